This design comes from an exercise in tuning for small area, a short achievable clock period and few clock cycles per item on the open sky130 flow, not from production work. RTL that was checked went through simulation tests only; none was proved equivalent to the original. Order is by start time. A run may have started before the one above it ended, and the first run may already hold edits. Some runs may be left out. An edit can pass the tests and still lose a function that they never use. Only the layout flow was run in runs 3 and 4; the RTL was not checked for function there.

$ cat design/flow/run.sh
#!/bin/bash
# synth_recipe.tcl (not shown) runs the flow's synth.tcl, then flattens the netlist and writes it again
# the make line also repeats each setting of config.mk as NAME=value (left out here)
make -C /OpenROAD-flow-scripts/flow DESIGN_CONFIG=/design/flow/config.mk WORK_HOME=/design/flow/orfs CLKGATE_MAP_FILE= SYNTH_SCRIPT=/design/flow/synth_recipe.tcl finish
$ cat design/flow/config.mk
export PLATFORM = sky130hd
export DESIGN_NAME = ordered_table_insert_remove_search
export DESIGN_NICKNAME = ordered_table_insert_remove_search
export VERILOG_FILES = /design/flow/design.v
export SDC_FILE = /design/flow/constraint.sdc
export NUM_CORES = 4
export LEC_CHECK = 0
export CAP_MARGIN = 20
export CORE_MARGIN = 2
export CORE_UTILIZATION = 40
export SLEW_MARGIN = 20
$ cat design/flow/constraint.sdc
create_clock -name core_clock -period 5.5 [get_ports {clk}]
set_input_delay 1.1000 -clock core_clock [delete_from_list [all_inputs] [get_ports {clk}]]
set_output_delay 1.1000 -clock core_clock [all_outputs]
set_load 0.01 [all_outputs]
$ cat design/flow/design.v
package otis_pkg;
	localparam int DEPTH_DEF = 16;
	localparam int REQ_W     = 3;
	localparam int POS_W     = 5;
	localparam int KEY_W     = 16;
	localparam int PAY_W     = 32;
	localparam int STAT_W    = 2;
	localparam int FPOS_W    = 4;
	localparam int CNT_OUT_W = 5;
	localparam logic [REQ_W-1:0] REQ_INSERT     = 3'd0;
	localparam logic [REQ_W-1:0] REQ_READ       = 3'd1;
	localparam logic [REQ_W-1:0] REQ_WRITE      = 3'd2;
	localparam logic [REQ_W-1:0] REQ_FIND       = 3'd3;
	localparam logic [REQ_W-1:0] REQ_REMOVE_AT  = 3'd4;
	localparam logic [REQ_W-1:0] REQ_REMOVE_KEY = 3'd5;
	localparam logic [STAT_W-1:0] STAT_OK    = 2'd0;
	localparam logic [STAT_W-1:0] STAT_RANGE = 2'd1;
	localparam logic [STAT_W-1:0] STAT_FULL  = 2'd2;
	localparam logic [STAT_W-1:0] STAT_MISS  = 2'd3;
	typedef struct packed {
		logic [REQ_W-1:0] req_type;
		logic [POS_W-1:0] position;
		logic [KEY_W-1:0] entry_key;
		logic [PAY_W-1:0] entry_payload;
	} req_t;
	typedef struct packed {
		logic [STAT_W-1:0]    status;
		logic [FPOS_W-1:0]    found_position;
		logic [KEY_W-1:0]     out_key;
		logic [PAY_W-1:0]     out_payload;
		logic [CNT_OUT_W-1:0] entry_count;
		logic                 is_empty;
	} res_t;
	typedef struct packed {
		logic [KEY_W-1:0] key;
		logic [PAY_W-1:0] payload;
	} slot_t;
	typedef enum logic [1:0] {
		RD_IDX,
		RD_IDX_DN,
		RD_IDX_UP
	} rd_sel_t;
	typedef struct packed {
		logic              load_req;
		logic              idx_ld_cnt;
		logic              idx_ld_pos;
		logic              idx_ld_zero;
		logic              idx_inc;
		logic              idx_dec;
		logic              rd_en;
		rd_sel_t           rd_sel;
		logic              wr_en;
		logic              wr_new;
		logic              cnt_inc;
		logic              cnt_dec;
		logic              cap_out;
		logic              cap_fpos;
		logic              set_status;
		logic [STAT_W-1:0] status_code;
		logic              out_load;
	} ctl_cmd_t;
	typedef struct packed {
		logic [REQ_W-1:0] req_type;
		logic             ins_bad;
		logic             pos_bad;
		logic             full;
		logic             idx_gt_pos;
		logic             idx_end;
		logic             idx_last;
		logic             key_hit;
		logic             out_free;
	} dp_sts_t;
endpackage
module otis_ram #(
	parameter int WIDTH = 8,
	parameter int DEPTH = 16
) (
	input  logic                     clk,
	input  logic                     wr_en,
	input  logic [$clog2(DEPTH)-1:0] wr_addr,
	input  logic [WIDTH-1:0]         wr_data,
	input  logic                     rd_en,
	input  logic [$clog2(DEPTH)-1:0] rd_addr,
	output logic [WIDTH-1:0]         rd_data
);
	logic [WIDTH-1:0] mem_q [DEPTH];
	logic [WIDTH-1:0] rd_data_q;
	always_ff @(posedge clk) begin
		if (wr_en) begin
			mem_q[wr_addr] <= wr_data;
		end
		if (rd_en) begin
			rd_data_q <= mem_q[rd_addr];
		end
	end
	assign rd_data = rd_data_q;
endmodule
module otis_dp #(
	parameter int DEPTH = otis_pkg::DEPTH_DEF
) (
	input  logic               clk,
	input  logic               arst_n,
	input  otis_pkg::req_t     req_data,
	input  otis_pkg::ctl_cmd_t cmd,
	output otis_pkg::dp_sts_t  sts,
	output otis_pkg::res_t     res_data,
	output logic               res_valid,
	input  logic               res_stall
);
	localparam int AW    = $clog2(DEPTH);
	localparam int CW    = $clog2(DEPTH + 1);
	localparam int CMP_W = (CW > otis_pkg::POS_W) ? CW : otis_pkg::POS_W;
	otis_pkg::req_t                 req_q;
	logic [CW-1:0]                  cnt_q;
	logic [CW-1:0]                  idx_q;
	logic [otis_pkg::STAT_W-1:0]    status_q;
	logic [otis_pkg::FPOS_W-1:0]    fpos_q;
	logic [otis_pkg::KEY_W-1:0]     okey_q;
	logic [otis_pkg::PAY_W-1:0]     opay_q;
	otis_pkg::res_t                 res_q;
	logic                           res_valid_q;
	logic [CW-1:0]                  rd_idx;
	logic [AW-1:0]                  rd_addr;
	otis_pkg::slot_t                rd_slot;
	otis_pkg::slot_t                wr_slot;
	logic [CMP_W-1:0]               pos_x;
	logic [CMP_W-1:0]               cnt_x;
	logic [CMP_W-1:0]               idx_x;
	logic [CW:0]                    idx_nxt;
	always_comb begin
		unique case (cmd.rd_sel)
			otis_pkg::RD_IDX:    rd_idx = idx_q;
			otis_pkg::RD_IDX_DN: rd_idx = idx_q - CW'(1);
			otis_pkg::RD_IDX_UP: rd_idx = idx_q + CW'(1);
			default:             rd_idx = idx_q;
		endcase
	end
	assign rd_addr = rd_idx[AW-1:0];
	assign wr_slot = cmd.wr_new ? {req_q.entry_key, req_q.entry_payload} : rd_slot;
	otis_ram #(
		.WIDTH(otis_pkg::KEY_W + otis_pkg::PAY_W),
		.DEPTH(DEPTH)
	) u_slots (
		.clk     (clk),
		.wr_en   (cmd.wr_en),
		.wr_addr (idx_q[AW-1:0]),
		.wr_data (wr_slot),
		.rd_en   (cmd.rd_en),
		.rd_addr (rd_addr),
		.rd_data (rd_slot)
	);
	always_ff @(posedge clk) begin
		if (cmd.load_req) begin
			req_q <= req_data;
		end
		if (cmd.load_req) begin
			status_q <= otis_pkg::STAT_OK;
			fpos_q   <= '0;
			okey_q   <= '0;
			opay_q   <= '0;
		end else begin
			if (cmd.set_status) begin
				status_q <= cmd.status_code;
			end
			if (cmd.cap_fpos) begin
				fpos_q <= otis_pkg::FPOS_W'(idx_q);
			end
			if (cmd.cap_out) begin
				okey_q <= rd_slot.key;
				opay_q <= rd_slot.payload;
			end
		end
		if (cmd.out_load) begin
			res_q.status         <= status_q;
			res_q.found_position <= fpos_q;
			res_q.out_key        <= okey_q;
			res_q.out_payload    <= opay_q;
			res_q.entry_count    <= otis_pkg::CNT_OUT_W'(cnt_q);
			res_q.is_empty       <= (cnt_q == '0);
		end
	end
	always_ff @(posedge clk or negedge arst_n) begin
		if (!arst_n) begin
			cnt_q       <= '0;
			idx_q       <= '0;
			res_valid_q <= 1'b0;
		end else begin
			if (cmd.cnt_inc) begin
				cnt_q <= cnt_q + CW'(1);
			end else if (cmd.cnt_dec) begin
				cnt_q <= cnt_q - CW'(1);
			end
			priority if (cmd.idx_ld_cnt) begin
				idx_q <= cnt_q;
			end else if (cmd.idx_ld_pos) begin
				idx_q <= CW'(req_q.position);
			end else if (cmd.idx_ld_zero) begin
				idx_q <= '0;
			end else if (cmd.idx_inc) begin
				idx_q <= idx_q + CW'(1);
			end else if (cmd.idx_dec) begin
				idx_q <= idx_q - CW'(1);
			end
			if (cmd.out_load) begin
				res_valid_q <= 1'b1;
			end else if (!res_stall) begin
				res_valid_q <= 1'b0;
			end
		end
	end
	assign pos_x   = CMP_W'(req_q.position);
	assign cnt_x   = CMP_W'(cnt_q);
	assign idx_x   = CMP_W'(idx_q);
	assign idx_nxt = (CW + 1)'(idx_q) + (CW + 1)'(1);
	always_comb begin
		sts.req_type   = req_q.req_type;
		sts.ins_bad    = pos_x > cnt_x;
		sts.pos_bad    = pos_x >= cnt_x;
		sts.full       = cnt_q == CW'(DEPTH);
		sts.idx_gt_pos = idx_x > pos_x;
		sts.idx_end    = idx_q >= cnt_q;
		sts.idx_last   = idx_nxt >= (CW + 1)'(cnt_q);
		sts.key_hit    = rd_slot.key == req_q.entry_key;
		sts.out_free   = !res_valid_q || !res_stall;
	end
	assign res_data  = res_q;
	assign res_valid = res_valid_q;
endmodule
module otis_ctrl (
	input  logic               clk,
	input  logic               arst_n,
	input  logic               req_valid,
	output logic               req_stall,
	input  otis_pkg::dp_sts_t  sts,
	output otis_pkg::ctl_cmd_t cmd
);
	typedef enum logic [3:0] {
		IDLE,
		DECODE,
		INS_CHK,
		INS_WR,
		PUT,
		POS_RD,
		POS_USE,
		SCAN_CHK,
		SCAN_USE,
		REM_RD,
		REM_USE,
		SHIFT_CHK,
		SHIFT_WR,
		FINISH
	} state_t;
	state_t state_q;
	state_t state_nxt;
	always_ff @(posedge clk or negedge arst_n) begin
		if (!arst_n) begin
			state_q <= IDLE;
		end else begin
			state_q <= state_nxt;
		end
	end
	assign req_stall = (state_q != IDLE);
	always_comb begin
		cmd             = '0;
		cmd.rd_sel      = otis_pkg::RD_IDX;
		cmd.status_code = otis_pkg::STAT_OK;
		state_nxt       = state_q;
		unique case (state_q)
			IDLE: begin
				if (req_valid) begin
					cmd.load_req = 1'b1;
					state_nxt    = DECODE;
				end
			end
			DECODE: begin
				unique case (sts.req_type)
					otis_pkg::REQ_INSERT: begin
						if (sts.ins_bad) begin
							cmd.set_status  = 1'b1;
							cmd.status_code = otis_pkg::STAT_RANGE;
							state_nxt       = FINISH;
						end else if (sts.full) begin
							cmd.set_status  = 1'b1;
							cmd.status_code = otis_pkg::STAT_FULL;
							state_nxt       = FINISH;
						end else begin
							cmd.idx_ld_cnt = 1'b1;
							state_nxt      = INS_CHK;
						end
					end
					otis_pkg::REQ_READ, otis_pkg::REQ_WRITE: begin
						if (sts.pos_bad) begin
							cmd.set_status  = 1'b1;
							cmd.status_code = otis_pkg::STAT_RANGE;
							state_nxt       = FINISH;
						end else begin
							cmd.idx_ld_pos = 1'b1;
							state_nxt      = POS_RD;
						end
					end
					otis_pkg::REQ_FIND, otis_pkg::REQ_REMOVE_KEY: begin
						cmd.idx_ld_zero = 1'b1;
						state_nxt       = SCAN_CHK;
					end
					otis_pkg::REQ_REMOVE_AT: begin
						if (sts.pos_bad) begin
							cmd.set_status  = 1'b1;
							cmd.status_code = otis_pkg::STAT_RANGE;
							state_nxt       = FINISH;
						end else begin
							cmd.idx_ld_pos = 1'b1;
							state_nxt      = REM_RD;
						end
					end
					default: begin
						state_nxt = FINISH;
					end
				endcase
			end
			INS_CHK: begin
				if (sts.idx_gt_pos) begin
					cmd.rd_en  = 1'b1;
					cmd.rd_sel = otis_pkg::RD_IDX_DN;
					state_nxt  = INS_WR;
				end else begin
					state_nxt = PUT;
				end
			end
			INS_WR: begin
				cmd.wr_en   = 1'b1;
				cmd.idx_dec = 1'b1;
				state_nxt   = INS_CHK;
			end
			PUT: begin
				cmd.wr_en   = 1'b1;
				cmd.wr_new  = 1'b1;
				cmd.cnt_inc = 1'b1;
				state_nxt   = FINISH;
			end
			POS_RD: begin
				cmd.rd_en = 1'b1;
				state_nxt = POS_USE;
			end
			POS_USE: begin
				cmd.cap_out = 1'b1;
				if (sts.req_type == otis_pkg::REQ_WRITE) begin
					cmd.wr_en  = 1'b1;
					cmd.wr_new = 1'b1;
				end
				state_nxt = FINISH;
			end
			SCAN_CHK: begin
				if (sts.idx_end) begin
					cmd.set_status  = 1'b1;
					cmd.status_code = otis_pkg::STAT_MISS;
					state_nxt       = FINISH;
				end else begin
					cmd.rd_en = 1'b1;
					state_nxt = SCAN_USE;
				end
			end
			SCAN_USE: begin
				if (sts.key_hit) begin
					cmd.cap_fpos = 1'b1;
					if (sts.req_type == otis_pkg::REQ_REMOVE_KEY) begin
						state_nxt = REM_RD;
					end else begin
						state_nxt = FINISH;
					end
				end else begin
					cmd.idx_inc = 1'b1;
					state_nxt   = SCAN_CHK;
				end
			end
			REM_RD: begin
				cmd.rd_en = 1'b1;
				state_nxt = REM_USE;
			end
			REM_USE: begin
				cmd.cap_out = 1'b1;
				state_nxt   = SHIFT_CHK;
			end
			SHIFT_CHK: begin
				if (sts.idx_last) begin
					cmd.cnt_dec = 1'b1;
					state_nxt   = FINISH;
				end else begin
					cmd.rd_en  = 1'b1;
					cmd.rd_sel = otis_pkg::RD_IDX_UP;
					state_nxt  = SHIFT_WR;
				end
			end
			SHIFT_WR: begin
				cmd.wr_en   = 1'b1;
				cmd.idx_inc = 1'b1;
				state_nxt   = SHIFT_CHK;
			end
			FINISH: begin
				if (sts.out_free) begin
					cmd.out_load = 1'b1;
					state_nxt    = IDLE;
				end
			end
			default: begin
				state_nxt = IDLE;
			end
		endcase
	end
endmodule
module ordered_table_insert_remove_search #(
	parameter int DEPTH = otis_pkg::DEPTH_DEF
) (
	input  logic           clk,
	input  logic           arst_n,
	input  logic           req_valid,
	output logic           req_stall,
	input  otis_pkg::req_t req_data,
	output logic           res_valid,
	input  logic           res_stall,
	output otis_pkg::res_t res_data
);
	otis_pkg::ctl_cmd_t cmd;
	otis_pkg::dp_sts_t  sts;
	otis_ctrl u_ctrl (
		.clk       (clk),
		.arst_n    (arst_n),
		.req_valid (req_valid),
		.req_stall (req_stall),
		.sts       (sts),
		.cmd       (cmd)
	);
	otis_dp #(
		.DEPTH(DEPTH)
	) u_dp (
		.clk       (clk),
		.arst_n    (arst_n),
		.req_data  (req_data),
		.cmd       (cmd),
		.sts       (sts),
		.res_data  (res_data),
		.res_valid (res_valid),
		.res_stall (res_stall)
	);
endmodule
==> summary.txt, run 1 <==
Fillers: 7931
post-synth cell types: 69
Crit. End Element: register
nets: 2271
port bufs: 121
fin crit share: 91.88%
die area: 0.09982 mm2
most frequent cells in the layout: 932 x edfxtp_1, 192 x mux4_2, 122 x nand2_1
vias per cell: 5.458
commonest non-fill, non-tap cell in the layout: edfxtp_1
largest area contributor in the netlist: edfxtp_1
# IOs: 122
Fmax: 0.1979 GHz
Synth top area share: 71.90%
Post-synth EDFFs: 932
Synth-to-Final Area Change: 17.34%
clk latency of the worst-skew pair: 0.69 ns
Final Util: 47.30%
Slew Limit Fails: 0
Die X: 315.9 um
yosys warns: 3
global route total overflow: 0
Inserted Diodes: 0
Sink Count: 1001
first drt pass iteration count: 5
reg2reg end: u_dp.u_slots.rd_data_q[34]
Critical R2R Launch: u_dp.idx_q[0]
CP required: 5.91 ns
crit path launch: u_dp.idx_q[0]
Seq/Total Area, Yosys: 75.64%
Clock Pin Slew Worst Setup and Hold Paths: 0.06 ns
#FFs+latches synth: 1001
vias in the first global route: 20.18k
Slew HR: 24.11%
met3 Resource Use GR: 3.476%
Die Height: 315.9 um
crit-path max FO: 22
root buffer cell: clkbuf_16
CP arrival: 5.46 ns
Reg2Reg Setup Slack: 0.45 ns
Worst setup SP type: register
pin count of the biggest net entering global routing: 97
Async SR Flop Fraction: 1.499%
Initial Util: 40.31%
CTS Buf Count: 102
status: complete, no violations
Setup violations, final: 0
grt met1 use: 24.22%
Post-CTS Hold Fix Bufs: 0
Layout Skew: 0.03186 ns
H-tree depth: 3
Tmin final: 5.053 ns
row cnt: 114
Global Route met2 Usage: 29.94%
Final ANT Viol Nets: 0
CTS tree: built
RSZ-0062 raised after global routing: no
Worst Setup EP: u_dp.u_slots.rd_data_q[34]
DRT iter0 DRCs: 1731
share of cells above drive strength 1: 21.99%
gate count of the mapped netlist: 1999
Synth Cell Area: 0.03892 mm2
Vias: 19.35k
Worst Reg-to-Reg Cells: 19
Worst Tran Pin Value: 1.138 ns
WL/cell: 25.08 um
global-route wire length before repair: 131900 um
Placer Congestion: 0.8162
syn_nets: 2090
Hold Crit Class: reg -> reg
Avg Inst Size Synth: 19.47 um2
wirelength, routed: 88900 um
Setup Fix Bufs, Post-CTS: 0
CTS max path bufs: 3
initial antenna violation count: 2
Final TNS setup: 0 ns
Top Usage Layer GRT: met2
Core ar.: 0.09657 mm2
dominant synthesized flop cell: edfxtp_1
WS Path Type: reg -> reg
hpwl dp: 49260 um
GR Util All Layers: 17.97%
hold violation total from the final report: 0
worst hold stages: 0
max-cap viol count: 0
Area contributors post-synth: edfxtp_1 72%, mux4_2 11%, dfxtp_1 2.8%
DRC: 0
==> flip-flops by register name, summed over array words and instances, names as in the netlist <==
signal,count
u_ctrl.state_q,4
u_dp.opay_q,32
u_dp.idx_q,5
u_dp.status_q,2
u_dp.okey_q,16
u_dp.res_valid_q,1
u_dp.u_slots.mem_q,768
u_dp.fpos_q,4
u_dp.res_q,60
u_dp.req_q,56
u_dp.u_slots.rd_data_q,48
u_dp.cnt_q,5
==> what timing repair did <==
action,4_1_cts,5_1_grt
endpoints found under the hold margin,0,0
resized for setup,0,1
endpoints found under the setup margin,0,2
==> worst max-delay path, cell delays in order (launching register included) <==
cell and delay, ns:
dfrtp_1 0.54, inv_1 0.21, ha_1 0.40, ha_1 0.29, a21boi_0 0.12, o21a_1 0.17
o21a_1 0.16, o21ai_0 0.15, nand2_1 0.12, nor3_1 0.30, inv_1 0.09, ha_2 0.45
nand2_1 0.13, o21ai_4 0.15, buf_4 0.25, buf_12 0.23, mux4_2 0.52, nor2b_1 0.14
a211oi_1 0.27, a21oi_1 0.07
==> cell type report <==
type | instances | area, um2 | share of cell area [%]
sequential | 1001 | 29440 | 64.47
tap | 1276 | 1597 | 3.496
timing repair buffer | 178 | 1927 | 4.219
clock buffer | 134 | 2803 | 6.136
inverter | 26 | 97.59 | 0.2137
clock inverter | 59 | 705.7 | 1.545
multi-input combinational | 871 | 9100 | 19.92
==> per-stage QoR <==
step	std cells	setup slack, ns	hold WS (ns)	instance area [um2]
6_report	3545	0.4467	0.4306	45670
5_1_grt	3545	0.08480	0.4411	45670
4_1_cts	3545	0.3692	0.4314	45670
3_5_place_dp	3352	0.3738	0.4167	42160
3_3_place_gp	3352	0.4169	0.4160	42160
2_1_floorplan	1999	0.4067	0.4080	38930
==> cells in the mapped netlist, types with 5 or more instances <==
library cell / n
nand2_1: 123
ha_1: 30
dfrtp_1: 15
o31ai_1: 5
mux2i_1: 54
a21oi_1: 119
mux4_2: 192
nand3_1: 14
mux2_2: 51
nor2_1: 46
xnor2_1: 22
buf_1: 5
buf_2: 32
inv_1: 26
a31oi_1: 5
a211oi_1: 52
buf_4: 6
a21o_1: 5
nand4_1: 7
o21ai_0: 16
nor2b_1: 52
edfxtp_1: 932
clkbuf_1: 54
nor3_1: 10
dfxtp_1: 54
==> cells by family (layout without fill, tap and decap cells) <==
family          count (synthesis)  count (layout)  share of synthesized area, %
xor+xnor                       26              26                        0.5850
compound gates                241             241                         3.915
simple gates                  276             276                         3.404
flops                        1001            1001                         75.64
mux                           297             297                         13.97
buf+inv                       127             397                         1.463
fa+ha+maj                      31              31                         1.016
==> layer usage <==
layer / wire length, um / vias up / share of wire [%]
li1: - / 8448 / -
met2: 43680 / 590 / 49
met3: 5409 / 138 / 6.1
met4: 1784 / 0 / 2.0
met1: 38030 / 10170 / 43
met5: 0 / - / 0
==> worst min-delay path by stage <==
stage	from	endpoint	slack, ns
2_1_floorplan	u_dp.fpos_q[2]	u_dp.res_q[56]	0.41
6_report	u_dp.opay_q[10]	u_dp.res_q[16]	0.43
3_3_place_gp	u_dp.okey_q[6]	u_dp.res_q[44]	0.42
3_5_place_dp	u_dp.okey_q[0]	u_dp.res_q[38]	0.42
5_1_grt	u_dp.okey_q[0]	u_dp.res_q[38]	0.44
4_1_cts	u_dp.okey_q[3]	u_dp.res_q[41]	0.43
Testbench counts, summed over its fixed seeds: cycles 70,000, items 4,800.
Power of run 1 is not shown: the default activity estimate is doubtful for this run.
==> inputs of run 2 (changes only) <==
==> design/flow/design.v (replaced) <==
package otis_pkg;
	localparam int DEPTH_DEF = 16;
	localparam int REQ_W     = 3;
	localparam int POS_W     = 5;
	localparam int KEY_W     = 16;
	localparam int PAY_W     = 32;
	localparam int STAT_W    = 2;
	localparam int FPOS_W    = 4;
	localparam int CNT_OUT_W = 5;
	localparam logic [REQ_W-1:0] REQ_INSERT     = 3'd0;
	localparam logic [REQ_W-1:0] REQ_READ       = 3'd1;
	localparam logic [REQ_W-1:0] REQ_WRITE      = 3'd2;
	localparam logic [REQ_W-1:0] REQ_FIND       = 3'd3;
	localparam logic [REQ_W-1:0] REQ_REMOVE_AT  = 3'd4;
	localparam logic [REQ_W-1:0] REQ_REMOVE_KEY = 3'd5;
	localparam logic [STAT_W-1:0] STAT_OK    = 2'd0;
	localparam logic [STAT_W-1:0] STAT_RANGE = 2'd1;
	localparam logic [STAT_W-1:0] STAT_FULL  = 2'd2;
	localparam logic [STAT_W-1:0] STAT_MISS  = 2'd3;
	typedef struct packed {
		logic [REQ_W-1:0] req_type;
		logic [POS_W-1:0] position;
		logic [KEY_W-1:0] entry_key;
		logic [PAY_W-1:0] entry_payload;
	} req_t;
	typedef struct packed {
		logic [STAT_W-1:0]    status;
		logic [FPOS_W-1:0]    found_position;
		logic [KEY_W-1:0]     out_key;
		logic [PAY_W-1:0]     out_payload;
		logic [CNT_OUT_W-1:0] entry_count;
		logic                 is_empty;
	} res_t;
	typedef struct packed {
		logic [KEY_W-1:0] key;
		logic [PAY_W-1:0] payload;
	} slot_t;
	typedef enum logic [1:0] {
		RD_IDX,
		RD_IDX_DN,
		RD_IDX_UP
	} rd_sel_t;
	typedef struct packed {
		logic              load_req;
		logic              idx_ld_cnt;
		logic              idx_ld_pos;
		logic              idx_ld_zero;
		logic              idx_inc;
		logic              idx_dec;
		logic              rd_en;
		rd_sel_t           rd_sel;
		logic              wr_en;
		logic              wr_new;
		logic              cnt_inc;
		logic              cnt_dec;
		logic              cap_out;
		logic              cap_fpos;
		logic              set_status;
		logic [STAT_W-1:0] status_code;
		logic              out_load;
	} ctl_cmd_t;
	typedef struct packed {
		logic [REQ_W-1:0] req_type;
		logic             ins_bad;
		logic             pos_bad;
		logic             full;
		logic             idx_gt_pos;
		logic             idx_end;
		logic             idx_last;
		logic             key_hit;
		logic             out_free;
	} dp_sts_t;
endpackage
module ordered_table_insert_remove_search #(
	parameter int DEPTH = otis_pkg::DEPTH_DEF
) (
	input  logic           clk,
	input  logic           arst_n,
	input  logic           req_valid,
	output logic           req_stall,
	input  otis_pkg::req_t req_data,
	output logic           res_valid,
	input  logic           res_stall,
	output otis_pkg::res_t res_data
);
	localparam int N  = 16;
	localparam int KW = otis_pkg::KEY_W;
	localparam int PW = otis_pkg::PAY_W;
	logic           v_q;
	otis_pkg::req_t rq_q;
	logic           o_v, s_v;
	otis_pkg::res_t o_q, s_q, r;
	logic           fire;
	assign fire      = v_q & ~s_v;
	assign req_stall = v_q & s_v;
	always_ff @(posedge clk or negedge arst_n) begin
		if (!arst_n) begin
			v_q <= 1'b0;
		end else if (!req_stall) begin
			v_q <= req_valid;
		end
	end
	always_ff @(posedge clk) begin
		if (!req_stall) begin
			rq_q <= req_data;
		end
	end
	logic [KW-1:0] key_q [N];
	logic [PW-1:0] pay_q [N];
	logic [4:0]    cnt_q;
	logic [2:0]    typ;
	logic [4:0]    pos;
	logic          pos_lt_cnt, pos_le_cnt, full;
	logic          is_ins, is_rd, is_wr, is_find, is_rat, is_rk;
	logic          ins_ok, rd_ok, wr_ok, rat_ok, rk_ok, hit;
	logic [N-1:0]  eq, pre, first, pos_oh, pos_ge, valid_e;
	logic [N-1:0]  sh_up, sh_dn, ld_new;
	logic [3:0]    fenc;
	logic [4:0]    cnt_nxt;
	logic [KW-1:0] okey;
	logic [PW-1:0] opay;
	assign typ     = rq_q.req_type;
	assign pos     = rq_q.position;
	assign is_ins  = (typ == otis_pkg::REQ_INSERT);
	assign is_rd   = (typ == otis_pkg::REQ_READ);
	assign is_wr   = (typ == otis_pkg::REQ_WRITE);
	assign is_find = (typ == otis_pkg::REQ_FIND);
	assign is_rat  = (typ == otis_pkg::REQ_REMOVE_AT);
	assign is_rk   = (typ == otis_pkg::REQ_REMOVE_KEY);
	assign pos_lt_cnt = pos < cnt_q;
	assign pos_le_cnt = pos <= cnt_q;
	assign full       = cnt_q[4];
	assign ins_ok = is_ins & pos_le_cnt & ~full;
	assign rd_ok  = (is_rd | is_wr | is_rat) & pos_lt_cnt;
	assign wr_ok  = is_wr & pos_lt_cnt;
	assign rat_ok = is_rat & pos_lt_cnt;
	always_comb begin
		for (int i = 0; i < N; i++) begin
			valid_e[i] = 5'(i) < cnt_q;
			eq[i]      = (key_q[i] == rq_q.entry_key) & valid_e[i];
			pos_oh[i]  = (pos == 5'(i));
			pos_ge[i]  = (pos <= 5'(i));
		end
		pre[0] = eq[0];
		for (int i = 1; i < N; i++) pre[i] = pre[i-1] | eq[i];
		first[0] = eq[0];
		for (int i = 1; i < N; i++) first[i] = eq[i] & ~pre[i-1];
		fenc = '0;
		for (int i = 0; i < N; i++) if (first[i]) fenc = fenc | 4'(i);
	end
	assign hit   = pre[N-1];
	assign rk_ok = is_rk & hit;
	always_comb begin
		for (int i = 0; i < N; i++) begin
			sh_up[i]  = ins_ok & pos_ge[i] & ~pos_oh[i];
			ld_new[i] = (ins_ok | wr_ok) & pos_oh[i];
			sh_dn[i]  = (rat_ok & pos_ge[i]) | (is_rk & pre[i]);
		end
	end
	always_ff @(posedge clk) begin
		if (fire) begin
			for (int i = 0; i < N; i++) begin
				if (ld_new[i]) begin
					key_q[i] <= rq_q.entry_key;
					pay_q[i] <= rq_q.entry_payload;
				end else if (sh_up[i] && i > 0) begin
					key_q[i] <= key_q[(i > 0) ? i - 1 : 0];
					pay_q[i] <= pay_q[(i > 0) ? i - 1 : 0];
				end else if (sh_dn[i] && i < N - 1) begin
					key_q[i] <= key_q[(i < N - 1) ? i + 1 : N - 1];
					pay_q[i] <= pay_q[(i < N - 1) ? i + 1 : N - 1];
				end
			end
		end
	end
	assign cnt_nxt = cnt_q + {4'd0, ins_ok} - {4'd0, rat_ok | rk_ok};
	always_ff @(posedge clk or negedge arst_n) begin
		if (!arst_n) begin
			cnt_q <= '0;
		end else if (fire) begin
			cnt_q <= cnt_nxt;
		end
	end
	always_comb begin
		okey = '0;
		opay = '0;
		for (int i = 0; i < N; i++) begin
			okey = okey | ({KW{rd_ok & pos_oh[i]}} & key_q[i]);
			opay = opay | ({PW{(rd_ok & pos_oh[i]) | (is_rk & first[i])}} & pay_q[i]);
		end
		if (rk_ok) okey = rq_q.entry_key;
	end
	always_comb begin
		r = '0;
		if (is_ins) begin
			if (!pos_le_cnt)  r.status = otis_pkg::STAT_RANGE;
			else if (full)    r.status = otis_pkg::STAT_FULL;
		end else if (is_rd | is_wr | is_rat) begin
			if (!pos_lt_cnt)  r.status = otis_pkg::STAT_RANGE;
		end else if (is_find | is_rk) begin
			if (!hit)         r.status = otis_pkg::STAT_MISS;
			r.found_position = fenc;
		end
		r.out_key     = okey;
		r.out_payload = opay;
		r.entry_count = cnt_nxt;
		r.is_empty    = (cnt_nxt == '0);
	end
	logic pop;
	assign pop = o_v & ~res_stall;
	always_ff @(posedge clk or negedge arst_n) begin
		if (!arst_n) begin
			o_v <= 1'b0;
			s_v <= 1'b0;
		end else begin
			o_v <= (o_v & ~pop) | s_v | fire;
			s_v <= s_v ? ~pop : (fire & o_v & ~pop);
		end
	end
	always_ff @(posedge clk) begin
		if (!o_v || pop) begin
			o_q <= s_v ? s_q : r;
		end
		if (!s_v) begin
			s_q <= r;
		end
	end
	assign res_valid = o_v;
	assign res_data  = o_q;
endmodule
==> run 2 against run 1 <==
- sequential cell count decreased by 49
- count of clock-buffer cells in the layout up 14
- clock skew is 0.023 ns higher
- synthesized cell count rose to 2.7 times the previous value
- fmax decreased by 3.2%
- die area rose by 43%
- highest routed layer is now met5
- largest cell class unchanged
- register-to-register slack got worse by 0.17 ns
- critical path type unchanged
- via count grew to 2.7 times the previous value
- final cell count grew 110%
- sequential share of layout area down 21 points
- non-clock buffer count increased by 202
- first-iteration DRC count rose to 6.2 times the previous value
==> summary.txt, run 2 <==
GR Util All Layers: 39.65% (+22 points)
Slew Limit Fails: 0 (unchanged)
# IOs: 122 (unchanged)
row cnt: 137 (+20%)
#FFs+latches synth: 952 (-4.9%)
Avg Inst Size Synth: 10.33 um2 (-47%)
DRC: 0 (unchanged)
Initial Util: 40.12% (-0.19 points)
vias per cell: 7.076 (+30%)
Vias: 52.11k (+170%)
Clock Pin Slew Worst Setup and Hold Paths: 0.06 ns (about the same)
Synth top area share: 47.60% (-24 points)
clk latency of the worst-skew pair: 0.78 ns (+0.09 ns)
hpwl dp: 179900 um (+270%)
synth cell count leaders: 884 x edfxtp_1, 627 x nand2_1, 486 x mux2i_1
Sink Count: 952 (-4.9%)
Placed Instance Area: 0.06017 mm2 (+43%)
Die Height: 377.4 um (+19%)
dominant synthesized flop cell: edfxtp_1
initial antenna violation count: 11 (+9)
max FFs per register: 512 (-33%)
crit-path max FO: 20 (-9.1%)
syn_nets: 5478 (+160%)
Synth Cell Area: 0.05577 mm2 (+43%)
CP max stage delay: 1.01 ns (+0.47 ns)
post-route cell area: 0.06388 mm2 (+40%)
family with the most delay on the worst path: simple AND/OR/NAND/NOR gates
CP required: 5.89 ns (-0.02 ns)
Post-synth EDFFs: 884 (-5.2%)
Top Registers: pay_q (512), key_q (256)
wirelength, routed: 290800 um (+230%)
CTS max path bufs: 3 (unchanged)
Worst Tran Pin Value: 1.333 ns (+0.1949 ns)
nets: 5467 (+140%)
CTS resizes: 0 (unchanged)
worst path bufs/invs: 2 (-2)
root buffer cell: clkbuf_16
Area contributors post-synth: edfxtp_1 48%, mux2i_1 8.7%, a22oi_1 4.5%
Setup Fix Bufs, Post-CTS: 0 (unchanged)
worst hold slack: 0.4513 ns (+0.02066 ns)
commonest non-fill, non-tap cell in the layout: edfxtp_1
CTS tree: built
share of cells above drive strength 1: 12.64% (-9.4 points)
yosys warns: 3 (unchanged)
vias in the first global route: 48.30k (+140%)
Crit. End Element: register
worst-path cell with the longest stage delay: nor3_4
WL/cell: 39.48 um (+57%)
Core ar.: 0.1390 mm2 (+44%)
cells along the critical path: buf_4, buf_4, xor2_1, nor4_1, nand4b_1, nor4_1, nand2_1, nor3_4, a221oi_1, a32oi_1
Fillers: 12.95k (+63%)
Hold Crit Class: reg -> reg
first drt pass iteration count: 14 (+9)
Final TNS setup: 0 ns (unchanged)
Seq/Total Area, Yosys: 50.11% (-26 points)
RSZ-0062 raised after global routing: no
CP arrival: 5.61 ns (+0.15 ns)
port bufs: 121 (unchanged)
Top reg by flops: pay_q
global-route wire length before repair: 393300 um (+200%)
largest area contributor in the netlist: edfxtp_1
WS Path Type: reg -> reg
Post-CTS Hold Fix Bufs: 0 (unchanged)
most common cell in the netlist: edfxtp_1
Die X: 377.4 um (+19%)
global route total overflow: 0 (unchanged)
Synth-to-Final Area Change: 14.54%
die area: 0.1424 mm2 (+43%)
post-synth cell types: 78 (+13%)
Final ANT Viol Nets: 0 (unchanged)
hold violation total from the final report: 0 (unchanged)
Worst setup SP type: register
H-tree depth: 3 (unchanged)
DRT iter0 DRCs: 10.78k (+520%)
Placer Congestion: 1.069 (+31%)
status: complete, no violations
gate count of the mapped netlist: 5401 (+170%)
pin count of the biggest net entering global routing: 97 (unchanged)
Slew HR: 10.58% (-14 points)
max-cap viol count: 0 (unchanged)
Layout Skew: 0.05438 ns (+0.02252 ns)
Setup violations, final: 0 (unchanged)
Async SR Flop Fraction: 0.8403% (-0.66 points)
Fmax: 0.1916 GHz (-3.2%)
most frequent cells in the layout: 884 x edfxtp_1, 616 x nand2_1, 486 x mux2i_1
Tmin final: 5.220 ns (+0.1668 ns)
CTS Buf Count: 109 (+6.9%)
fin crit share: 94.91% (+3.0 points)
## run 2: cell count changes in the layout (fill, tap and decap cells not counted), sizes merged, moves of 89 or more
cell    before  now
a22oi        3  332
a221oi       2   91
mux4       192    3
nand3       14  118
nand2      123  627
buf         57  259
nor2        47  448
xor2         4  127
xnor2       22  133
a21oi      120  478
o21ai       18  150
mux2i       54  486
## run 2: metrics by stage
| step | util [%] | std cells | worst slack (ns) |
|---|---|---|---|
| finish | 45.95 | 7365 | 0.2799 |
| global route | 45.94 | 7360 | 0.2345 |
| CTS | 45.94 | 7360 | 0.6106 |
| detailed placement | 43.28 | 7155 | 0.6484 |
| global placement | 43.27 | 7154 | 0.5750 |
| floorplan | - | 5401 | 0.1260 |
## run 2: area by class of cell
class	count	area [um2]	area share, %
Clock buffer	148	3018	4.725
Clock inverter	57	673.1	1.054
Tap cell	1876	2347	3.675
Timing Repair Buffer	380	3372	5.279
Inverter	92	345.3	0.5406
Multi-Input combinational cell	3855	26160	40.95
Antenna cell	5	12.51	0.01959
Sequential cell	952	27950	43.76
## run 2: cell families after synthesis
group | count (synthesis) | synth area share [%]
adders and majority gates | 17 | 0.3949
and+or+nand+nor | 1551 | 12.47
DFF | 952 | 50.11
AOI/OAI and AO/OA | 1425 | 17.47
buffers and inverters | 594 | 4.344
xor gates and xnor gates | 260 | 4.083
muxes | 602 | 11.13
## run 2: layer usage
layer | GRT usage (%) | vias to the layer above | wire, um
li1 | - | 20370 | -
met1 | 51.05 | 25200 | 105000
met2 | 56.28 | 5175 | 118200
met3 | 15.32 | 1354 | 46410
met4 | 22.92 | 16 | 20860
met5 | 1.063 | - | 263
## run 2: worst paths after layout
kind                                 end  depth (start not counted)     start  slack (ns)
worst min register to register   s_q[47]                          2   s_q[47]        0.45
max in group asynchronous            s_v                          1    arst_n        4.28
worst max register to register    o_q[7]                         10  rq_q[41]        0.28
min in group asynchronous       cnt_q[0]                          1    arst_n        0.74
worst min-delay path             s_q[47]                          2   s_q[47]        0.45
worst max-delay path              o_q[7]                         10  rq_q[41]        0.28
## run 2: tightest hold or removal path, stage by stage, from the launching register on
cell	delay [ns]
dfxtp_1	0.30
inv_1	0.04
a21oi_1	0.06
Testbench counts for the RTL of run 2, summed over its fixed seeds: cycles 4,816, items 4,800.
Power of run 2 is not shown: the default activity estimate is doubtful for this run.
==> inputs of run 3 (changes only) <==
--- a/design/flow/design.v
+++ b/design/flow/design.v
@@ -154,26 +154,38 @@
 		for (int i = 0; i < N; i++) begin
 			sh_up[i]  = ins_ok & pos_ge[i] & ~pos_oh[i];
 			ld_new[i] = (ins_ok | wr_ok) & pos_oh[i];
-			sh_dn[i]  = (rat_ok & pos_ge[i]) | (is_rk & pre[i]);
+			sh_dn[i]  = ((rat_ok & pos_ge[i]) | (is_rk & pre[i])) & (i < N - 1);
+		end
+	end
+	logic [N-1:0]  en;
+	logic [KW-1:0] nkey [N];
+	logic [PW-1:0] npay [N];
+	always_comb begin
+		for (int i = 0; i < N; i++) begin
+			en[i] = fire & (ld_new[i] | sh_up[i] | sh_dn[i]);
+			nkey[i] = ({KW{ld_new[i]}} & rq_q.entry_key) |
+			          ({KW{sh_up[i]}} & ((i > 0) ? key_q[(i > 0) ? i - 1 : 0] : '0)) |
+			          ({KW{sh_dn[i]}} & ((i < N - 1) ? key_q[(i < N - 1) ? i + 1 : N - 1] : '0));
+			npay[i] = ({PW{ld_new[i]}} & rq_q.entry_payload) |
+			          ({PW{sh_up[i]}} & ((i > 0) ? pay_q[(i > 0) ? i - 1 : 0] : '0)) |
+			          ({PW{sh_dn[i]}} & ((i < N - 1) ? pay_q[(i < N - 1) ? i + 1 : N - 1] : '0));
 		end
 	end
 	always_ff @(posedge clk) begin
-		if (fire) begin
-			for (int i = 0; i < N; i++) begin
-				if (ld_new[i]) begin
-					key_q[i] <= rq_q.entry_key;
-					pay_q[i] <= rq_q.entry_payload;
-				end else if (sh_up[i] && i > 0) begin
-					key_q[i] <= key_q[(i > 0) ? i - 1 : 0];
-					pay_q[i] <= pay_q[(i > 0) ? i - 1 : 0];
-				end else if (sh_dn[i] && i < N - 1) begin
-					key_q[i] <= key_q[(i < N - 1) ? i + 1 : N - 1];
-					pay_q[i] <= pay_q[(i < N - 1) ? i + 1 : N - 1];
-				end
+		for (int i = 0; i < N; i++) begin
+			if (en[i]) begin
+				key_q[i] <= nkey[i];
+				pay_q[i] <= npay[i];
 			end
 		end
 	end
-	assign cnt_nxt = cnt_q + {4'd0, ins_ok} - {4'd0, rat_ok | rk_ok};
+	logic [4:0] cnt_p1, cnt_m1;
+	logic       cnt_is0, cnt_is1;
+	assign cnt_p1  = cnt_q + 5'd1;
+	assign cnt_m1  = cnt_q - 5'd1;
+	assign cnt_is0 = (cnt_q == 5'd0);
+	assign cnt_is1 = (cnt_q == 5'd1);
+	assign cnt_nxt = ins_ok ? cnt_p1 : (rat_ok | rk_ok) ? cnt_m1 : cnt_q;
 	always_ff @(posedge clk or negedge arst_n) begin
 		if (!arst_n) begin
 			cnt_q <= '0;
@@ -204,7 +216,7 @@
 		r.out_key     = okey;
 		r.out_payload = opay;
 		r.entry_count = cnt_nxt;
-		r.is_empty    = (cnt_nxt == '0);
+		r.is_empty    = (cnt_is0 & ~ins_ok) | (cnt_is1 & (rat_ok | rk_ok));
 	end
 	logic pop;
 	assign pop = o_v & ~res_stall;
--- a/design/flow/config.mk
+++ b/design/flow/config.mk
@@ -5,7 +5,9 @@
 export SDC_FILE = /design/flow/constraint.sdc
 export NUM_CORES = 4
 export LEC_CHECK = 0
+export ABC_CLOCK_PERIOD_IN_PS = 2000
 export CAP_MARGIN = 20
 export CORE_MARGIN = 2
-export CORE_UTILIZATION = 40
+export CORE_UTILIZATION = 55
+export SETUP_SLACK_MARGIN = 3.0
 export SLEW_MARGIN = 20
==> run 3 against run 2 <==
- the flow now stops in 5_1_grt
- synthesized area shrank 7.4%
- synthesized cell count fell by 16%
==> summary.txt, run 3 <==
Area contributors post-synth: edfxtp_1 51%, a222oi_1 14%, inv_1 5.2%
yosys warns: 5 (+2)
# placed instances: 5659 (-21%)
status: did not finish
Die X: 310.4 um (-18%)
Avg Inst Size Synth: 11.44 um2 (+11%)
Async SR Flop Fraction: 0.8403% (unchanged)
post-synth cell types: 89 (+14%)
global route total overflow: 10
port bufs: 121 (unchanged)
row cnt: 112 (-18%)
Setup WS pre-CTS: 0.6520 ns (+0.003601 ns)
syn_nets: 4583 (-16%)
Halt Stage: 5_1_grt
Post-synth EDFFs: 884 (unchanged)
synth cell count leaders: 884 x edfxtp_1, 720 x inv_1, 707 x a222oi_1
CTS Buf Count: 104 (-4.6%)
Seq/Total Area, Yosys: 54.13% (+4.0 points)
Post-CTS Hold Fix Bufs: 0 (unchanged)
GR Util All Layers: 75.15%
H-tree depth: 3 (unchanged)
dominant synthesized flop cell: edfxtp_1
pin count of the biggest net entering global routing: 49
hpwl dp: 152300 um (-15%)
gate count of the mapped netlist: 4514 (-16%)
Sink Count: 952 (unchanged)
Die Height: 310.4 um (-18%)
tool error: [ERROR GRT-0116] Global routing finished with congestion. Check the congestion regions in the DRC Viewer.
Initial Util: 55.41% (+15 points)
Synth top area share: 51.41% (+3.8 points)
largest area contributor in the netlist: edfxtp_1
root buffer cell: clkbuf_16
most common cell in the netlist: edfxtp_1
Synth Cell Area: 0.05163 mm2 (-7.4%)
#FFs+latches synth: 952 (unchanged)
CTS max path bufs: 3 (unchanged)
# IOs: 122 (unchanged)
vias in the first global route: 58.25k
Placer Congestion: 1.127 (+5.5%)
global-route wire length before repair: 492700 um
## run 3: cell types whose count changed after synthesis, sizes merged, moves of 112 or more
cell,before,now
a222oi,34,707
nand2,627,155
a22oi,332,215
mux2,113,1
mux2i,486,2
nor2,448,109
inv,92,720
a21oi,478,76
## run 3: layer usage
| layer | GRT usage [%] | GRT overflow |
|---|---|---|
| met4 | 63.64 | 7 |
| met3 | 67.53 | 1 |
| met1 | 79.11 | 0 |
| met5 | 48.43 | 0 |
| met2 | 84.47 | 2 |
## run 3: worst max path at each step
stage / from / endpoint / slack, ns
3_5_place_dp: cnt_q[4] / key_q[1][4] / 0.65
2_1_floorplan: cnt_q[4] / key_q[3][0] / 1.30
3_3_place_gp: cnt_q[4] / key_q[1][4] / 0.72
4_1_cts: rq_q[37] / o_q[18] / 1.86
## run 3: timing repair
action	in CTS
pin swaps	447
gates resized for setup	1310
setup buffers	455
gates cloned	205
setup endpoints to repair	1723
## run 3: logic make-up after synthesis
logic type / share of synthesized area [%]
AOI/OAI and AO/OA: 25.33
DFF: 54.13
muxes: 0.06058
adders and majority gates: 0.2375
xor gates and xnor gates: 4.478
and+or+nand+nor: 6.218
buffers and inverters: 9.548
## run 3: stage by stage
step / hold slack (ns) / util [%] / cell area [um2]
global placement: 0.4264 / 59.16 / 55140
floorplan: 0.4117 / - / 51960
CTS: 0.4480 / 78.97 / 73590
detailed placement: 0.4366 / 59.20 / 55170
==> inputs of run 4 (changes only) <==
==> design/flow/design.v (replaced) <==
package otis_pkg;
	localparam int DEPTH_DEF = 16;
	localparam int REQ_W     = 3;
	localparam int POS_W     = 5;
	localparam int KEY_W     = 16;
	localparam int PAY_W     = 32;
	localparam int STAT_W    = 2;
	localparam int FPOS_W    = 4;
	localparam int CNT_OUT_W = 5;
	localparam logic [REQ_W-1:0] REQ_INSERT     = 3'd0;
	localparam logic [REQ_W-1:0] REQ_READ       = 3'd1;
	localparam logic [REQ_W-1:0] REQ_WRITE      = 3'd2;
	localparam logic [REQ_W-1:0] REQ_FIND       = 3'd3;
	localparam logic [REQ_W-1:0] REQ_REMOVE_AT  = 3'd4;
	localparam logic [REQ_W-1:0] REQ_REMOVE_KEY = 3'd5;
	localparam logic [STAT_W-1:0] STAT_OK    = 2'd0;
	localparam logic [STAT_W-1:0] STAT_RANGE = 2'd1;
	localparam logic [STAT_W-1:0] STAT_FULL  = 2'd2;
	localparam logic [STAT_W-1:0] STAT_MISS  = 2'd3;
	typedef struct packed {
		logic [REQ_W-1:0] req_type;
		logic [POS_W-1:0] position;
		logic [KEY_W-1:0] entry_key;
		logic [PAY_W-1:0] entry_payload;
	} req_t;
	typedef struct packed {
		logic [STAT_W-1:0]    status;
		logic [FPOS_W-1:0]    found_position;
		logic [KEY_W-1:0]     out_key;
		logic [PAY_W-1:0]     out_payload;
		logic [CNT_OUT_W-1:0] entry_count;
		logic                 is_empty;
	} res_t;
	typedef struct packed {
		logic [KEY_W-1:0] key;
		logic [PAY_W-1:0] payload;
	} slot_t;
	typedef enum logic [1:0] {
		RD_IDX,
		RD_IDX_DN,
		RD_IDX_UP
	} rd_sel_t;
	typedef struct packed {
		logic              load_req;
		logic              idx_ld_cnt;
		logic              idx_ld_pos;
		logic              idx_ld_zero;
		logic              idx_inc;
		logic              idx_dec;
		logic              rd_en;
		rd_sel_t           rd_sel;
		logic              wr_en;
		logic              wr_new;
		logic              cnt_inc;
		logic              cnt_dec;
		logic              cap_out;
		logic              cap_fpos;
		logic              set_status;
		logic [STAT_W-1:0] status_code;
		logic              out_load;
	} ctl_cmd_t;
	typedef struct packed {
		logic [REQ_W-1:0] req_type;
		logic             ins_bad;
		logic             pos_bad;
		logic             full;
		logic             idx_gt_pos;
		logic             idx_end;
		logic             idx_last;
		logic             key_hit;
		logic             out_free;
	} dp_sts_t;
endpackage
module ordered_table_insert_remove_search #(
	parameter int DEPTH = otis_pkg::DEPTH_DEF
) (
	input  logic           clk,
	input  logic           arst_n,
	input  logic           req_valid,
	output logic           req_stall,
	input  otis_pkg::req_t req_data,
	output logic           res_valid,
	input  logic           res_stall,
	output otis_pkg::res_t res_data
);
	localparam int N  = 16;
	localparam int KW = otis_pkg::KEY_W;
	localparam int PW = otis_pkg::PAY_W;
	logic           v_q;              
	logic [KW-1:0]  rkey_q;           
	logic [PW-1:0]  rpay_q;
	logic [4:0]     pos_q;            
	logic           t_ins_q, t_rd_q, t_wr_q, t_find_q, t_rat_q, t_rk_q;
	logic [N:0]     poh_q;            
	logic [N:0]     pge_q;            
	logic           pbig_q;           
	logic [N-1:0]   eq_q;             
	logic [KW-1:0]  key_q [N];
	logic [PW-1:0]  pay_q [N];
	logic [4:0]     cnt_q;
	logic [N-1:0]   vld_q;            
	logic           o_v, s_v;
	otis_pkg::res_t o_q, s_q, r;
	logic           fire;
	assign fire      = v_q & ~s_v;
	assign req_stall = v_q & s_v;
	logic          pos_lt_cnt, pos_le_cnt, full;
	logic          ins_ok, rd_ok, wr_ok, rat_ok, rk_ok, rem_ok, hit;
	logic [N-1:0]  eqv, pre, first, ns, up, dn, en;
	logic [3:0]    fenc;
	logic [4:0]    cnt_nxt;
	logic [KW-1:0] okey;
	logic [PW-1:0] opay;
	assign full       = cnt_q[4];
	assign pos_lt_cnt = |(poh_q[N-1:0] & vld_q);
	assign pos_le_cnt = poh_q[0] | |(poh_q[N:1] & vld_q);
	logic t_rdx;
	assign t_rdx  = t_rd_q | t_wr_q | t_rat_q;
	assign ins_ok = t_ins_q & pos_le_cnt & ~full;
	assign rd_ok  = (t_rd_q | t_wr_q | t_rat_q) & pos_lt_cnt;
	assign wr_ok  = t_wr_q & pos_lt_cnt;
	assign rat_ok = t_rat_q & pos_lt_cnt;
	always_comb begin
		eqv = eq_q & vld_q;
		for (int i = 0; i < N; i++) begin
			pre[i]   = |(eqv & N'((32'd2 << i) - 32'd1));
			first[i] = eqv[i] & ~|(eqv & N'((32'd1 << i) - 32'd1));
		end
		fenc = '0;
		for (int i = 0; i < N; i++) if (first[i]) fenc = fenc | 4'(i);
	end
	assign hit    = |eqv;
	assign rk_ok  = t_rk_q & hit;
	assign rem_ok = rat_ok | rk_ok;
	always_comb begin
		for (int i = 0; i < N; i++) begin
			ns[i] = (t_ins_q | t_wr_q) & poh_q[i];
			up[i] = t_ins_q & ~poh_q[i];
			dn[i] = ~t_ins_q & ~ns[i];
			en[i] = fire & ((((t_ins_q & ~full) | t_rat_q) & pge_q[i]) | (t_wr_q & poh_q[i]) |
			                (t_rk_q & pre[i]));
		end
	end
	logic [N-1:0] s_h, s_n, s_u, s_d;
	assign s_h = ~en;
	assign s_n = en & ns;
	assign s_u = en & up;
	assign s_d = en & dn;
	always_ff @(posedge clk) begin
		for (int i = 0; i < N; i++) begin
			key_q[i] <= ({KW{s_h[i]}} & key_q[i]) |
			            ({KW{s_n[i]}} & rkey_q) |
			            ({KW{s_u[i]}} & ((i > 0) ? key_q[(i > 0) ? i - 1 : 0] : '0)) |
			            ({KW{s_d[i]}} & ((i < N - 1) ? key_q[(i < N - 1) ? i + 1 : N - 1] : '0));
			pay_q[i] <= ({PW{s_h[i]}} & pay_q[i]) |
			            ({PW{s_n[i]}} & rpay_q) |
			            ({PW{s_u[i]}} & ((i > 0) ? pay_q[(i > 0) ? i - 1 : 0] : '0)) |
			            ({PW{s_d[i]}} & ((i < N - 1) ? pay_q[(i < N - 1) ? i + 1 : N - 1] : '0));
		end
	end
	logic [4:0] cnt_p1, cnt_m1;
	assign cnt_p1  = cnt_q + 5'd1;
	assign cnt_m1  = cnt_q - 5'd1;
	assign cnt_nxt = ins_ok ? cnt_p1 : rem_ok ? cnt_m1 : cnt_q;
	always_ff @(posedge clk or negedge arst_n) begin
		if (!arst_n) begin
			cnt_q <= '0;
			vld_q <= '0;
		end else if (fire) begin
			if (ins_ok) begin
				cnt_q <= cnt_p1;
				vld_q <= {vld_q[N-2:0], 1'b1};
			end else if (rem_ok) begin
				cnt_q <= cnt_m1;
				vld_q <= {1'b0, vld_q[N-1:1]};
			end
		end
	end
	always_comb begin
		okey = '0;
		opay = '0;
		for (int i = 0; i < N; i++) begin
			okey = okey | ({KW{t_rdx & poh_q[i] & vld_q[i]}} & key_q[i]);
			opay = opay | ({PW{(t_rdx & poh_q[i] & vld_q[i]) | (t_rk_q & first[i])}} & pay_q[i]);
		end
		if (rk_ok) okey = rkey_q;
	end
	always_comb begin
		r = '0;
		if (t_ins_q) begin
			if (!pos_le_cnt)  r.status = otis_pkg::STAT_RANGE;
			else if (full)    r.status = otis_pkg::STAT_FULL;
		end else if (t_rd_q | t_wr_q | t_rat_q) begin
			if (!pos_lt_cnt)  r.status = otis_pkg::STAT_RANGE;
		end else if (t_find_q | t_rk_q) begin
			if (!hit)         r.status = otis_pkg::STAT_MISS;
			r.found_position = fenc;
		end
		r.out_key     = okey;
		r.out_payload = opay;
		r.entry_count = cnt_nxt;
		r.is_empty    = (~vld_q[0] & ~ins_ok) | (vld_q[0] & ~vld_q[1] & rem_ok);
	end
	logic [N-1:0] c0;
	logic         cnew;
	logic [2:0]   ityp;
	logic [4:0]   ipos;
	assign ityp = req_data.req_type;
	assign ipos = req_data.position;
	always_comb begin
		for (int i = 0; i < N; i++) c0[i] = (key_q[i] == req_data.entry_key);
		cnew = (rkey_q == req_data.entry_key);
	end
	always_ff @(posedge clk or negedge arst_n) begin
		if (!arst_n) begin
			v_q <= 1'b0;
		end else if (!req_stall) begin
			v_q <= req_valid;
		end
	end
	always_ff @(posedge clk) begin
		if (!req_stall) begin
			rkey_q   <= req_data.entry_key;
			rpay_q   <= req_data.entry_payload;
			pos_q    <= ipos;
			t_ins_q  <= (ityp == otis_pkg::REQ_INSERT);
			t_rd_q   <= (ityp == otis_pkg::REQ_READ);
			t_wr_q   <= (ityp == otis_pkg::REQ_WRITE);
			t_find_q <= (ityp == otis_pkg::REQ_FIND);
			t_rat_q  <= (ityp == otis_pkg::REQ_REMOVE_AT);
			t_rk_q   <= (ityp == otis_pkg::REQ_REMOVE_KEY);
			for (int i = 0; i <= N; i++) begin
				poh_q[i] <= (ipos == 5'(i));
				pge_q[i] <= (ipos <= 5'(i));
			end
			pbig_q <= (ipos > 5'(N));
			for (int i = 0; i < N; i++) begin
				if (en[i]) begin
					eq_q[i] <= ns[i] ? cnew :
					           up[i] ? ((i > 0) ? c0[(i > 0) ? i - 1 : 0] : 1'b0) :
					           ((i < N - 1) ? c0[(i < N - 1) ? i + 1 : N - 1] : 1'b0);
				end else begin
					eq_q[i] <= c0[i];
				end
			end
		end
	end
	logic pop;
	assign pop = o_v & ~res_stall;
	always_ff @(posedge clk or negedge arst_n) begin
		if (!arst_n) begin
			o_v <= 1'b0;
			s_v <= 1'b0;
		end else begin
			o_v <= (o_v & ~pop) | s_v | fire;
			s_v <= s_v ? ~pop : (fire & o_v & ~pop);
		end
	end
	always_ff @(posedge clk) begin
		if (!o_v || pop) begin
			o_q <= s_v ? s_q : r;
		end
		if (!s_v) begin
			s_q <= r;
		end
	end
	assign res_valid = o_v;
	assign res_data  = o_q;
endmodule
--- a/design/flow/config.mk
+++ b/design/flow/config.mk
@@ -8,6 +8,6 @@
 export ABC_CLOCK_PERIOD_IN_PS = 2000
 export CAP_MARGIN = 20
 export CORE_MARGIN = 2
-export CORE_UTILIZATION = 55
-export SETUP_SLACK_MARGIN = 3.0
+export CORE_UTILIZATION = 40
+export SETUP_SLACK_MARGIN = 3.3
 export SLEW_MARGIN = 20
==> run 4 against run 3 <==
- the flow again stops in 5_1_grt
- synthesized cell count rose by 24%
- synthesized area down 1.8%
==> summary.txt, run 4 <==
post-synth cell types: 67 (-25%)
Post-synth EDFFs: 162 (-82%)
global route total overflow: 12
#FFs+latches synth: 1014 (+6.5%)
status: did not finish
Seq/Total Area, Yosys: 43.45% (-11 points)
CTS max path bufs: 3 (unchanged)
xor-xnor portion of the synthesized cell area: 4.800% (+0.32 points)
H-tree depth: 3 (unchanged)
synth cell count leaders: 1158 x a22oi_1, 911 x nand2_1, 828 x dfxtp_1
largest family of logic cells by synthesized area: compound AO/OA/AOI/OAI gates
dominant synthesized flop cell: dfxtp_1
GR Util All Layers: 72.45%
synthesized-area fraction occupied by adder cells: 0.04933% (-0.19 points)
tool error: [ERROR GRT-0116] Global routing finished with congestion. Check the congestion regions in the DRC Viewer.
Synth Cell Area: 0.05073 mm2 (-1.8%)
most common cell in the netlist: a22oi_1
Initial Util: 40.34% (-15 points)
vias in the first global route: 68.38k
CTS Buf Count: 114 (+9.6%)
gate count of the mapped netlist: 5591 (+24%)
Avg Inst Size Synth: 9.073 um2 (-21%)
Async SR Flop Fraction: 2.367% (+1.5 points)
yosys warns: 3 (-2)
global-route wire length before repair: 649000 um
mux cell area share after synthesis: 0.4785% (+0.42 points)
complex-gate fraction of the synthesized area: 33.94% (+8.6 points)
Die Height: 360.1 um (+16%)
pin count of the biggest net entering global routing: 49
Sink Count: 1014 (+6.5%)
row cnt: 130 (+16%)
Synth top area share: 32.68% (-19 points)
syn_nets: 5653 (+23%)
root buffer cell: clkbuf_16
# IOs: 122 (unchanged)
Post-CTS Hold Fix Bufs: 0 (unchanged)
simple logic cell fraction of the synthesized area: 11.44% (+5.2 points)
Area contributors post-synth: dfxtp_1 33%, a22oi_1 17%, edfxtp_1 9.6%
port bufs: 121 (unchanged)
hpwl dp: 166200 um (+9.1%)
Halt Stage: 5_1_grt
Die X: 360.1 um (+16%)
Placer Congestion: 1.062 (-5.8%)
largest area contributor in the netlist: dfxtp_1
run 4: cell types whose count changed after synthesis, sizes merged, moves of 247 or more:
cell and delta:
a222oi -454, a22oi +943, clkbuf +247, dfxtp +768
edfxtp -722, inv -591, nand2 +756
run 4: timing repair:
action                                  in CTS
pin swaps                                  463
endpoints found under the setup margin    1060
setup buffers                              626
gates resized for setup                   1640
gates cloned                               232
run 4: metal layers:
metal | overflow | GRT usage (%)
met1 | 0 | 72.88
met2 | 7 | 80.59
met3 | 1 | 68.19
met4 | 4 | 65.04
met5 | 0 | 52.72
run 4: worst max path at each step:
stage	startpoint	end	slack [ns]	cells past startpoint
3_5_place_dp	req_data[41]	eq_q[5]	1.12	8
3_3_place_gp	req_data[41]	eq_q[5]	1.13	8
2_1_floorplan	vld_q[4]	pay_q[15][12]	2.72	10
4_1_cts	vld_q[0]	pay_q[14][2]	2.52	14
run 4: cells by family after synthesis:
logic type / after synthesis
flip-flops: 1014
adder cells (fa/ha/maj): 2
XOR/XNOR: 278
AO/OA/AOI/OAI: 2148
buffers and inverters: 784
multiplexers: 24
AND/OR/NAND/NOR: 1341
run 4: metrics by stage:
step	cell area (um2)	utilization [%]	std cells	setup slack [ns]
after global placement	56720	45.11	6895	1.135
after detailed placement	56810	45.18	6899	1.116
after floorplan	56350	-	5591	2.716
after CTS	77700	61.80	7973	2.521
==> inputs of run 5 (changes only) <==
--- a/design/flow/design.v
+++ b/design/flow/design.v
@@ -89,12 +89,13 @@
 	logic           v_q;              
 	logic [KW-1:0]  rkey_q;           
 	logic [PW-1:0]  rpay_q;
-	logic [4:0]     pos_q;            
 	logic           t_ins_q, t_rd_q, t_wr_q, t_find_q, t_rat_q, t_rk_q;
-	logic [N:0]     poh_q;            
-	logic [N:0]     pge_q;            
-	logic           pbig_q;           
-	logic [N-1:0]   eq_q;             
+	logic           t_rdx_q;          
+	logic [N-1:0]   rsel_q;           
+	logic [N-1:0]   nsel_q;           
+	logic           p16_q;            
+	logic [N-1:0]   pge_q;            
+	logic [N-1:0]   pre_q;            
 	logic [KW-1:0]  key_q [N];
 	logic [PW-1:0]  pay_q [N];
 	logic [4:0]     cnt_q;
@@ -102,50 +103,53 @@
 	logic           o_v, s_v;
 	otis_pkg::res_t o_q, s_q, r;
 	logic           fire;
+	logic stall_q;                    
 	assign fire      = v_q & ~s_v;
-	assign req_stall = v_q & s_v;
+	assign req_stall = stall_q;
 	logic          pos_lt_cnt, pos_le_cnt, full;
 	logic          ins_ok, rd_ok, wr_ok, rat_ok, rk_ok, rem_ok, hit;
-	logic [N-1:0]  eqv, pre, first, ns, up, dn, en;
+	logic [N-1:0]  pre, first, ns, up, dn, en, en_e, en_k;
+	logic          rkf;
 	logic [3:0]    fenc;
 	logic [4:0]    cnt_nxt;
 	logic [KW-1:0] okey;
 	logic [PW-1:0] opay;
 	assign full       = cnt_q[4];
-	assign pos_lt_cnt = |(poh_q[N-1:0] & vld_q);
-	assign pos_le_cnt = poh_q[0] | |(poh_q[N:1] & vld_q);
+	assign pos_lt_cnt = |(rsel_q & vld_q);
+	assign pos_le_cnt = nsel_q[0] | |(nsel_q[N-1:1] & vld_q[N-2:0]) | (p16_q & vld_q[N-1]);
 	logic t_rdx;
-	assign t_rdx  = t_rd_q | t_wr_q | t_rat_q;
+	assign t_rdx  = t_rdx_q;
 	assign ins_ok = t_ins_q & pos_le_cnt & ~full;
 	assign rd_ok  = (t_rd_q | t_wr_q | t_rat_q) & pos_lt_cnt;
 	assign wr_ok  = t_wr_q & pos_lt_cnt;
 	assign rat_ok = t_rat_q & pos_lt_cnt;
 	always_comb begin
-		eqv = eq_q & vld_q;
-		for (int i = 0; i < N; i++) begin
-			pre[i]   = |(eqv & N'((32'd2 << i) - 32'd1));
-			first[i] = eqv[i] & ~|(eqv & N'((32'd1 << i) - 32'd1));
+		pre = pre_q;
+		for (int i = 0; i < N; i++) begin
+			first[i] = pre[i] & ((i > 0) ? ~pre[(i > 0) ? i - 1 : 0] : 1'b1) & vld_q[i];
 		end
 		fenc = '0;
 		for (int i = 0; i < N; i++) if (first[i]) fenc = fenc | 4'(i);
 	end
-	assign hit    = |eqv;
+	assign hit    = |(pre & vld_q);
 	assign rk_ok  = t_rk_q & hit;
 	assign rem_ok = rat_ok | rk_ok;
-	always_comb begin
-		for (int i = 0; i < N; i++) begin
-			ns[i] = (t_ins_q | t_wr_q) & poh_q[i];
-			up[i] = t_ins_q & ~poh_q[i];
+	assign rkf    = fire & t_rk_q;
+	always_comb begin
+		for (int i = 0; i < N; i++) begin
+			ns[i] = nsel_q[i];
+			up[i] = t_ins_q & ~nsel_q[i];
 			dn[i] = ~t_ins_q & ~ns[i];
-			en[i] = fire & ((((t_ins_q & ~full) | t_rat_q) & pge_q[i]) | (t_wr_q & poh_q[i]) |
-			                (t_rk_q & pre[i]));
+			en_e[i] = fire & ((((t_ins_q & ~full) | t_rat_q) & pge_q[i]) | (t_wr_q & nsel_q[i]));
+			en_k[i] = rkf & pre[i];
+			en[i]   = en_e[i] | en_k[i];
 		end
 	end
 	logic [N-1:0] s_h, s_n, s_u, s_d;
-	assign s_h = ~en;
-	assign s_n = en & ns;
-	assign s_u = en & up;
-	assign s_d = en & dn;
+	assign s_h = ~en_e & ~en_k;
+	assign s_n = en_e & ns;
+	assign s_u = en_e & up;
+	assign s_d = (en_e & dn) | en_k;
 	always_ff @(posedge clk) begin
 		for (int i = 0; i < N; i++) begin
 			key_q[i] <= ({KW{s_h[i]}} & key_q[i]) |
@@ -162,26 +166,24 @@
 	assign cnt_p1  = cnt_q + 5'd1;
 	assign cnt_m1  = cnt_q - 5'd1;
 	assign cnt_nxt = ins_ok ? cnt_p1 : rem_ok ? cnt_m1 : cnt_q;
+	logic [N-1:0] vld_nxt;
+	assign vld_nxt = ~fire ? vld_q : ins_ok ? {vld_q[N-2:0], 1'b1} :
+	                 rem_ok ? {1'b0, vld_q[N-1:1]} : vld_q;
 	always_ff @(posedge clk or negedge arst_n) begin
 		if (!arst_n) begin
 			cnt_q <= '0;
 			vld_q <= '0;
-		end else if (fire) begin
-			if (ins_ok) begin
-				cnt_q <= cnt_p1;
-				vld_q <= {vld_q[N-2:0], 1'b1};
-			end else if (rem_ok) begin
-				cnt_q <= cnt_m1;
-				vld_q <= {1'b0, vld_q[N-1:1]};
-			end
+		end else begin
+			vld_q <= vld_nxt;
+			if (fire) cnt_q <= cnt_nxt;
 		end
 	end
 	always_comb begin
 		okey = '0;
 		opay = '0;
 		for (int i = 0; i < N; i++) begin
-			okey = okey | ({KW{t_rdx & poh_q[i] & vld_q[i]}} & key_q[i]);
-			opay = opay | ({PW{(t_rdx & poh_q[i] & vld_q[i]) | (t_rk_q & first[i])}} & pay_q[i]);
+			okey = okey | ({KW{rsel_q[i] & vld_q[i]}} & key_q[i]);
+			opay = opay | ({PW{(rsel_q[i] & vld_q[i]) | (t_rk_q & first[i])}} & pay_q[i]);
 		end
 		if (rk_ok) okey = rkey_q;
 	end
@@ -207,53 +209,62 @@
 	logic [4:0]   ipos;
 	assign ityp = req_data.req_type;
 	assign ipos = req_data.position;
+	logic [N-1:0] eqn;
 	always_comb begin
 		for (int i = 0; i < N; i++) c0[i] = (key_q[i] == req_data.entry_key);
 		cnew = (rkey_q == req_data.entry_key);
+		for (int i = 0; i < N; i++) begin
+			eqn[i] = (s_h[i] & c0[i]) | (s_n[i] & cnew) |
+			         (s_u[i] & ((i > 0) ? c0[(i > 0) ? i - 1 : 0] : 1'b0)) |
+			         (s_d[i] & ((i < N - 1) ? c0[(i < N - 1) ? i + 1 : N - 1] : 1'b0));
+		end
 	end
 	always_ff @(posedge clk or negedge arst_n) begin
 		if (!arst_n) begin
 			v_q <= 1'b0;
-		end else if (!req_stall) begin
-			v_q <= req_valid;
+		end else begin
+			v_q <= v_nxt;
 		end
 	end
 	always_ff @(posedge clk) begin
 		if (!req_stall) begin
 			rkey_q   <= req_data.entry_key;
 			rpay_q   <= req_data.entry_payload;
-			pos_q    <= ipos;
 			t_ins_q  <= (ityp == otis_pkg::REQ_INSERT);
 			t_rd_q   <= (ityp == otis_pkg::REQ_READ);
 			t_wr_q   <= (ityp == otis_pkg::REQ_WRITE);
 			t_find_q <= (ityp == otis_pkg::REQ_FIND);
 			t_rat_q  <= (ityp == otis_pkg::REQ_REMOVE_AT);
 			t_rk_q   <= (ityp == otis_pkg::REQ_REMOVE_KEY);
-			for (int i = 0; i <= N; i++) begin
-				poh_q[i] <= (ipos == 5'(i));
-				pge_q[i] <= (ipos <= 5'(i));
+			t_rdx_q  <= (ityp == otis_pkg::REQ_READ) | (ityp == otis_pkg::REQ_WRITE) |
+			            (ityp == otis_pkg::REQ_REMOVE_AT);
+			for (int i = 0; i < N; i++) begin
+				rsel_q[i] <= (ipos == 5'(i)) & ((ityp == otis_pkg::REQ_READ) |
+				             (ityp == otis_pkg::REQ_WRITE) | (ityp == otis_pkg::REQ_REMOVE_AT));
+				nsel_q[i] <= (ipos == 5'(i)) & ((ityp == otis_pkg::REQ_INSERT) |
+				             (ityp == otis_pkg::REQ_WRITE));
+				pge_q[i]  <= (ipos <= 5'(i));
 			end
-			pbig_q <= (ipos > 5'(N));
+			p16_q <= (ipos == 5'(N));
 			for (int i = 0; i < N; i++) begin
-				if (en[i]) begin
-					eq_q[i] <= ns[i] ? cnew :
-					           up[i] ? ((i > 0) ? c0[(i > 0) ? i - 1 : 0] : 1'b0) :
-					           ((i < N - 1) ? c0[(i < N - 1) ? i + 1 : N - 1] : 1'b0);
-				end else begin
-					eq_q[i] <= c0[i];
-				end
+				pre_q[i] <= |(eqn & N'((32'd2 << i) - 32'd1));
 			end
 		end
 	end
 	logic pop;
 	assign pop = o_v & ~res_stall;
+	logic v_nxt, s_nxt;
+	assign v_nxt = stall_q ? v_q : req_valid;
+	assign s_nxt = s_v ? ~pop : (fire & o_v & ~pop);
 	always_ff @(posedge clk or negedge arst_n) begin
 		if (!arst_n) begin
-			o_v <= 1'b0;
-			s_v <= 1'b0;
+			o_v     <= 1'b0;
+			s_v     <= 1'b0;
+			stall_q <= 1'b0;
 		end else begin
-			o_v <= (o_v & ~pop) | s_v | fire;
-			s_v <= s_v ? ~pop : (fire & o_v & ~pop);
+			o_v     <= (o_v & ~pop) | s_v | fire;
+			s_v     <= s_nxt;
+			stall_q <= v_nxt & s_nxt;
 		end
 	end
 	always_ff @(posedge clk) begin
==> design/flow/flow/run.sh (new file) <==
#!/bin/bash
# The standard layout (standard.sh, standard synthesis included) with three changes:
# the port buffers are buf_4 cells instead of the delay-style buffers buffer_ports picks by
# default; resizing may change a cell's footprint; and global routing is offered less of
# met1/met2 (flow/fastroute.tcl), which eases detailed routing of this wire-heavy design.
# Each step's full log stays in orfs/logs/ of this folder; make's own output goes to
# make.log here.
set -euo pipefail
cd "$(dirname "$0")/.."
bash standard.sh MATCH_CELL_FOOTPRINT=0 \
	"BUFFER_PORTS_ARGS=-buffer_cell sky130_fd_sc_hd__buf_4" \
	"FASTROUTE_TCL=$PWD/flow/fastroute.tcl" finish > make.log 2>&1
==> design/flow/flow/fastroute.tcl (new file) <==
# Global routing layers as the platform sets them, with less of met1 and met2 offered to
# global routing so that more signal wiring goes to met3 and met4, easing detailed routing.
set_global_routing_layer_adjustment $::env(MIN_ROUTING_LAYER)-$::env(MAX_ROUTING_LAYER) 0.2
set_global_routing_layer_adjustment met1 0.6
set_global_routing_layer_adjustment met2 0.5

set_routing_layers -clock $::env(MIN_CLK_ROUTING_LAYER)-$::env(MAX_ROUTING_LAYER)
set_routing_layers -signal $::env(MIN_ROUTING_LAYER)-$::env(MAX_ROUTING_LAYER)
==> design/flow/standard.sh (new file) <==
#!/bin/bash
# synth_recipe.tcl (not shown) runs the flow's synth.tcl, then flattens the netlist and writes it again
# the make line also repeats each setting of config.mk as NAME=value (left out here)
make -C /OpenROAD-flow-scripts/flow DESIGN_CONFIG=/design/flow/config.mk WORK_HOME=/design/flow/orfs CLKGATE_MAP_FILE= SYNTH_SCRIPT=/design/flow/synth_recipe.tcl "${@:-finish}"
--- a/design/flow/config.mk
+++ b/design/flow/config.mk
@@ -5,9 +5,12 @@
 export SDC_FILE = /design/flow/constraint.sdc
 export NUM_CORES = 4
 export LEC_CHECK = 0
-export ABC_CLOCK_PERIOD_IN_PS = 2000
 export CAP_MARGIN = 20
+export CELL_PAD_IN_SITES_DETAIL_PLACEMENT = 1
+export CELL_PAD_IN_SITES_GLOBAL_PLACEMENT = 2
 export CORE_MARGIN = 2
-export CORE_UTILIZATION = 40
-export SETUP_SLACK_MARGIN = 3.3
+export CORE_UTILIZATION = 30
+export PLACE_DENSITY = 0.45
+export SETUP_SLACK_MARGIN = 3.0
 export SLEW_MARGIN = 20
+export TNS_END_PERCENT = 5
removed: design/flow/run.sh
==> run 5 against run 4 <==
- the run now finishes clean
- synthesized area is 4.4% lower
- synthesized cell count is 4.3% lower
==> summary.txt, run 5 <==
syn_nets: 5412 (-4.3%)
Worst Reg-to-Reg Cells: 8
fin crit share: 51.38%
most frequent cells in the layout: 1449 x nand2_1, 824 x dfxtp_1, 771 x a222oi_1
gate count of the mapped netlist: 5350 (-4.3%)
Clock Pin Slew Worst Setup and Hold Paths: 0.05 ns
post-synth cell types: 73 (+9.0%)
Die X: 406.1 um (+13%)
largest area contributor in the netlist: dfxtp_1
max-cap viol count: 0
pin count of the biggest net entering global routing: 98
first drt pass iteration count: 11
row cnt: 147 (+13%)
Synth-to-Final Area Change: 24.26%
port bufs: 121 (unchanged)
# IOs: 122 (unchanged)
met3 routed WL: 72320 um
die area: 0.1649 mm2
clk latency of the worst-skew pair: 0.82 ns
H-tree depth: 4 (+1)
Top Layer Used: met5
met2 wire len: 125800 um
Placed Instance Area: 0.05200 mm2 (-8.5%)
WL/cell: 45.18 um
CTS tree: built
global-route wire length before repair: 469400 um
hpwl dp: 191900 um (+15%)
Core ar.: 0.1606 mm2
Tmin final: 2.826 ns
global route total overflow: 0
Seq/Total Area, Yosys: 46.55% (+3.1 points)
#FFs+latches synth: 1032 (+1.8%)
Area contributors post-synth: dfxtp_1 34%, a222oi_1 16%, nand2_1 11%
Synth top area share: 34.18% (+1.5 points)
Final TNS setup: 0 ns
vias in the first global route: 58.07k
wirelength, routed: 352900 um
Slew HR: 29.84%
DRT iter0 DRCs: 6010
CTS max path bufs: 3 (unchanged)
Fmax: 0.3539 GHz
routed metal-1 wirelength: 110200 um
GR Util All Layers: 58.66%
WS Path Type: reg -> reg
DRC: 0
Layout Skew: 0.03400 ns
Post-CTS Hold Fix Bufs: 0 (unchanged)
max FFs per register: 512
nets: 5544
Reg2Reg Setup Slack: 2.67 ns
Hold Crit Class: in -> async
RSZ-0062 raised after global routing: yes
dominant synthesized flop cell: dfxtp_1
share of cells above drive strength 1: 17.68%
Die Height: 406.1 um (+13%)
Avg Inst Size Synth: 9.066 um2 (about the same)
worst hold slack: 0.2159 ns
commonest non-fill, non-tap cell in the layout: nand2_1
Top Registers: pay_q (512), key_q (256)
Vias: 52.97k
vias per cell: 6.781
Slew Limit Fails: 0
Initial Util: 30.21% (-10 points)
post-route cell area: 0.06027 mm2
CP arrival: 3.46 ns
reg2reg end: o_q[13]
CTS Buf Count: 133 (+17%)
Crit. End Element: register
root buffer cell: clkbuf_16
synth cell count leaders: 1466 x nand2_1, 828 x dfxtp_1, 771 x a222oi_1
Top reg by flops: pay_q
CP required: 6.13 ns
Synth Cell Area: 0.04850 mm2 (-4.4%)
Critical R2R Launch: pre_q[14]
status: complete, no violations
Sink Count: 1032 (+1.8%)
initial antenna violation count: 71
yosys warns: 3 (unchanged)
Worst setup SP type: register
hold violation total from the final report: 0
Final ANT Viol Nets: 0
Async SR Flop Fraction: 2.422% (+0.056 points)
Worst Tran Pin Value: 1.052 ns
Placer Congestion: 1.116 (+5.0%)
Setup violations, final: 0
Post-synth EDFFs: 179 (+10%)
most common cell in the netlist: nand2_1
crit-path max FO: 12
run 5: area by class of cell:
cell class	instances	area (um2)
Fill cell	17980	100300
Multi-Input combinational cell	3640	24890
Sequential cell	1032	22610
Timing Repair Buffer	523	5012
Clock buffer	208	4060
Tap cell	2160	2703
Inverter	152	578.1
Clock inverter	33	256.5
Antenna cell	63	157.7
run 5: worst max-delay path: stages, from the launching register on:
cell and delay, ns:
edfxtp_1 0.57, nand2_4 0.18, nor2_4 0.46, o21a_4 0.54, buf_4 0.35, a22oi_1 0.12
nand4_1 0.16, nor2_1 0.08, a21oi_1 0.16
run 5: per-stage QoR:
| stage | utilization (%) | std cells | setup WS, ns |
|---|---|---|---|
| after floorplan | - | 5350 | 2.555 |
| after global placement | 32.36 | 7243 | 1.605 |
| after detailed placement | 32.39 | 7244 | 1.592 |
| after CTS | 36.27 | 7620 | 2.696 |
| after global routing | 37.48 | 7772 | 2.583 |
| final | 37.54 | 7811 | 2.674 |
run 5: timing repair:
action,in CTS,in global routing
pin swaps,32,52
cloned,18,10
setup buffers,117,117
endpoints found under the setup margin,931,887
resized for setup,189,176
run 5: cell families (layout without fill, tap and decap cells):
group | after synthesis | in the layout | synth area share (%)
multiplexers | 18 | 18 | 0.3818
buffers and inverters | 702 | 916 | 5.840
AND/OR/NAND/NOR | 1917 | 1933 | 16.64
AO/OA/AOI/OAI | 1400 | 1408 | 25.50
XOR/XNOR | 279 | 279 | 5.038
flip-flops | 1032 | 1032 | 46.55
adder cells (fa/ha/maj) | 2 | 2 | 0.05158
other | 0 | 63 | 0
run 5: metal layers:
| metal | vias up | global-route usage [%] |
|---|---|---|
| met5 | - | 10.17 |
| met4 | 100 | 51.15 |
| met3 | 2310 | 48.88 |
| met2 | 5088 | 74.13 |
| met1 | 24520 | 69.99 |
| li1 | 20950 | - |
run 5: worst max-delay path by stage:
stage	slack, ns	startpoint	endpoint
after floorplan	2.56	req_data[37]	pre_q[15]
after global placement	1.60	req_data[34]	pre_q[15]
after detailed placement	1.59	req_data[33]	pre_q[15]
after CTS	2.70	req_data[41]	pre_q[15]
after global routing	2.58	pre_q[14]	o_q[6]
final	2.67	pre_q[14]	o_q[13]
Testbench counts for the RTL of run 5, summed over its fixed seeds: cycles 4,816, items 4,800.
Power of run 5 is not shown: the default activity estimate is doubtful for this run.
==> inputs of run 6 (changes only) <==
--- a/design/flow/config.mk
+++ b/design/flow/config.mk
@@ -10,6 +10,7 @@
 export CELL_PAD_IN_SITES_GLOBAL_PLACEMENT = 2
 export CORE_MARGIN = 2
 export CORE_UTILIZATION = 30
+export CTS_BUF_LIST = sky130_fd_sc_hd__clkbuf_8
 export PLACE_DENSITY = 0.45
 export SETUP_SLACK_MARGIN = 3.0
 export SLEW_MARGIN = 20
==> run 6 against run 5 <==
- design area down 1.5%
- critical path depth grew 1
- sequential cell count unchanged
- first-iteration DRC count down 5.6%
- synthesized cell count is the same
- register-to-register slack got worse by 0.06 ns
- synthesized area did not move
- still clean on timing, DRC and antenna
- via count decreased by 0.66%
- setup slack lost 0.056 ns
- clock skew is 0.023 ns higher
- routed wire length down 1.9%
==> summary.txt, run 6 <==
status: complete, no violations
Slew Limit Fails: 0 (unchanged)
Critical R2R Launch: pre_q[4]
Seq/Total Area, Yosys: 46.55% (unchanged)
Avg Inst Size Synth: 9.066 um2 (unchanged)
hold violation total from the final report: 0 (unchanged)
most frequent cells in the layout: 1453 x nand2_1, 816 x dfxtp_1, 771 x a222oi_1
Worst Tran Pin Value: 1.133 ns (+0.08114 ns)
hold worst-path end: rpay_q[29]
H-tree depth: 4 (unchanged)
largest area contributor in the netlist: dfxtp_1
Fmax: 0.3470 GHz (-1.9%)
CP arrival: 3.58 ns (+0.12 ns)
Reg2Reg Setup Slack: 2.62 ns (-0.06 ns)
synth cell count leaders: 1466 x nand2_1, 828 x dfxtp_1, 771 x a222oi_1
nets: 5581 (+0.67%)
Top Registers: pay_q (512), key_q (256)
Worst setup SP type: register
sequential cell area: 0.02262 mm2 (about the same)
CTS max path bufs: 3 (unchanged)
wirelength, routed: 346300 um (-1.9%)
Vias: 52.62k (-0.66%)
crit-path max FO: 14 (+2)
global-route wire length before repair: 464900 um (-0.96%)
hpwl dp: 191900 um (unchanged)
yosys warns: 3 (unchanged)
worst hold stages: 1
Layout Skew: 0.05712 ns (+0.02311 ns)
Crit. End Element: register
Global Route met2 Usage: 72.99% (-1.1 points)
DRC: 0 (unchanged)
row cnt: 147 (unchanged)
initial antenna violation count: 65 (-8.5%)
# IOs: 122 (unchanged)
Final TNS setup: 0 ns (unchanged)
Die Height: 406.1 um (unchanged)
Async SR Flop Fraction: 2.422% (unchanged)
CP required: 6.20 ns (+0.07 ns)
Sink Count: 1032 (unchanged)
fin crit share: 52.40% (+1.0 points)
gate count of the mapped netlist: 5350 (unchanged)
GR Util All Layers: 58.00% (-0.67 points)
Fillers: 18.17k (+1.1%)
Clock Pin Slew Worst Setup and Hold Paths: 0.06 ns (about the same)
Slew HR: 24.43% (-5.4 points)
Tmin final: 2.882 ns (+0.05589 ns)
met3 Resource Use GR: 47.99% (-0.89 points)
Top Usage Layer GRT: met2
pin count of the biggest net entering global routing: 98 (unchanged)
vias in the first global route: 58.08k (+0.026%)
syn_nets: 5412 (unchanged)
most common cell in the netlist: nand2_1
CTS tree: built
max-cap viol count: 0 (unchanged)
post-synth cell types: 73 (unchanged)
commonest non-fill, non-tap cell in the layout: nand2_1
clk latency of the worst-skew pair: 1.02 ns (+0.20 ns)
#FFs+latches synth: 1032 (unchanged)
max FFs per register: 512 (unchanged)
post-route cell area: 0.05939 mm2 (-1.5%)
Synth Cell Area: 0.04850 mm2 (unchanged)
reg2reg end: o_q[24]
Post-synth EDFFs: 179 (unchanged)
Placed Instance Area: 0.05200 mm2 (unchanged)
WL/cell: 43.79 um (-3.1%)
global route total overflow: 0 (unchanged)
WS Path Type: reg -> reg
grt met1 use: 69.91% (-0.076 points)
Placer Congestion: 1.116 (unchanged)
Synth top area share: 34.18% (unchanged)
Core ar.: 0.1606 mm2 (unchanged)
Hold Startpoint: req_data[29]
Top reg by flops: pay_q
root buffer cell: clkbuf_8
Initial Util: 30.21% (unchanged)
dominant synthesized flop cell: dfxtp_1
die area: 0.1649 mm2 (unchanged)
port bufs: 121 (unchanged)
first drt pass iteration count: 10 (-1)
Synth-to-Final Area Change: 22.45%
Multi-input gate area: 0.02470 mm2 (-0.77%)
Final ANT Viol Nets: 0 (unchanged)
Setup violations, final: 0 (unchanged)
Area contributors post-synth: dfxtp_1 34%, a222oi_1 16%, nand2_1 11%
share of cells above drive strength 1: 18.08% (+0.40 points)
Hold Crit Class: in -> reg
DRT iter0 DRCs: 5675 (-5.6%)
Die X: 406.1 um (unchanged)
Worst Reg-to-Reg Cells: 9 (+1)
CTS Buf Count: 196 (+47%)
vias per cell: 6.653 (-1.9%)
RSZ-0062 raised after global routing: yes
run 6: cell counts after synthesis:
No cell type changed its count.
run 6: layer usage:
metal,part of all wire [%],vias to the layer above,routed length (um)
met2,36,4766,124500
met5,0.66,-,2272
met3,20,2162,69170
met1,32,24560,111000
li1,-,21030,-
met4,11,106,39380
run 6: repair_timing:
| action | CTS | global route |
|---|---|---|
| hold endpoints to repair | 2 | 0 |
| hold buffers | 1 | 0 |
| endpoints found under the setup margin | 983 | 939 |
| pin swaps | 25 | 47 |
| cloned | 14 | 10 |
| gates resized for setup | 138 | 166 |
| setup buffers | 89 | 122 |
run 6: worst max-delay path by stage:
| stage | from | endpoint | slack, ns |
|---|---|---|---|
| 2_1_floorplan | req_data[37] | pre_q[15] | 2.56 |
| 6_report | pre_q[4] | o_q[24] | 2.62 |
| 5_1_grt | nsel_q[10] | o_q[3] | 2.59 |
| 3_5_place_dp | req_data[33] | pre_q[15] | 1.59 |
| 3_3_place_gp | req_data[34] | pre_q[15] | 1.60 |
| 4_1_cts | o_q[37] | res_data[37] | 2.64 |
run 6: area by class of cell:
class	instances	area share, %
well taps	2160	4.551
repair buffers	500	7.995
inverters	152	0.9733
flip-flops and latches	1032	38.09
clock inverters	122	0.9291
clock buffers	242	5.608
diodes	64	0.2697
multi-input cells	3637	41.59
run 6: critical path: stages (launching register included):
cell,delay (ns)
edfxtp_1,0.55
nand2_2,0.26
nor2_1,0.08
o21a_4,0.36
buf_4,0.28
a22o_1,0.26
a221oi_1,0.30
nand3_1,0.14
nor2_2,0.23
a21oi_1,0.08
run 6: metrics by stage:
stage / instances / utilization (%) / worst slack, ns / hold WS, ns
after floorplan: 5350 / - / 2.555 / 0.4175
after global routing: 7869 / 36.92 / 2.589 / 0.2391
after detailed placement: 7244 / 32.39 / 1.592 / 0.4434
final: 7909 / 36.99 / 2.618 / 0.2751
after CTS: 7712 / 35.74 / 2.643 / 0.2203
after global placement: 7243 / 32.36 / 1.605 / 0.4400
run 6: cell families (layout without fill, tap and decap cells):
kind of cell / after synthesis / count (layout) / share of synthesized area (%)
buffers and inverters: 702 / 1016 / 5.840
DFF: 1032 / 1032 / 46.55
muxes: 18 / 18 / 0.3818
adders and majority gates: 2 / 2 / 0.05158
other: 0 / 64 / 0
AOI/OAI and AO/OA: 1400 / 1404 / 25.50
xor gates and xnor gates: 279 / 279 / 5.038
and+or+nand+nor: 1917 / 1934 / 16.64
Power of run 6 is not shown: the default activity estimate is doubtful for this run.
==> inputs of run 7 (changes only) <==
--- a/design/flow/config.mk
+++ b/design/flow/config.mk
@@ -10,7 +10,8 @@
 export CELL_PAD_IN_SITES_GLOBAL_PLACEMENT = 2
 export CORE_MARGIN = 2
 export CORE_UTILIZATION = 30
-export CTS_BUF_LIST = sky130_fd_sc_hd__clkbuf_8
+export CTS_CLUSTER_DIAMETER = 100
+export CTS_CLUSTER_SIZE = 20
 export PLACE_DENSITY = 0.45
 export SETUP_SLACK_MARGIN = 3.0
 export SLEW_MARGIN = 20
==> run 7 against run 6 <==
- via count decreased by 1.7%
- core utilization decreased by 1.1 points
- final cell count decreased by 3.2%
- worst hold slack got worse by 0.060 ns
- first-iteration DRC count increased by 2.6%
- count of clock-buffer cells in the layout decreased by 147
- global-route usage increased by 0.078 points
- setup slack got worse by 0.10 ns
- sequential cell count unchanged
- synthesized cell count unchanged
- critical path type unchanged
- largest cell class unchanged
- highest routed layer unchanged
==> summary.txt, run 7 <==
status: complete, no violations
Post-CTS Hold Fix Bufs: 0 (-1)
fin crit share: 54.22% (+1.8 points)
share of cells above drive strength 1: 15.37% (-2.7 points)
Sink Count: 1032 (unchanged)
vias in the first global route: 57.09k (-1.7%)
sequential cell area: 0.02261 mm2 (about the same)
Fmax: 0.3353 GHz (-3.4%)
CP arrival: 3.58 ns (about the same)
WS Path Type: reg -> reg
global-route wire length before repair: 465200 um (about the same)
DRC: 0 (unchanged)
Fillers: 18.09k (-0.42%)
H-tree depth: 2 (-2)
syn_nets: 5412 (unchanged)
most common cell in the netlist: nand2_1
hpwl dp: 191900 um (unchanged)
yosys warns: 3 (unchanged)
max FFs per register: 512 (unchanged)
WL/cell: 45.49 um (+3.9%)
root buffer cell: clkbuf_16
Slew Limit Fails: 0 (unchanged)
Synth top area share: 34.18% (unchanged)
Die Height: 406.1 um (unchanged)
Critical R2R Launch: pre_q[7]
Setup violations, final: 0 (unchanged)
synth cell count leaders: 1466 x nand2_1, 828 x dfxtp_1, 771 x a222oi_1
gate count of the mapped netlist: 5350 (unchanged)
# IOs: 122 (unchanged)
dominant synthesized flop cell: dfxtp_1
nets: 5445 (-2.4%)
Area contributors post-synth: dfxtp_1 34%, a222oi_1 16%, nand2_1 11%
Seq/Total Area, Yosys: 46.55% (unchanged)
Slew HR: 20.00% (-4.4 points)
Post-synth EDFFs: 179 (unchanged)
Clock Pin Slew Worst Setup and Hold Paths: 0.09 ns (+0.03 ns)
commonest non-fill, non-tap cell in the layout: nand2_1
max-cap viol count: 0 (unchanged)
Die X: 406.1 um (unchanged)
GR Util All Layers: 58.07% (+0.078 points)
largest area contributor in the netlist: dfxtp_1
clk latency of the worst-skew pair: 0.79 ns (-0.23 ns)
worst hold slack: 0.2150 ns (-0.06011 ns)
CP required: 6.09 ns (-0.11 ns)
CTS max path bufs: 3 (unchanged)
row cnt: 147 (unchanged)
port bufs: 121 (unchanged)
first drt pass iteration count: 10 (unchanged)
vias per cell: 6.756 (+1.6%)
Core ar.: 0.1606 mm2 (unchanged)
Vias: 51.72k (-1.7%)
die area: 0.1649 mm2 (unchanged)
Worst setup SP type: register
Multi-input gate area: 0.02476 mm2 (+0.26%)
global route total overflow: 0 (unchanged)
Initial Util: 30.21% (unchanged)
Synth-to-Final Area Change: 18.80%
Synth Cell Area: 0.04850 mm2 (unchanged)
post-synth cell types: 73 (unchanged)
Worst Reg-to-Reg Cells: 6 (-3)
hold violation total from the final report: 0 (unchanged)
reg2reg end: o_q[6]
pin count of the biggest net entering global routing: 98 (unchanged)
Final Util: 35.89% (-1.1 points)
RSZ-0062 raised after global routing: yes
Top reg by flops: pay_q
most frequent cells in the layout: 1451 x nand2_1, 826 x dfxtp_1, 771 x a222oi_1
Final TNS setup: 0 ns (unchanged)
Avg Inst Size Synth: 9.066 um2 (unchanged)
CTS Buf Count: 61 (-69%)
initial antenna violation count: 66 (+1.5%)
Reg2Reg Setup Slack: 2.52 ns (-0.10 ns)
#FFs+latches synth: 1032 (unchanged)
Async SR Flop Fraction: 2.422% (unchanged)
Layout Skew: 0.04887 ns (-0.008246 ns)
Crit. End Element: register
crit-path max FO: 13 (-1)
Worst Tran Pin Value: 1.200 ns (+0.06650 ns)
CTS tree: built
DRT iter0 DRCs: 5821 (+2.6%)
Placer Congestion: 1.116 (unchanged)
Hold Crit Class: in -> async
Final ANT Viol Nets: 0 (unchanged)
Tmin final: 2.982 ns (+0.1006 ns)
Top Registers: pay_q (512), key_q (256)
wirelength, routed: 348300 um (+0.56%)
## run 7: cell counts after synthesis
No cell type changed its count.
## run 7: cells by family (layout without fill, tap and decap cells)
logic type,after synthesis,count (layout),share of synthesized area (%)
AOI/OAI and AO/OA,1400,1406,25.50
xor gates and xnor gates,279,279,5.038
adders and majority gates,2,2,0.05158
buffers and inverters,702,757,5.840
DFF,1032,1032,46.55
muxes,18,18,0.3818
other,0,71,0
and+or+nand+nor,1917,1931,16.64
## run 7: worst max-delay path by stage
stage / from / endpoint / slack [ns] / depth (start not counted)
after floorplan: req_data[37] / pre_q[15] / 2.56 / 10
after global routing: pre_q[7] / o_q[6] / 2.51 / 6
after CTS: t_rat_q / pre_q[15] / 2.69 / 9
after detailed placement: req_data[33] / pre_q[15] / 1.59 / 9
after global placement: req_data[34] / pre_q[15] / 1.60 / 8
final: pre_q[7] / o_q[6] / 2.52 / 6
## run 7: area by class of cell
cell class	count	share of cell area (%)
multi-input combinational	3636	42.98
timing repair buffer	500	8.605
tap	2160	4.690
clock buffer	95	2.981
inverter	152	1.003
sequential	1032	39.24
antenna	71	0.3083
clock inverter	10	0.1976
## run 7: repair_timing
item / 4_1_cts / 5_1_grt
gates resized for setup: 196 / 146
cloned: 16 / 13
setup endpoints to repair: 929 / 884
setup buffers: 125 / 81
pin swaps: 35 / 42
## run 7: through the flow
stage	std cells	area (um2)	setup slack [ns]
2_1_floorplan	5350	48620	2.555
3_3_place_gp	7243	51970	1.605
3_5_place_dp	7244	52000	1.592
4_1_cts	7490	55860	2.694
5_1_grt	7603	57490	2.507
6_report	7656	57620	2.518
## run 7: worst max-delay path, stage by stage, from the launching register on
cell       delay, ns
edfxtp_1        0.52
inv_1           0.19
nor3b_4         0.61
o21a_2          0.78
a22oi_1         0.27
nand4_1         0.16
a2bb2oi_1       0.24
## run 7: per-layer routing
| layer | up-vias | track usage, % | part of all wire (%) |
|---|---|---|---|
| met5 | - | 10.82 | 0.55 |
| met4 | 76 | 51.13 | 12 |
| met3 | 2099 | 48.03 | 20 |
| met2 | 4800 | 73.14 | 36 |
| met1 | 24110 | 69.51 | 32 |
| li1 | 20640 | - | - |
Power of run 7 is not shown: the default activity estimate is doubtful for this run.

==> what the ideal ports hide <==
Ports are ideal in the flow. The routed layouts listed here were re-timed in OpenROAD.
Step 1: set_driving_cell puts a clkbuf_16 on clk and a buf_2 on each other input, an assumption about the parent block.
Step 2 also shifts input and output timing later by t, the mid clock arrival at the registers, as if the neighbouring blocks saw the same clock.
Slacks: no drivers / after step 1 / after step 2; pairs: no drivers / after step 1.
| run | t, ns | slack for setup (ns) | hold WS [ns] |
|---|---|---|---|
| run 1 | 0.745 | 0.447 / 0.447 / 0.447 | 0.431 / 0.431 / 0.431 |
| run 2 | 0.830 | 0.280 / 0.280 / 0.280 | 0.451 / 0.451 / 0.451 |
| run 5 | 0.887 | 2.674 / 2.674 / 1.835 | 0.216 / 0.154 / 0.444 |
| run 6 | 1.066 | 2.618 / 2.558 / 1.703 | 0.275 / 0.228 / 0.444 |
| run 7 | 0.851 | 2.518 / 2.518 / 1.797 | 0.215 / 0.151 / 0.447 |
After both steps every run listed still meets setup and hold. For run 6, which loses most, drivers alone change the setup slack by -0.060 ns; drivers and shift together by -0.915 ns.
